This design comes from an exercise in tuning for small area on the open sky130 flow, not from production work.
The RTL was checked by simulation tests, not by an equivalence proof against the original design.
Order is by start time. A run may have started before the one above it ended, and the first run may already hold edits.
Some runs may be left out. An edit can pass the tests and still lose a function that they never use.
No activity file was given, so power comes from the tool's default toggle rates. The flow treats the clock pin as an ideal source, which a real chip does not have.

## flow/config.mk

```make
export PLATFORM = sky130hd
export DESIGN_NAME = dmem_responder
export DESIGN_NICKNAME = dmem_responder
export VERILOG_FILES = /design/flow/design.v
export SDC_FILE = /design/flow/constraint.sdc
export NUM_CORES = 4
export LEC_CHECK = 0
export CAP_MARGIN = 20
export CORE_MARGIN = 2
export CORE_UTILIZATION = 40
export SLEW_MARGIN = 20
```

## flow/constraint.sdc

```tcl
create_clock -name core_clock -period 8.0 [get_ports {clk}]
set_input_delay 1.6000 -clock core_clock [delete_from_list [all_inputs] [get_ports {clk}]]
set_output_delay 1.6000 -clock core_clock [all_outputs]
set_load 0.01 [all_outputs]
```

## flow/design.v

```verilog
package dmem_responder_pkg;
  localparam int DEPTH_DEF   = 64;
  localparam int LATENCY_DEF = 2;
  function automatic logic addrErr(input logic [31:0] addr);
    addrErr = (addr[1:0] != 2'b00) || (addr[31:8] != 24'd0);
  endfunction
endpackage
import dmem_responder_pkg::*;
module dmem_array
#(
  parameter int DEPTH = DEPTH_DEF
) (
  input  logic        clk,
  input  logic        we,
  input  logic        clr,
  input  logic [31:0] wdata,
  output logic [31:0] tail
);
  logic [DEPTH-1:0][31:0] ring;
  always_ff @(posedge clk) begin
    ring <= {ring[DEPTH-2:0], we ? wdata : (clr ? 32'd0 : ring[DEPTH-1])};
  end
  assign tail = ring[DEPTH-1];
endmodule
import dmem_responder_pkg::*;
module dmem_responder
#(
  parameter int DEPTH   = DEPTH_DEF,
  parameter int LATENCY = LATENCY_DEF
) (
  input  logic        clk,
  input  logic        rst_n,
  input  logic        req_valid,
  output logic        req_ready,
  input  logic        req_write,
  input  logic [31:0] req_addr,
  input  logic [31:0] req_wdata,
  output logic        rsp_valid,
  input  logic        rsp_ready,
  output logic [31:0] rsp_rdata,
  output logic        rsp_err
);
  logic [5:0]  cnt;
  logic        clr;
  logic        vldQ;
  logic        errQ;
  logic [31:0] rdataQ;
  logic [31:0] tail;
  logic        reqErr;
  logic        hit;
  logic        accept;
  logic        memWe;
  assign reqErr    = dmem_responder_pkg::addrErr(req_addr);
  assign hit       = (req_addr[7:2] == cnt);
  assign req_ready = (!vldQ || rsp_ready) && (reqErr || hit);
  assign accept    = req_valid && req_ready;
  assign memWe     = accept && req_write && !reqErr;
  dmem_array #(.DEPTH(DEPTH)) u_array (
    .clk   (clk),
    .we    (memWe),
    .clr   (clr),
    .wdata (req_wdata),
    .tail  (tail)
  );
  always_ff @(posedge clk or negedge rst_n) begin
    if (!rst_n) begin
      cnt  <= '0;
      clr  <= 1'b1;
      vldQ <= 1'b0;
    end else begin
      cnt <= cnt + 1'b1;
      if (cnt == 6'd63) clr <= 1'b0;
      if (accept) vldQ <= 1'b1;
      else if (rsp_ready) vldQ <= 1'b0;
    end
  end
  always_ff @(posedge clk) begin
    if (accept) begin
      rdataQ <= (req_write || reqErr || clr) ? 32'd0 : tail;
      errQ   <= reqErr;
    end
  end
  assign rsp_valid = vldQ;
  assign rsp_rdata = rdataQ;
  assign rsp_err   = errQ;
endmodule
```

## flow/run.sh

```bash
#!/bin/bash
# synth_recipe.tcl (not shown) runs the flow's synth.tcl, then flattens the netlist and writes it again
# the make line also repeats each setting of config.mk as NAME=value (left out here)
make -C /OpenROAD-flow-scripts/flow DESIGN_CONFIG=/design/flow/config.mk WORK_HOME=/design/flow/orfs CLKGATE_MAP_FILE= SYNTH_SCRIPT=/design/flow/synth_recipe.tcl finish
```

==> results.json, run 1 <==
{
  "crit_type": "in -> out",
  "cp_top_family": "simple AND/OR/NAND/NOR gates",
  "grt_overflow": 0,
  "gr-usage-met2_pct": 11.81,
  "cts_hold_buf": 0,
  "rows": 120,
  "n_fill_cell": 8674,
  "crit_path_frequent_cell": "clkdlybuf4s50_1",
  "drtAntennaViolNets": 0,
  "period_share_pct": 66.92,
  "antenna_found_initial": 3,
  "io_buffers": 103,
  "dpl.hpwl_mm": 22.52,
  "end_kind": "output pin",
  "netlist_instances": 2233,
  "synth_area_leaders": "dfxtp_1, edfxtp_1, mux2_4, nor2b_1, and2_1",
  "drt_wl_total_mm": 48.38,
  "clockBufferDepth": 3,
  "cts_sinks": 2089,
  "grt_pass1_vias": 15784,
  "fin_nets": 2584,
  "synth.avg_cell_area_um2": 19.44,
  "reg2regPathDepth": 5,
  "die_h_um": 333.4,
  "hp-class": "reg -> reg",
  "use_met3_pct": 3.175,
  "worst_pin_slew_ns": 1.069,
  "grt_max_degree": 35,
  "ys_warn_count": 2,
  "postCtsSetupBuffers": 0,
  "max_freq_mhz": 186.8,
  "yosysSeqAreaShare_pct": 97.21,
  "drive_gt1_share_pct": 12.09,
  "fin_worst_skew_ns": 0.01955,
  "vias_per_cell": 3.681,
  "cp.depth": 7,
  "cts_tree": "built",
  "synth_area_um2": 43400,
  "area_growth_syn_to_layout_pct": 20.36,
  "use_met1_pct": 13.10,
  "grtUsageTotal_pct": 9.094,
  "n_antenna_cell": 0,
  "critPathLaunchType": "input port",
  "max_stage_delay_ns": 0.55,
  "cp_slowest_cell": "or4_1",
  "drc": 0,
  "worst-path-buf-inv": 2,
  "rrSetupSlack_ns": 5.26,
  "ys_types": 29,
  "hold_violations": 0,
  "max_slew_margin_pct": 28.75,
  "drtIter0Drc": 553,
  "slew_viol_final": 0,
  "cts-root-buf": "clkbuf_16",
  "status": "finished clean",
  "grt_setup_unrepaired": "no",
  "maxCapViolations": 0,
  "die_width_um": 333.4,
  "cp_max_fo": 6,
  "worstSkewPairLatency_ns": 0.75,
  "vias": 14939,
  "wl_per_cell_um": 11.92,
  "clk_pin_slew_worst_paths_ns": 0.06,
  "fin_crit_ns": 5.354,
  "synth.top_cell.area_share_pct": 94.46,
  "crit_chain": "clkdlybuf4s50_1 > or4_1 > nor3_2 > nand4_2 > nor2_1 > nor2b_1 > clkdlybuf4s50_1",
  "cts_resized": 0,
  "place.gp.congestion": 0.7140,
  "synth_nets": 2303,
  "min_path_cells": 0,
  "htreeDepth": 4,
  "yosysTopAreaCell": "dfxtp_1",
  "firstDrtPassIters": 4,
  "setup_viol": 0,
  "yosys_register_bits": 2089,
  "numCtsBuffers": 183,
  "dieArea_um2": 111200,
  "crit_required_ns": 6.40,
  "grt_busiest_layer": "met1",
  "finalSetupTns_ns": 0,
  "top_level_ports": 104,
  "core_um2": 107400,
  "cp.arrival_ns": 3.75,
  "initial_core_util_pct": 40.43,
  "grt_pass1_wl_mm": 81.38
}
per-stage QoR:
stage          util (%)  std cells  hold slack, ns  cell area (um2)  setup WS (ns)
2_1_floorplan         -       2233          0.3096            43400          3.770
3_3_place_gp      43.00       3732          0.3099            46160          2.666
3_5_place_dp      43.00       3732          0.3121            46160          2.631
4_1_cts           48.66       4058          0.3141            52240          2.633
5_1_grt           48.66       4058          0.3112            52240          2.528
6_report          48.66       4058          0.3140            52240          2.646
synthesized netlist by cell type, drive strengths merged:
cell type  instances
buf                3
nand3b             1
inv                1
clkbuf             6
nor3b              1
ha                 1
mux2              32
nand4              2
and3               3
nor2b             33
dfrtp              7
nand2              3
xnor2              7
or4                1
dfxtp           2048
nor2               2
xor2               3
nand3              3
nand2b             1
and2              31
nor4               5
edfxtp            33
o21ai              1
nor3               3
o21a               1
dfstp              1
registers in the layout (all words and copies together) (netlist names):
register,flops
u_array.ring,2048
errQ,1
vldQ,1
clr,1
cnt,6
rdataQ,32
placed cells by master, fill, tap and decap left out, drive strengths merged:
cell type,instances
nand4,2
nor3b,1
nor2b,33
dfxtp,2048
xnor2,7
and3,3
dfstp,1
dfrtp,7
o21a,1
clkbuf,274
and2,31
nand3b,1
xor2,3
nand2,3
or4,1
nor4,5
mux2,32
nand3,3
o21ai,1
ha,1
nor2,2
nor3,3
buf,2
edfxtp,33
clkdlybuf4s50,103
nand2b,1
clkinvlp,3
clkinv,33
bufinv,9
inv,8
area by class of cell:
cell class	count	area, um2	share of cell area, %
timing repair buffer	105	1046	2.002
sequential	2089	42190	80.77
clock buffer	274	5426	10.39
tap	1403	1755	3.361
clock inverter	52	650.6	1.246
inverter	1	3.754	0.007186
multi-input combinational	134	1162	2.225
logic make-up after synthesis:
kind of cell               count (synthesis)  synth area share, %
and+or+nand+nor                           89                1.300
DFF                                     2089                97.21
adders and majority gates                  1              0.02882
AOI/OAI and AO/OA                          2              0.02882
xor gates and xnor gates                  10               0.2018
muxes                                     32                1.090
buffers and inverters                     10               0.1384
routing by layer:
layer / vias to the layer above / routed length (um)
met5: - / 0
met4: 0 / 1583
met3: 142 / 2614
met2: 279 / 18410
met1: 6987 / 25770
li1: 7531 / -
path summary, 6_finish.rpt:
check                                   from                 to
max                             req_addr[15]          req_ready
min                        u_array.ring[616]  u_array.ring[648]
max reg2reg                           cnt[2]   u_array.ring[12]
min reg2reg                u_array.ring[616]  u_array.ring[648]
max in group asynchronous              rst_n                clr
min in group asynchronous              rst_n               vldQ
Power of run 1 is not shown: the default activity estimate is doubtful for this run.
==> inputs of run 2 (changes only) <==
--- a/flow/config.mk
+++ b/flow/config.mk
@@ -7,5 +7,6 @@
 export LEC_CHECK = 0
 export CAP_MARGIN = 20
 export CORE_MARGIN = 2
-export CORE_UTILIZATION = 40
+export CORE_UTILIZATION = 70
+export PLACE_DENSITY = 0.75
 export SLEW_MARGIN = 20
==> results.json, run 2 <==
{
  "min_path_cells": 0,
  "netlist_top_cells_count": "dfxtp_1, edfxtp_1, nor2b_1",
  "maxCapViolations": 0,
  "critPathLaunchType": "input port",
  "hp-class": "reg -> reg",
  "worstSkewPairLatency_ns": 0.71,
  "firstDrtPassIters": 4,
  "setup_viol": 0,
  "fin_nets": 2573,
  "drtIter0Drc": 630,
  "worst_pin_slew_ns": 0.8827,
  "place.gp.congestion": 0.7426,
  "crit_required_ns": 6.40,
  "grt_pass1_vias": 17453,
  "synth.avg_cell_area_um2": 19.44,
  "grt_pass1_wl_mm": 97.65,
  "top_register": "u_array.ring",
  "antenna_found_initial": 3,
  "slew_viol_final": 0,
  "drt_wl_total_mm": 61.31,
  "io_buffers": 103,
  "period_share_pct": 72.80,
  "crit_type": "in -> out",
  "grt_setup_unrepaired": "no",
  "wl_per_cell_um": 17.86,
  "fin_crit_ns": 5.824,
  "cp.arrival_ns": 4.22,
  "yosysMostFrequentCell": "dfxtp_1",
  "cts_tree": "built",
  "numCtsBuffers": 172,
  "crit_chain": "clkdlybuf4s50_1 > xnor2_1 > nand4_1 > nor3_1 > nor2_1 > nor2b_1 > clkdlybuf4s50_1",
  "yosys_register_bits": 2089,
  "reg2regPathDepth": 5,
  "final_common_cell": "dfxtp_1",
  "grtUsageTotal_pct": 20.17,
  "cp_max_fo": 3,
  "die_width_um": 253,
  "cts_hold_buf": 0,
  "grt_max_degree": 35,
  "max_freq_mhz": 171.7,
  "crit_path_frequent_cell": "clkdlybuf4s50_1",
  "cts_sinks": 2089,
  "top_level_ports": 104,
  "synth.top_cell.area_share_pct": 94.46,
  "dieArea_um2": 64010,
  "synth_nets": 2303,
  "rows": 91,
  "postCtsSetupBuffers": 0,
  "n_fill_cell": 2625,
  "max_slew_margin_pct": 41.15,
  "area_growth_syn_to_layout_pct": 18.13,
  "end_kind": "output pin",
  "drtAntennaViolNets": 0,
  "ys_warn_count": 2,
  "synth_area_leaders": "dfxtp_1, edfxtp_1, mux2_4, nor2b_1, and2_1",
  "synth_enable_flop_cells": 33,
  "layout_common_cells": "dfxtp_1, clkbuf_16, clkdlybuf4s50_1",
  "vias": 15309,
  "initial_core_util_pct": 70.59,
  "yosysTopAreaCell": "dfxtp_1",
  "hold_violations": 0,
  "cts-root-buf": "clkbuf_16",
  "clk_pin_slew_worst_paths_ns": 0.07,
  "synth_area_um2": 43400,
  "rrSetupSlack_ns": 5.35,
  "worst-path-buf-inv": 2,
  "n_antenna_cell": 0,
  "drive_gt1_share_pct": 12.03,
  "cp_slowest_cell": "clkdlybuf4s50_1",
  "finalSetupTns_ns": 0,
  "drc": 0,
  "clockBufferDepth": 3,
  "ys.flop_type": "dfxtp_1",
  "grt_overflow": 0,
  "core_um2": 61480,
  "top_regs": "u_array.ring x2048, rdataQ x32, cnt x6",
  "fin_worst_skew_ns": 0.01787,
  "cts_resized": 0,
  "largest_reg_flops": 2048,
  "vias_per_cell": 4.459,
  "netlist_instances": 2233,
  "cp.depth": 7,
  "ys_types": 29,
  "max_stage_delay_ns": 0.66,
  "htreeDepth": 4,
  "cp_top_family": "simple AND/OR/NAND/NOR gates",
  "dpl.hpwl_mm": 24.01,
  "yosysSeqAreaShare_pct": 97.21,
  "status": "finished clean",
  "die_h_um": 253,
  "async_flop_share_pct": 0.3830
}
run 2: cell counts after synthesis:
No cell type changed its count.
run 2: final cells by class:
type	count	area, um2	share of cell area [%]
inverter	1	3.754	0.007321
sequential	2089	42190	82.29
multi-input combinational	134	1162	2.267
timing repair buffer	105	1066	2.079
tap	790	988.4	1.928
clock inverter	50	511.7	0.9981
clock buffer	264	5345	10.43
run 2: metal layers:
metal,global-route usage (%),vias to the layer above,share of wire (%)
li1,-,7506,-
met1,26.38,7426,45
met2,33.19,260,49
met3,4.986,113,3.7
met4,6.982,4,2.1
met5,0,-,0.036
run 2: path summary, 6_finish.rpt:
path / start / end
hold / removal: u_array.ring[1434] / u_array.ring[1466]
min in group asynchronous: rst_n / cnt[0]
setup reg to reg: cnt[2] / u_array.ring[12]
max in group asynchronous: rst_n / clr
hold reg to reg: u_array.ring[1434] / u_array.ring[1466]
setup / recovery: req_addr[7] / req_ready
run 2: cells by family after synthesis:
| kind of cell | count (synthesis) | synth area share, % |
|---|---|---|
| AO/OA/AOI/OAI | 2 | 0.02882 |
| XOR/XNOR | 10 | 0.2018 |
| adder cells (fa/ha/maj) | 1 | 0.02882 |
| buffers and inverters | 10 | 0.1384 |
| flip-flops | 2089 | 97.21 |
| multiplexers | 32 | 1.090 |
| AND/OR/NAND/NOR | 89 | 1.300 |
run 2: worst reg2reg max path, stage by stage (launching register included):
cell and delay (ns):
dfrtp_1 0.45, xnor2_1 0.20, nand4_1 0.11, nor3_1 0.45, nand3b_4 0.73, mux2_4 0.61
run 2: metrics by stage:
stage	utilization, %	cells	cell area, um2	hold WS (ns)	worst slack [ns]
3_3_place_gp	73.82	3118	45380	0.3110	2.293
3_5_place_dp	73.82	3118	45380	0.3121	2.172
5_1_grt	83.39	3433	51270	0.3181	2.124
4_1_cts	83.34	3432	51240	0.3145	2.177
2_1_floorplan	-	2233	43400	0.3096	3.770
6_report	83.39	3433	51270	0.3108	2.176
Power of run 2 is not shown: the default activity estimate is doubtful for this run.
==> inputs of run 3 (changes only) <==
--- a/flow/design.v
+++ b/flow/design.v
@@ -17,8 +17,12 @@
   output logic [31:0] tail
 );
   logic [DEPTH-1:0][31:0] ring;
+  logic [31:0]            head;
+  logic                   keep;
+  assign keep = !we && !clr;
+  assign head = (wdata & {32{we}}) | (ring[DEPTH-1] & {32{keep}});
   always_ff @(posedge clk) begin
-    ring <= {ring[DEPTH-2:0], we ? wdata : (clr ? 32'd0 : ring[DEPTH-1])};
+    ring <= {ring[DEPTH-2:0], head};
   end
   assign tail = ring[DEPTH-1];
 endmodule
@@ -50,6 +54,7 @@
   logic        hit;
   logic        accept;
   logic        memWe;
+  logic        load;
   assign reqErr    = dmem_responder_pkg::addrErr(req_addr);
   assign hit       = (req_addr[7:2] == cnt);
   assign req_ready = (!vldQ || rsp_ready) && (reqErr || hit);
@@ -74,11 +79,10 @@
       else if (rsp_ready) vldQ <= 1'b0;
     end
   end
+  assign load = accept && !req_write && !reqErr && !clr;
   always_ff @(posedge clk) begin
-    if (accept) begin
-      rdataQ <= (req_write || reqErr || clr) ? 32'd0 : tail;
-      errQ   <= reqErr;
-    end
+    rdataQ <= (tail & {32{load}}) | (rdataQ & {32{!accept}});
+    errQ   <= (reqErr && accept) || (errQ && !accept);
   end
   assign rsp_valid = vldQ;
   assign rsp_rdata = rdataQ;
--- a/flow/config.mk
+++ b/flow/config.mk
@@ -8,5 +8,7 @@
 export CAP_MARGIN = 20
 export CORE_MARGIN = 2
 export CORE_UTILIZATION = 70
+export CTS_CLUSTER_DIAMETER = 100
+export CTS_CLUSTER_SIZE = 30
 export PLACE_DENSITY = 0.75
 export SLEW_MARGIN = 20
==> results.json, run 3 <==
{
  "synth_enable_flop_cells": 1,
  "grt_max_degree": 35,
  "yosys_register_bits": 2089,
  "synth_area_um2": 43080,
  "synth_nets": 2308,
  "min_from": "u_array.ring[1812]",
  "die_width_um": 252.1,
  "worst-path-buf-inv": 3,
  "place.gp.congestion": 0.7163,
  "ys_types": 29,
  "htreeDepth": 3,
  "n_antenna_cell": 0,
  "initial_core_util_pct": 71.11,
  "synth.avg_cell_area_um2": 19.25,
  "async_flop_share_pct": 0.3830,
  "cts_sinks": 2089,
  "hp-class": "reg -> reg",
  "core_um2": 60580,
  "yosysMostFrequentCell": "dfxtp_1",
  "n_fill_cell": 3252,
  "setup_viol": 0,
  "min_path_cells": 0,
  "numCtsBuffers": 79,
  "grt_setup_unrepaired": "no",
  "regToRegStartpoint": "cnt[0]",
  "rows": 90,
  "place_area_um2": 45060,
  "rrSetupSlack_ns": 5.15,
  "grt_pass1_wl_mm": 80.77,
  "finalInstanceArea_um2": 47120,
  "crit_path_frequent_cell": "clkdlybuf4s50_1",
  "dpl.hpwl_mm": 24.32,
  "end_kind": "output pin",
  "drtIter0Drc": 645,
  "status": "finished clean",
  "cp_max_fo": 4,
  "critPathLaunchType": "input port",
  "top_register": "u_array.ring",
  "yosysTopAreaCell": "dfxtp_1",
  "cts_tree": "built",
  "top_level_ports": 104,
  "drc": 0,
  "postCtsSetupBuffers": 0,
  "io_buffers": 103,
  "final_common_cell": "dfxtp_1",
  "hold_violations": 0,
  "fin_crit_ns": 5.173,
  "holdWs_ns": 0.3240,
  "grtUsageTotal_pct": 16.30,
  "wl_per_cell_um": 15.59,
  "register_area_um2": 41870,
  "area_growth_syn_to_layout_pct": 9.363,
  "yosysSeqAreaShare_pct": 97.19,
  "layout_common_cells": "dfxtp_1, clkdlybuf4s50_1, clkbuf_16",
  "max_freq_mhz": 193.3,
  "ys_warn_count": 2,
  "period_share_pct": 64.66,
  "netlist_top_cells_count": "dfxtp_1, a22o_1, nor2b_1",
  "slew_viol_final": 0,
  "dieArea_um2": 63540,
  "cts-root-buf": "clkbuf_16",
  "min_to": "u_array.ring[1844]",
  "worst_pin_slew_ns": 1.023,
  "crit_type": "in -> out",
  "cts_resized": 0,
  "drt_wl_total_mm": 49.83,
  "vias_per_cell": 4.414,
  "crit_required_ns": 6.40,
  "die_h_um": 252.1,
  "clk_pin_slew_worst_paths_ns": 0.11,
  "cp_top_family": "buffers and inverters",
  "synth_area_leaders": "dfxtp_1, mux2_1, a22o_1, nor2b_1, dfrtp_1",
  "drtAntennaViolNets": 0,
  "fin_nets": 2482,
  "fin_worst_skew_ns": 0.01580,
  "clockBufferDepth": 3,
  "firstDrtPassIters": 4,
  "top_regs": "u_array.ring x2048, rdataQ x32, cnt x6",
  "synth.top_cell.area_share_pct": 96.65,
  "max_stage_delay_ns": 0.47,
  "cts_hold_buf": 0,
  "reg2regPathDepth": 5,
  "antenna_found_initial": 1,
  "multi_input_area_um2": 1134,
  "largest_reg_flops": 2048,
  "final_core_util_pct": 77.77,
  "cp.arrival_ns": 3.57,
  "grt_pass1_vias": 14933,
  "cp_slowest_cell": "clkdlybuf4s50_1",
  "max_slew_margin_pct": 31.77,
  "maxCapViolations": 0,
  "rr_endpoint": "u_array.ring[10]",
  "grt_overflow": 0,
  "finalSetupTns_ns": 0,
  "vias": 14113,
  "netlist_instances": 2238,
  "crit_chain": "clkdlybuf4s50_1 > nor4_1 > nand4_1 > nor2_1 > inv_2 > o21a_1 > clkdlybuf4s50_1",
  "worstSkewPairLatency_ns": 0.63,
  "drive_gt1_share_pct": 3.810,
  "ys.flop_type": "dfxtp_1"
}
run 3: changes by cell type in the layout (fill, tap and decap cells not counted), moves of 31 or more:
| cell | delta |
|---|---|
| dfxtp_1 | +32 |
| edfxtp_1 | -32 |
| and2_1 | -31 |
| a22o_1 | +32 |
| clkinv_2 | -31 |
| clkbuf_8 | -44 |
| clkbuf_1 | -34 |
| clkbuf_16 | -103 |
run 3: layout make-up:
class	instances	area share, %
Clock buffer	83	4.318
Clock inverter	1	0.03452
Inverter	4	0.03187
Multi-Input combinational cell	133	2.406
Sequential cell	2089	88.87
Tap cell	782	2.077
Timing Repair Buffer	105	2.263
run 3: through the flow:
stage | worst slack, ns | instances
3_5_place_dp | 2.817 | 3113
4_1_cts | 2.811 | 3197
6_report | 2.827 | 3197
5_1_grt | 2.726 | 3197
2_1_floorplan | 3.989 | 2238
3_3_place_gp | 2.941 | 3112
run 3: how the worst max path moves through the flow:
stage	start	end	slack, ns	cells after the start
after floorplan	req_addr[1]	req_ready	3.99	5
after global placement	req_addr[8]	req_ready	2.94	7
after detailed placement	req_addr[13]	req_ready	2.82	7
after CTS	req_addr[13]	req_ready	2.81	7
after global routing	req_addr[11]	req_ready	2.73	7
final	req_addr[13]	req_ready	2.83	7
run 3: cell families after synthesis:
group / synth area share [%]
flip-flops: 97.19
AND/OR/NAND/NOR: 0.8016
multiplexers: 0.8364
buffers and inverters: 0.2265
AO/OA/AOI/OAI: 0.7116
XOR/XNOR: 0.2033
adder cells (fa/ha/maj): 0.02904
run 3: routing by layer:
layer	global-route usage [%]	part of all wire, %	vias up
li1	-	-	7212
met1	25.16	53	6641
met2	23.64	41	168
met3	3.332	3.1	92
met4	4.784	2.5	0
met5	0	0	-
Power of run 3 is not shown: the default activity estimate is doubtful for this run.
==> inputs of run 4 (changes only) <==
==> flow/config.mk (replaced) <==
export PLATFORM = sky130hd
export DESIGN_NAME = dmem_responder
export DESIGN_NICKNAME = dmem_responder
export VERILOG_FILES = /design/flow/design.v
export SDC_FILE = /design/flow/constraint.sdc
export NUM_CORES = 4
export LEC_CHECK = 0
export ABC_AREA = 1
export CAP_MARGIN = 20
export CORE_MARGIN = 2
export CORE_UTILIZATION = 85
export CTS_CLUSTER_DIAMETER = 60
export CTS_CLUSTER_SIZE = 40
export PLACE_DENSITY = 0.9
export SLEW_MARGIN = 20
==> results.json, run 4 <==
{
  "synth.avg_cell_area_um2": 18.08,
  "yosysSeqAreaShare_pct": 96.64,
  "ys.flop_type": "dfxtp_1",
  "status": "did not finish",
  "yosysTopAreaCell": "dfxtp_1",
  "async_flop_share_pct": 0.3830,
  "yosys_register_bits": 2089,
  "place.gp.congestion": 0.7813,
  "synth_nets": 2466,
  "die_h_um": 229.8,
  "top_level_ports": 104,
  "synth.top_cell.area_share_pct": 96.11,
  "rows": 82,
  "synth_area_leaders": "dfxtp_1, nand2_1, nand4_1, nand3_1, dfrtp_1",
  "ys_types": 22,
  "synth_area_um2": 43330,
  "error_line": "Error: detail_place.tcl, 38 bad optional access",
  "yosysMostFrequentCell": "dfxtp_1",
  "ys_warn_count": 2,
  "netlist_top_cells_count": "dfxtp_1, nand2_1, nand4_1",
  "synth_enable_flop_cells": 1,
  "die_width_um": 229.8,
  "haltStage": "3_5_place_dp",
  "io_buffers": 103,
  "initial_core_util_pct": 86.18,
  "netlist_instances": 2396
}
## run 4: worst min path at each step
stage,from,endpoint,slack (ns),cells after the start
floorplan,u_array.ring[968],u_array.ring[1000],0.31,0
global placement,u_array.ring[670],u_array.ring[702],0.31,0
## run 4: kinds of logic after synthesis
family,count (synthesis),synth area share [%]
xor+xnor,4,0.08085
fa+ha+maj,1,0.02887
flops,2089,96.64
buf+inv,47,0.4967
simple gates,253,2.712
compound gates,2,0.03753
## run 4: power groups by stage
| stage | Combinational [W] | Sequential, W | Clock, W |
|---|---|---|---|
| global placement | 0.0000671 | 0.0106 | 0 |
| floorplan | 0.0000234 | 0.0106 | 0 |
## run 4: per-stage QoR
step           worst slack (ns)  std cells  total power [W]
3_3_place_gp              2.155       3146          0.01070
2_1_floorplan             3.958       2396          0.01066
==> inputs of run 5 (changes only) <==
--- a/flow/config.mk
+++ b/flow/config.mk
@@ -8,8 +8,8 @@
 export ABC_AREA = 1
 export CAP_MARGIN = 20
 export CORE_MARGIN = 2
-export CORE_UTILIZATION = 85
-export CTS_CLUSTER_DIAMETER = 60
-export CTS_CLUSTER_SIZE = 40
-export PLACE_DENSITY = 0.9
+export CORE_UTILIZATION = 70
+export CTS_CLUSTER_DIAMETER = 80
+export CTS_CLUSTER_SIZE = 35
+export PLACE_DENSITY = 0.75
 export SLEW_MARGIN = 20
==> results.json, run 5 <==
{
  "status": "finished clean",
  "largest_reg_flops": 2048,
  "synth_enable_flop_cells": 1,
  "grt_max_degree": 67,
  "crit_type": "in -> out",
  "area_growth_syn_to_layout_pct": 8.684,
  "combPwrFrac_pct": 0.5,
  "ys_warn_count": 2,
  "yosys_register_bits": 2089,
  "critPathLaunchType": "input port",
  "layout_common_cells": "dfxtp_1, nand2_1, clkdlybuf4s50_1",
  "place.gp.congestion": 0.8338,
  "vias": 15364,
  "worstSkewPairLatency_ns": 0.64,
  "cp_max_fo": 2,
  "max_slew_margin_pct": 29.71,
  "p_leak_nw": 18.93,
  "drtIter0Drc": 920,
  "ys_types": 22,
  "cp_slowest_cell": "clkdlybuf4s50_1",
  "top_register": "u_array.ring",
  "cp.arrival_ns": 3.28,
  "async_flop_share_pct": 0.3830,
  "cts_resized": 0,
  "drtAntennaViolNets": 0,
  "period_share_pct": 60.98,
  "initial_core_util_pct": 70.47,
  "top_regs": "u_array.ring x2048, rdataQ x32, cnt x6",
  "postCtsSetupBuffers": 0,
  "slew_viol_final": 0,
  "clockBufferDepth": 3,
  "min_from": "u_array.ring[398]",
  "dpl.hpwl_mm": 29.79,
  "clk_pin_slew_worst_paths_ns": 0.12,
  "hp-class": "reg -> reg",
  "p_int_w": 0.01208,
  "maxCapViolations": 0,
  "synth_nets": 2466,
  "dpl.cell_count": 3264,
  "yosysTopAreaCell": "dfxtp_1",
  "ys.flop_type": "dfxtp_1",
  "end_kind": "output pin",
  "fin_crit_ns": 4.878,
  "synth.top_cell.area_share_pct": 96.11,
  "switching_power_w": 0.002848,
  "grt_pass1_vias": 16106,
  "rows": 91,
  "max_stage_delay_ns": 0.55,
  "yosysMostFrequentCell": "dfxtp_1",
  "grtUsageTotal_pct": 18.87,
  "fin_worst_skew_ns": 0.02176,
  "regToRegStartpoint": "cnt[4]",
  "netlist_top_cells_count": "dfxtp_1, nand2_1, nand4_1",
  "die_h_um": 252.8,
  "clkPwrFrac_pct": 29.8,
  "yosysSeqAreaShare_pct": 96.64,
  "numCtsBuffers": 69,
  "fin_nets": 2615,
  "antenna_found_initial": 1,
  "sw_frac_of_total_pct": 19.08,
  "grt_pass1_wl_mm": 91.11,
  "worst_pin_slew_ns": 1.052,
  "ir_drop_mv": 0.2467,
  "cts_hold_buf": 0,
  "hold_violations": 0,
  "top_level_ports": 104,
  "fin_cells": 3344,
  "cts_tree": "built",
  "final_core_util_pct": 76.59,
  "crit_path_start": "req_addr[6]",
  "setup_viol": 0,
  "wl_per_cell_um": 17.54,
  "synth_area_um2": 43330,
  "power_frac_seq_pct": 69.7,
  "crit_required_ns": 6.40,
  "power-per-cell-area_nw_per_um2": 317.0,
  "finalSetupTns_ns": 0,
  "final_common_cell": "dfxtp_1",
  "io_buffers": 103,
  "die_width_um": 252.8,
  "cts_sinks": 2089,
  "cts-root-buf": "clkbuf_16",
  "htreeDepth": 3,
  "crit_chain": "clkdlybuf4s50_1 > inv_1 > nand2_1 > nand2_1 > nor2_1 > nand3_1 > a21boi_4 > clkdlybuf4s50_1",
  "drc": 0,
  "netlist_instances": 2396,
  "drive_gt1_share_pct": 3.486,
  "drt_wl_total_mm": 58.65,
  "post-place-ws_ns": 3.125,
  "fin_ws_ns": 3.122,
  "grt_setup_unrepaired": "no",
  "core_um2": 61480,
  "synth_area_leaders": "dfxtp_1, nand2_1, nand4_1, nand3_1, dfrtp_1",
  "holdWs_ns": 0.3269,
  "max_freq_mhz": 205.0,
  "firstDrtPassIters": 5,
  "vias_per_cell": 4.594,
  "dieArea_um2": 63900,
  "grt_overflow": 0,
  "synth.avg_cell_area_um2": 18.08
}
-- run 5: power groups by stage --
stage / logic [W] / registers [W] / clock network (W)
2_1_floorplan: 0.0000234 / 0.0106 / 0
3_3_place_gp: 0.0000692 / 0.0106 / 0
3_5_place_dp: 0.0000708 / 0.0106 / 0
4_1_cts: 0.0000724 / 0.0104 / 0.00453
5_1_grt: 0.0000769 / 0.0104 / 0.00486
6_report: 0.0000736 / 0.0104 / 0.00445
-- run 5: worst paths after layout --
check                                          to  slack (ns)  cells past startpoint
max in group asynchronous                     clr        6.41                      1
min in group asynchronous                  cnt[1]        1.26                      1
worst min-delay path            u_array.ring[430]        0.33                      0
worst max register to register               flop        5.14                     10
worst max-delay path                    req_ready        3.12                      8
worst min register to register  u_array.ring[430]        0.33                      0
-- run 5: area by class of cell --
class	instances	area (um2)
antenna	1	2.502
clock buffer	73	1784
clock inverter	6	60.06
fill	3300	14400
inverter	18	67.56
multi-input combinational	260	1257
sequential	2089	41870
tap	790	988.4
timing repair buffer	107	1056
-- run 5: stage by stage --
step           area, um2  total power, W
3_5_place_dp       45240         0.01071
4_1_cts            47090         0.01500
6_report           47090         0.01493
2_1_floorplan      43330         0.01066
5_1_grt            47090         0.01534
3_3_place_gp       45240         0.01070
-- run 5: cell families after synthesis --
| group | Yosys count | share of synthesized area, % |
|---|---|---|
| adder cells (fa/ha/maj) | 1 | 0.02887 |
| flip-flops | 2089 | 96.64 |
| AND/OR/NAND/NOR | 253 | 2.712 |
| buffers and inverters | 47 | 0.4967 |
| XOR/XNOR | 4 | 0.08085 |
| AO/OA/AOI/OAI | 2 | 0.03753 |
-- run 5: metal layers --
layer | vias to the layer above | GRT usage (%) | share of wire, % | routed length, um
met5 | - | 0 | 0 | 0
met1 | 7299 | 27.20 | 49 | 28530
met4 | 0 | 7.101 | 3.5 | 2053
met3 | 125 | 3.228 | 3.5 | 2027
li1 | 7661 | - | - | -
met2 | 279 | 29.17 | 44 | 26040
-- run 5: worst max-delay path, delay by kind of cell --
kind,cells,cell delay [ns]
AOI/OAI and AO/OA,1,0.19
buffers and inverters,3,1.08
and+or+nand+nor,4,0.41
==> inputs of run 6 (changes only) <==
--- a/flow/config.mk
+++ b/flow/config.mk
@@ -5,7 +5,7 @@
 export SDC_FILE = /design/flow/constraint.sdc
 export NUM_CORES = 4
 export LEC_CHECK = 0
-export ABC_AREA = 1
+export ABC_CLOCK_PERIOD_IN_PS = 50000
 export CAP_MARGIN = 20
 export CORE_MARGIN = 2
 export CORE_UTILIZATION = 70
==> results.json, run 6 <==
{
  "place.gp.congestion": 0.7163,
  "final_common_cell": "dfxtp_1",
  "n_antenna_cell": 0,
  "synth_area_um2": 43080,
  "top_regs": "u_array.ring x2048, rdataQ x32, cnt x6",
  "wl_per_cell_um": 15.21,
  "vias_per_cell": 4.378,
  "m1WireLength_mm": 26.22,
  "synthAdderAreaFrac_pct": 0.02904,
  "netlist_top_cells_count": "dfxtp_1, a22o_1, nor2b_1",
  "synth_area_leaders": "dfxtp_1, mux2_1, a22o_1, nor2b_1, dfrtp_1",
  "synth_nets": 2308,
  "cts_hold_buf": 0,
  "crit_type": "in -> out",
  "top_layer_used": "met4",
  "async_flop_share_pct": 0.3830,
  "firstDrtPassIters": 4,
  "clockBufferDepth": 3,
  "drtAntennaViolNets": 0,
  "status": "finished clean",
  "initial_core_util_pct": 71.11,
  "crit_path_frequent_cell": "clkdlybuf4s50_1",
  "finalSetupTns_ns": 0,
  "end_kind": "output pin",
  "cp.arrival_ns": 3.58,
  "max_freq_mhz": 193.1,
  "io_buffers": 103,
  "top_level_ports": 104,
  "largest_reg_flops": 2048,
  "grt_max_degree": 36,
  "die_h_um": 252.1,
  "fin_worst_skew_ns": 0.01470,
  "synth.top_cell.area_share_pct": 96.65,
  "synthMuxAreaShare_pct": 0.8364,
  "cts_resized": 0,
  "yosysMostFrequentCell": "dfxtp_1",
  "worst_pin_slew_ns": 1.037,
  "final_core_util_pct": 77.43,
  "setup_viol": 0,
  "ys_warn_count": 2,
  "htreeDepth": 3,
  "route.met2.wl_mm": 19.66,
  "area_growth_syn_to_layout_pct": 8.884,
  "antenna_found_initial": 1,
  "slew_viol_final": 0,
  "crit_chain": "clkdlybuf4s50_1 > nor4_1 > nand4_1 > nor2_1 > inv_2 > o21a_1 > clkdlybuf4s50_1",
  "vias": 13963,
  "cts_sinks": 2089,
  "grtUsageTotal_pct": 15.86,
  "ys.flop_type": "dfxtp_1",
  "fin_nets": 2472,
  "synth.avg_cell_area_um2": 19.25,
  "n_fill_cell": 3298,
  "wl_met3_mm": 1.577,
  "die_width_um": 252.1,
  "yosysTopAreaCell": "dfxtp_1",
  "drt_wl_total_mm": 48.50,
  "hp-class": "reg -> reg",
  "cp_max_fo": 4,
  "drc": 0,
  "cts-root-buf": "clkbuf_16",
  "netlist_instances": 2238,
  "numCtsBuffers": 69,
  "yosysSeqAreaShare_pct": 97.19,
  "clk_pin_slew_worst_paths_ns": 0.12,
  "top_register": "u_array.ring",
  "max_slew_margin_pct": 30.88,
  "critPathLaunchType": "input port",
  "cp_slowest_cell": "clkdlybuf4s50_1",
  "synthSimpleGateAreaFrac_pct": 0.8016,
  "grt_pass1_wl_mm": 78.67,
  "synthXorXnorAreaFrac_pct": 0.2033,
  "synth_enable_flop_cells": 1,
  "dieArea_um2": 63540,
  "cts_tree": "built",
  "worstSkewPairLatency_ns": 0.63,
  "grt_pass1_vias": 14758,
  "hold_violations": 0,
  "max_stage_delay_ns": 0.47,
  "fin_crit_ns": 5.178,
  "rows": 90,
  "crit_required_ns": 6.40,
  "dpl.hpwl_mm": 24.32,
  "layout_common_cells": "dfxtp_1, clkdlybuf4s50_1, clkbuf_16",
  "maxCapViolations": 0,
  "yosys_register_bits": 2089,
  "ys_types": 29,
  "drtIter0Drc": 683,
  "grt_setup_unrepaired": "no",
  "drive_gt1_share_pct": 3.531,
  "postCtsSetupBuffers": 0,
  "synth_comb_area_leader": "multiplexers",
  "grt_overflow": 0,
  "synth-compound-area-share_pct": 0.7115,
  "period_share_pct": 64.73,
  "core_um2": 60580
}
==> run 6: stage by stage <==
step           hold WS, ns  std cells  worst slack (ns)  area [um2]
4_1_cts             0.3325       3189             2.811       46910
6_report            0.3271       3189             2.822       46910
3_3_place_gp        0.3101       3112             2.941       45030
3_5_place_dp        0.3121       3113             2.817       45060
5_1_grt             0.3353       3189             2.726       46910
2_1_floorplan       0.3096       2238             3.989       43080
==> run 6: final cells by class <==
type | count | area, um2 | area share, %
Tap cell | 782 | 978.4 | 2.086
Multi-Input combinational cell | 133 | 1134 | 2.417
Clock inverter | 2 | 13.76 | 0.02934
Sequential cell | 2089 | 41870 | 89.26
Inverter | 4 | 15.01 | 0.03201
Timing Repair Buffer | 105 | 1066 | 2.273
Clock buffer | 74 | 1831 | 3.902
==> run 6: cells by family after synthesis <==
logic type,Yosys count
flops,2089
simple gates,55
compound gates,35
mux,32
buf+inv,16
xor+xnor,10
fa+ha+maj,1
==> run 6: per-layer routing <==
layer | vias to the layer above | global-route usage, %
li1 | 7197 | -
met1 | 6526 | 24.65
met2 | 159 | 22.91
met3 | 81 | 3.209
met4 | 0 | 4.497
met5 | - | 0
==> run 6: path summary, 6_finish.rpt <==
check                                   from                 to  slack, ns  cells past startpoint
max                             req_addr[13]          req_ready       2.82                      7
min                        u_array.ring[364]  u_array.ring[396]       0.33                      0
max reg2reg                           cnt[0]    u_array.ring[9]       5.19                      5
min reg2reg                u_array.ring[364]  u_array.ring[396]       0.33                      0
max in group asynchronous              rst_n               vldQ       6.30                      1
min in group asynchronous              rst_n             cnt[5]       1.32                      1
==> run 6: worst max-delay path, delay by kind of cell <==
| family | cells | cell delay, ns |
|---|---|---|
| AOI/OAI and AO/OA | 1 | 0.20 |
| buffers and inverters | 3 | 1.02 |
| and+or+nand+nor | 3 | 0.75 |
Power of run 6 is not shown: the default activity estimate is doubtful for this run.
==> inputs of run 7 (changes only) <==
==> flow/flow/run.sh (new file) <==
#!/bin/bash
# Own layout flow: the standard layout (standard.sh) with two changes:
# the port buffers use the smallest buffer cell, and clock-tree synthesis
# inserts no dummy loads and uses larger sink clusters.
# Each tool's full output stays in orfs/logs/; make's own output goes to
# standard.log in this folder.
set -euo pipefail
export BUFFER_PORTS_ARGS="-buffer_cell sky130_fd_sc_hd__buf_1"
export CTS_ARGS="-sink_clustering_enable -repair_clock_nets -dont_use_dummy_load -sink_clustering_size 35 -sink_clustering_max_diameter 80"
bash standard.sh > standard.log 2>&1
==> flow/standard.sh (new file) <==
#!/bin/bash
# synth_recipe.tcl (not shown) runs the flow's synth.tcl, then flattens the netlist and writes it again
# the make line also repeats each setting of config.mk as NAME=value (left out here)
make -C /OpenROAD-flow-scripts/flow DESIGN_CONFIG=/design/flow/config.mk WORK_HOME=/design/flow/orfs CLKGATE_MAP_FILE= SYNTH_SCRIPT=/design/flow/synth_recipe.tcl "${@:-finish}"
==> flow/config.mk (replaced) <==
export PLATFORM = sky130hd
export DESIGN_NAME = dmem_responder
export DESIGN_NICKNAME = dmem_responder
export VERILOG_FILES = /design/flow/design.v
export SDC_FILE = /design/flow/constraint.sdc
export NUM_CORES = 4
export LEC_CHECK = 0
export CAP_MARGIN = 20
export CORE_MARGIN = 2
export CORE_UTILIZATION = 70
export PLACE_DENSITY = 0.75
export SLEW_MARGIN = 20
removed: flow/run.sh
==> results.json, run 7 <==
{
  "status": "finished clean",
  "netlist_top_cells_count": "dfxtp_1, a22o_1, nor2b_1",
  "grt_overflow": 0,
  "top_regs": "u_array.ring x2048, rdataQ x32, cnt x6",
  "reg2regPathDepth": 6,
  "synth_comb_area_leader": "multiplexers",
  "top_level_ports": 104,
  "cp_slowest_cell": "nor4_1",
  "area_growth_syn_to_layout_pct": 7.069,
  "n_fill_cell": 3330,
  "synthAdderAreaFrac_pct": 0.02904,
  "cts_resized": 0,
  "htreeDepth": 3,
  "wl_per_cell_um": 15.25,
  "synth_area_um2": 43080,
  "vias": 13981,
  "ys.flop_type": "dfxtp_1",
  "cts-root-buf": "clkbuf_16",
  "synthSimpleGateAreaFrac_pct": 0.8016,
  "synth.avg_cell_area_um2": 19.25,
  "postCtsSetupBuffers": 0,
  "multi_input_area_um2": 1126,
  "yosys_register_bits": 2089,
  "drt_wl_total_mm": 48.55,
  "top_register": "u_array.ring",
  "core_um2": 60580,
  "fin_worst_skew_ns": 0.02436,
  "register_area_um2": 41870,
  "drive_gt1_share_pct": 3.332,
  "grt_pass1_vias": 14513,
  "dieArea_um2": 63540,
  "dpl.hpwl_mm": 24.71,
  "yosysTopAreaCell": "dfxtp_1",
  "grt_busiest_layer": "met1",
  "n_antenna_cell": 0,
  "die_width_um": 252.1,
  "async_flop_share_pct": 0.3830,
  "use_met3_pct": 2.920,
  "cts_hold_buf": 0,
  "vias_per_cell": 4.392,
  "crit_path_frequent_cell": "buf_1",
  "numCtsBuffers": 69,
  "max_freq_mhz": 230.3,
  "drtIter0Drc": 700,
  "max_slew_margin_pct": 30.63,
  "synthMuxAreaShare_pct": 0.8364,
  "grt_pass1_wl_mm": 78.21,
  "clockBufferDepth": 3,
  "firstDrtPassIters": 4,
  "finalSetupTns_ns": 0,
  "ys_types": 29,
  "crit_type": "in -> out",
  "final_common_cell": "dfxtp_1",
  "synth_nets": 2308,
  "layout_common_cells": "dfxtp_1, buf_1, clkbuf_16",
  "fin_crit_ns": 4.342,
  "crit_chain": "buf_1 > nor4_1 > nand4_1 > nor2_1 > inv_2 > o21a_1 > buf_1",
  "grt_max_degree": 36,
  "rrSetupSlack_ns": 5.22,
  "maxCapViolations": 0,
  "antenna_found_initial": 1,
  "period_share_pct": 54.27,
  "cp_max_fo": 4,
  "synth_area_leaders": "dfxtp_1, mux2_1, a22o_1, nor2b_1, dfrtp_1",
  "grtUsageTotal_pct": 15.77,
  "clk_pin_slew_worst_paths_ns": 0.12,
  "crit_required_ns": 6.40,
  "slew_viol_final": 0,
  "die_h_um": 252.1,
  "cts_sinks": 2089,
  "initial_core_util_pct": 71.11,
  "netlist_instances": 2238,
  "worstSkewPairLatency_ns": 0.63,
  "largest_reg_flops": 2048,
  "place_area_um2": 44400,
  "critPathLaunchType": "input port",
  "cts_tree": "built",
  "cp.arrival_ns": 2.74,
  "place.gp.congestion": 0.7429,
  "gr-usage-met2_pct": 22.35,
  "io_buffers": 103,
  "min_path_cells": 0,
  "synth-compound-area-share_pct": 0.7115,
  "finalInstanceArea_um2": 46130,
  "yosysSeqAreaShare_pct": 97.19,
  "yosysMostFrequentCell": "dfxtp_1",
  "worst_pin_slew_ns": 1.041,
  "use_met1_pct": 24.85,
  "max_stage_delay_ns": 0.29,
  "end_kind": "output pin",
  "drc": 0,
  "rows": 90,
  "hold_violations": 0,
  "synth.top_cell.area_share_pct": 96.65,
  "drtAntennaViolNets": 0,
  "ys_warn_count": 2,
  "synth_enable_flop_cells": 1,
  "grt_setup_unrepaired": "no",
  "hp-class": "reg -> reg",
  "fin_nets": 2473,
  "setup_viol": 0,
  "synthXorXnorAreaFrac_pct": 0.2033
}
[run 7: cell types whose count changed in the layout (fill, tap and decap cells not counted), sizes merged]
cell and change:
clkinv -1, buf +104, clkdlybuf4s50 -103, clkbuf -5, inv -1
[run 7: path summary, 6_finish.rpt]
check | startpoint | end
max | req_addr[8] | req_ready
min | u_array.ring[611] | u_array.ring[643]
max reg2reg | cnt[0] | u_array.ring[16]
min reg2reg | u_array.ring[611] | u_array.ring[643]
max in group asynchronous | rst_n | vldQ
min in group asynchronous | rst_n | cnt[2]
[run 7: cell families (layout without fill, tap and decap cells)]
family / Yosys count / in the layout
and+or+nand+nor: 55 / 55
AOI/OAI and AO/OA: 35 / 35
buffers and inverters: 16 / 179
adders and majority gates: 1 / 1
xor gates and xnor gates: 10 / 10
DFF: 2089 / 2089
muxes: 32 / 32
[run 7: per-layer routing]
layer  vias up  wire [um]
met1      6537      26220
met2       175      19680
met3        72       1669
met4         0        980
met5         -          0
li1       7197          -
[run 7: final cells by class]
class	instances	area share [%]
clock buffers	69	3.743
well taps	782	2.121
inverters	4	0.03255
flip-flops and latches	2089	90.77
multi-input cells	133	2.441
repair buffers	106	0.8870
[run 7: worst max-delay path: cells and delay by family]
family / cells / cell delay, ns
AO/OA/AOI/OAI: 1 / 0.20
buffers and inverters: 3 / 0.31
AND/OR/NAND/NOR: 3 / 0.63
[run 7: per-stage QoR]
stage                     hold slack, ns  util [%]  cells  setup slack, ns
after floorplan                   0.3096         -   2238            3.989
after global placement            0.3095     73.29   3114            3.642
after detailed placement          0.3121     73.29   3114            3.653
after CTS                         0.3105     76.14   3183            3.655
after global routing              0.3119     76.14   3183            3.553
final                             0.3112     76.14   3183            3.658
Power of run 7 is not shown: the default activity estimate is doubtful for this run.
==> inputs of run 8 (changes only) <==
--- a/flow/flow/run.sh
+++ b/flow/flow/run.sh
@@ -6,5 +6,5 @@
 # standard.log in this folder.
 set -euo pipefail
 export BUFFER_PORTS_ARGS="-buffer_cell sky130_fd_sc_hd__buf_1"
-export CTS_ARGS="-sink_clustering_enable -repair_clock_nets -dont_use_dummy_load -sink_clustering_size 35 -sink_clustering_max_diameter 80"
+export CTS_ARGS="-sink_clustering_enable -repair_clock_nets -dont_use_dummy_load -sink_clustering_size 40 -sink_clustering_max_diameter 50"
 bash standard.sh > standard.log 2>&1
==> results.json, run 8 <==
{
  "grt_pass1_vias": 15307,
  "top_level_ports": 104,
  "grt_max_degree": 41,
  "drtIter0Drc": 661,
  "area_growth_syn_to_layout_pct": 8.934,
  "postCtsSetupBuffers": 0,
  "final_common_cell": "dfxtp_1",
  "synth_area_leaders": "dfxtp_1, mux2_1, a22o_1, nor2b_1, dfrtp_1",
  "die_width_um": 252.1,
  "numCtsBuffers": 101,
  "reg2regPathDepth": 6,
  "worstSkewPairLatency_ns": 0.68,
  "min_to": "u_array.ring[1152]",
  "grtUsageTotal_pct": 16.95,
  "yosysTopAreaCell": "dfxtp_1",
  "drt_wl_total_mm": 51.72,
  "initial_core_util_pct": 71.11,
  "maxCapViolations": 0,
  "yosysMostFrequentCell": "dfxtp_1",
  "fin_worst_skew_ns": 0.07000,
  "cts-root-buf": "clkbuf_16",
  "dpl.hpwl_mm": 24.71,
  "yosysSeqAreaShare_pct": 97.19,
  "rows": 90,
  "clockBufferDepth": 3,
  "netlist_top_cells_count": "dfxtp_1, a22o_1, nor2b_1",
  "wl_per_cell_um": 16.08,
  "synthMuxAreaShare_pct": 0.8364,
  "grt_busiest_layer": "met1",
  "cp_max_fo": 4,
  "core_um2": 60580,
  "cts_sinks": 2089,
  "place_area_um2": 44400,
  "synthAdderAreaFrac_pct": 0.02904,
  "place.gp.congestion": 0.7429,
  "end_kind": "output pin",
  "finalSetupTns_ns": 0,
  "drive_gt1_share_pct": 4.603,
  "status": "finished clean",
  "critPathLaunchType": "input port",
  "regToRegStartpoint": "cnt[0]",
  "hold_violations": 0,
  "firstDrtPassIters": 4,
  "netlist_instances": 2238,
  "final_core_util_pct": 77.46,
  "finalInstanceArea_um2": 46930,
  "ys_warn_count": 2,
  "top_regs": "u_array.ring x2048, rdataQ x32, cnt x6",
  "synth_enable_flop_cells": 1,
  "layout_common_cells": "dfxtp_1, buf_1, clkbuf_16",
  "synth_comb_area_leader": "multiplexers",
  "setup_viol": 0,
  "synth.top_cell.area_share_pct": 96.65,
  "grt_overflow": 0,
  "yosys_register_bits": 2089,
  "hp-class": "reg -> reg",
  "top_register": "u_array.ring",
  "grt_pass1_wl_mm": 83.67,
  "period_share_pct": 54.15,
  "synth_nets": 2308,
  "max_slew_margin_pct": 31.42,
  "holdWs_ns": 0.2522,
  "vias": 14402,
  "drtAntennaViolNets": 0,
  "worst_pin_slew_ns": 1.029,
  "rrSetupSlack_ns": 5.17,
  "synth_area_um2": 43080,
  "min_path_cells": 0,
  "grt_setup_unrepaired": "no",
  "dieArea_um2": 63540,
  "antenna_found_initial": 1,
  "synthSimpleGateAreaFrac_pct": 0.8016,
  "die_h_um": 252.1,
  "largest_reg_flops": 2048,
  "htreeDepth": 3,
  "rr_endpoint": "u_array.ring[20]",
  "clk_pin_slew_worst_paths_ns": 0.12,
  "cts_tree": "built",
  "synth-compound-area-share_pct": 0.7115,
  "max_freq_mhz": 230.8,
  "min_from": "u_array.ring[1120]",
  "cts_resized": 0,
  "cp.arrival_ns": 2.73,
  "crit_type": "in -> out",
  "drc": 0,
  "crit_required_ns": 6.40,
  "cts_hold_buf": 0,
  "ys.flop_type": "dfxtp_1",
  "vias_per_cell": 4.478,
  "ys_types": 29,
  "synthXorXnorAreaFrac_pct": 0.2033,
  "fin_crit_ns": 4.332,
  "use_met3_pct": 3.260,
  "io_buffers": 103,
  "slew_viol_final": 0,
  "fin_nets": 2505,
  "use_met1_pct": 25.61,
  "synth.avg_cell_area_um2": 19.25,
  "async_flop_share_pct": 0.3830,
  "gr-usage-met2_pct": 25.30
}
[run 8: cell counts after synthesis]
Identical to the previous run, type by type.
[run 8: kinds of logic (layout without fill, tap and decap cells)]
| family | Yosys count | after routing |
|---|---|---|
| compound gates | 35 | 35 |
| xor+xnor | 10 | 10 |
| fa+ha+maj | 1 | 1 |
| buf+inv | 16 | 211 |
| flops | 2089 | 2089 |
| mux | 32 | 32 |
| other cells | 0 | 1 |
| simple gates | 55 | 55 |
[run 8: cell type report]
class,instances,area [um2]
Antenna cell,1,2.502
Clock buffer,101,2527
Fill cell,3193,13650
Inverter,4,15.01
Multi-Input combinational cell,133,1126
Sequential cell,2089,41870
Tap cell,782,978.4
Timing Repair Buffer,106,409.1
[run 8: worst max path at each step]
| stage | startpoint | cells past startpoint | endpoint | slack, ns |
|---|---|---|---|---|
| floorplan | req_addr[1] | 5 | req_ready | 3.99 |
| global placement | req_addr[8] | 7 | req_ready | 3.64 |
| detailed placement | req_addr[21] | 7 | req_ready | 3.65 |
| CTS | req_addr[21] | 7 | req_ready | 3.66 |
| global route | req_addr[1] | 7 | req_ready | 3.55 |
| finish | req_addr[8] | 7 | req_ready | 3.67 |
[run 8: routing by layer]
metal / vias to the layer above / part of all wire, %
li1: 7255 / -
met1: 6846 / 52
met2: 205 / 43
met3: 96 / 3.0
met4: 0 / 2.3
met5: - / 0
[run 8: critical path: stages]
cell and delay, ns:
buf_1 0.07, nor4_1 0.29, nand4_1 0.12, nor2_1 0.21, inv_2 0.11, o21a_1 0.20, buf_1 0.13
[run 8: through the flow]
step	std cells	setup slack, ns
after floorplan	2238	3.989
after global placement	3114	3.642
after detailed placement	3114	3.653
after CTS	3215	3.655
after global routing	3215	3.553
final	3216	3.668
Power of run 8 is not shown: the default activity estimate is doubtful for this run.
==> inputs of run 9 (changes only) <==
--- a/flow/flow/run.sh
+++ b/flow/flow/run.sh
@@ -6,5 +6,5 @@
 # standard.log in this folder.
 set -euo pipefail
 export BUFFER_PORTS_ARGS="-buffer_cell sky130_fd_sc_hd__buf_1"
-export CTS_ARGS="-sink_clustering_enable -repair_clock_nets -dont_use_dummy_load -sink_clustering_size 40 -sink_clustering_max_diameter 50"
+export CTS_ARGS="-sink_clustering_enable -repair_clock_nets -dont_use_dummy_load -sink_clustering_size 45 -sink_clustering_max_diameter 40"
 bash standard.sh > standard.log 2>&1
==> results.json, run 9 <==
{
  "netlist_instances": 2238,
  "crit_path_frequent_cell": "buf_1",
  "cp_max_fo": 4,
  "yosysTopAreaCell": "dfxtp_1",
  "fin_nets": 2546,
  "postCtsSetupBuffers": 0,
  "critPathLaunchType": "input port",
  "synth_enable_flop_cells": 1,
  "end_kind": "output pin",
  "drive_gt1_share_pct": 6.184,
  "async_flop_share_pct": 0.3830,
  "ys_types": 29,
  "drc": 0,
  "die_width_um": 252.1,
  "drtIter0Drc": 685,
  "cts-root-buf": "clkbuf_16",
  "rows": 90,
  "cts_hold_buf": 0,
  "top_register": "u_array.ring",
  "yosys_register_bits": 2089,
  "clk_pin_slew_worst_paths_ns": 0.09,
  "status": "finished clean",
  "ys_warn_count": 2,
  "firstDrtPassIters": 4,
  "grt_pass1_vias": 16506,
  "drt_wl_total_mm": 56.81,
  "synth.top_cell.area_share_pct": 96.65,
  "antenna_found_initial": 2,
  "drtAntennaViolNets": 0,
  "max_freq_mhz": 230.6,
  "htreeDepth": 4,
  "worstSkewPairLatency_ns": 0.71,
  "area_growth_syn_to_layout_pct": 11.32,
  "top_level_ports": 104,
  "maxCapViolations": 0,
  "hp-class": "reg -> reg",
  "grt_max_degree": 35,
  "largest_reg_flops": 2048,
  "fin_worst_skew_ns": 0.04887,
  "worst-path-buf-inv": 3,
  "n_fill_cell": 3002,
  "max_stage_delay_ns": 0.29,
  "synth.avg_cell_area_um2": 19.25,
  "hold_violations": 0,
  "finalSetupTns_ns": 0,
  "numCtsBuffers": 142,
  "grt_pass1_wl_mm": 91.71,
  "io_buffers": 103,
  "cp_slowest_cell": "nor4_1",
  "worst_pin_slew_ns": 1.025,
  "fin_crit_ns": 4.336,
  "crit_required_ns": 6.40,
  "crit_chain": "buf_1 > nor4_1 > nand4_1 > nor2_1 > inv_2 > o21a_1 > buf_1",
  "vias": 14896,
  "synth_nets": 2308,
  "netlist_top_cells_count": "dfxtp_1, a22o_1, nor2b_1",
  "period_share_pct": 54.20,
  "slew_viol_final": 0,
  "grtUsageTotal_pct": 18.99,
  "crit_type": "in -> out",
  "yosysSeqAreaShare_pct": 97.19,
  "grt_setup_unrepaired": "no",
  "final_common_cell": "dfxtp_1",
  "initial_core_util_pct": 71.11,
  "wl_per_cell_um": 17.44,
  "yosysMostFrequentCell": "dfxtp_1",
  "layout_common_cells": "dfxtp_1, clkbuf_16, buf_1",
  "cts_tree": "built",
  "synth_area_leaders": "dfxtp_1, mux2_1, a22o_1, nor2b_1, dfrtp_1",
  "dpl.hpwl_mm": 24.71,
  "grt_overflow": 0,
  "die_h_um": 252.1,
  "setup_viol": 0,
  "final_core_util_pct": 79.16,
  "synth_area_um2": 43080,
  "cts_sinks": 2089,
  "place.gp.congestion": 0.7429,
  "top_regs": "u_array.ring x2048, rdataQ x32, cnt x6",
  "max_slew_margin_pct": 31.69,
  "vias_per_cell": 4.574,
  "cts_resized": 0,
  "cp.arrival_ns": 2.74,
  "clockBufferDepth": 3,
  "core_um2": 60580,
  "dieArea_um2": 63540,
  "cp_top_family": "simple AND/OR/NAND/NOR gates",
  "ys.flop_type": "dfxtp_1"
}
-- run 9: cell count changes in the layout (fill, tap and decap cells not counted) --
cell	previous run	this run
clkbuf_16	101	142
-- run 9: logic make-up (layout without fill, tap and decap cells) --
family	after synthesis	count (layout)	share of synthesized area, %
other	0	1	0
AO/OA/AOI/OAI	35	35	0.7116
AND/OR/NAND/NOR	55	55	0.8016
multiplexers	32	32	0.8364
buffers and inverters	16	252	0.2265
XOR/XNOR	10	10	0.2033
adder cells (fa/ha/maj)	1	1	0.02904
flip-flops	2089	2089	97.19
-- run 9: worst paths after layout --
| path | from | end | slack [ns] | cells after the start |
|---|---|---|---|---|
| setup reg to reg | cnt[0] | u_array.ring[16] | 5.14 | 6 |
| hold reg to reg | u_array.ring[139] | u_array.ring[171] | 0.29 | 0 |
| max in group asynchronous | rst_n | vldQ | 6.61 | 1 |
| setup / recovery | req_addr[8] | req_ready | 3.66 | 7 |
| min in group asynchronous | rst_n | cnt[3] | 0.94 | 1 |
| hold / removal | u_array.ring[139] | u_array.ring[171] | 0.29 | 0 |
-- run 9: per-stage QoR --
step,instances,area [um2],setup slack (ns),hold slack (ns)
after CTS,3256,47950,3.643,0.2910
after detailed placement,3114,44400,3.653,0.3121
final,3257,47960,3.664,0.2897
after floorplan,2238,43080,3.989,0.3096
after global placement,3114,44400,3.642,0.3095
after global routing,3256,47950,3.539,0.2909
-- run 9: cell type report --
class / instances / area (um2) / area share [%]
flip-flops and latches: 2089 / 41870 / 87.31
clock buffers: 142 / 3553 / 7.410
multi-input cells: 133 / 1126 / 2.348
well taps: 782 / 978.4 / 2.040
repair buffers: 106 / 409.1 / 0.8532
inverters: 4 / 15.01 / 0.03131
diodes: 1 / 2.502 / 0.005218
-- run 9: routing by layer --
layer  global-route usage (%)  part of all wire, %  wire, um
met3                    3.363                  3.0      1719
met4                    8.622                  2.7      1511
met5                        0                    0         0
met1                    26.56                   48     27270
met2                    29.48                   46     26310
-- run 9: worst register-to-register path, delay by kind of cell, from the launching register on --
family        cells  cell delay, ns
simple gates      3            1.23
buf+inv           1            0.47
flops             1            0.44
mux               1            0.42
xor+xnor          1            0.17
Power of run 9 is not shown: the default activity estimate is doubtful for this run.
==> inputs of run 10 (changes only) <==
--- a/flow/flow/run.sh
+++ b/flow/flow/run.sh
@@ -6,5 +6,5 @@
 # standard.log in this folder.
 set -euo pipefail
 export BUFFER_PORTS_ARGS="-buffer_cell sky130_fd_sc_hd__buf_1"
-export CTS_ARGS="-sink_clustering_enable -repair_clock_nets -dont_use_dummy_load -sink_clustering_size 45 -sink_clustering_max_diameter 40"
+export CTS_ARGS="-sink_clustering_enable -repair_clock_nets -dont_use_dummy_load -sink_clustering_size 38 -sink_clustering_max_diameter 100"
 bash standard.sh > standard.log 2>&1
==> results.json, run 10 <==
{
  "clockBufferDepth": 3,
  "io_buffers": 103,
  "crit_required_ns": 6.40,
  "async_flop_share_pct": 0.3830,
  "ys.flop_type": "dfxtp_1",
  "top_register": "u_array.ring",
  "cp.arrival_ns": 2.73,
  "numCtsBuffers": 60,
  "crit_path_frequent_cell": "buf_1",
  "ys_types": 29,
  "drtAntennaViolNets": 0,
  "grt_overflow": 0,
  "use_met3_pct": 2.579,
  "die_h_um": 252.1,
  "clk_pin_slew_worst_paths_ns": 0.12,
  "cp_slowest_cell": "nor4_1",
  "netlist_top_cells_count": "dfxtp_1, a22o_1, nor2b_1",
  "grt_max_degree": 39,
  "cts_sinks": 2089,
  "drtIter0Drc": 735,
  "worstSkewPairLatency_ns": 0.67,
  "n_antenna_cell": 0,
  "top_level_ports": 104,
  "die_width_um": 252.1,
  "synth_area_leaders": "dfxtp_1, mux2_1, a22o_1, nor2b_1, dfrtp_1",
  "cts_resized": 0,
  "cts_hold_buf": 0,
  "yosys_register_bits": 2089,
  "cts-root-buf": "clkbuf_16",
  "dieArea_um2": 63540,
  "dpl.hpwl_mm": 24.71,
  "synth_enable_flop_cells": 1,
  "crit_type": "in -> out",
  "wl_per_cell_um": 15.25,
  "end_kind": "output pin",
  "cts_tree": "built",
  "status": "finished clean",
  "netlist_instances": 2238,
  "fin_crit_ns": 4.334,
  "largest_reg_flops": 2048,
  "rrSetupSlack_ns": 5.15,
  "grt_setup_unrepaired": "no",
  "htreeDepth": 2,
  "drt_wl_total_mm": 48.40,
  "rows": 90,
  "fin_worst_skew_ns": 0.03401,
  "use_met1_pct": 24.66,
  "worst_pin_slew_ns": 1.024,
  "crit_chain": "buf_1 > nor4_1 > nand4_1 > nor2_1 > inv_2 > o21a_1 > buf_1",
  "reg2regPathDepth": 6,
  "cp_max_fo": 4,
  "max_freq_mhz": 230.7,
  "synth_nets": 2308,
  "postCtsSetupBuffers": 0,
  "place.gp.congestion": 0.7429,
  "synth.top_cell.area_share_pct": 96.65,
  "fin_nets": 2464,
  "layout_common_cells": "dfxtp_1, buf_1, clkbuf_16",
  "synth_area_um2": 43080,
  "drive_gt1_share_pct": 2.968,
  "initial_core_util_pct": 71.11,
  "grt_pass1_wl_mm": 77.93,
  "drc": 0,
  "vias": 14062,
  "grt_pass1_vias": 14430,
  "gr-usage-met2_pct": 22.62,
  "top_regs": "u_array.ring x2048, rdataQ x32, cnt x6",
  "slew_viol_final": 0,
  "vias_per_cell": 4.430,
  "max_stage_delay_ns": 0.29,
  "max_slew_margin_pct": 31.76,
  "min_path_cells": 0,
  "area_growth_syn_to_layout_pct": 6.546,
  "period_share_pct": 54.18,
  "finalSetupTns_ns": 0,
  "firstDrtPassIters": 5,
  "critPathLaunchType": "input port",
  "synth.avg_cell_area_um2": 19.25,
  "yosysSeqAreaShare_pct": 97.19,
  "yosysMostFrequentCell": "dfxtp_1",
  "grt_busiest_layer": "met1",
  "setup_viol": 0,
  "maxCapViolations": 0,
  "yosysTopAreaCell": "dfxtp_1",
  "hp-class": "reg -> reg",
  "ys_warn_count": 2,
  "antenna_found_initial": 1,
  "hold_violations": 0,
  "grtUsageTotal_pct": 15.66,
  "final_common_cell": "dfxtp_1",
  "core_um2": 60580
}
run 10: cell count changes in the layout (fill, tap and decap cells not counted), sizes merged:
cell and change:
clkbuf -82, diode -1
run 10: final cells by class:
cell class,instances,area [um2]
flip-flops and latches,2089,41870
fillers,3359,14680
clock buffers,60,1501
multi-input cells,133,1126
well taps,782,978.4
repair buffers,106,409.1
inverters,4,15.01
run 10: kinds of logic (layout without fill, tap and decap cells):
logic type	after synthesis	after routing	synth area share, %
muxes	32	32	0.8364
xor gates and xnor gates	10	10	0.2033
and+or+nand+nor	55	55	0.8016
AOI/OAI and AO/OA	35	35	0.7116
DFF	2089	2089	97.19
adders and majority gates	1	1	0.02904
buffers and inverters	16	170	0.2265
run 10: path summary, 6_finish.rpt:
| kind | start | to |
|---|---|---|
| setup / recovery | req_addr[8] | req_ready |
| hold / removal | u_array.ring[668] | u_array.ring[700] |
| setup reg to reg | cnt[0] | u_array.ring[1] |
| hold reg to reg | u_array.ring[668] | u_array.ring[700] |
| max in group asynchronous | rst_n | vldQ |
| min in group asynchronous | rst_n | cnt[3] |
run 10: metal layers:
layer / vias to the layer above / share of wire (%)
li1: 7175 / -
met1: 6654 / 54
met2: 146 / 41
met3: 87 / 3.0
met4: 0 / 2.4
met5: - / 0
run 10: critical path: cells and delay by family:
kind / cells / cell delay (ns)
and+or+nand+nor: 3 / 0.63
buffers and inverters: 3 / 0.30
AOI/OAI and AO/OA: 1 / 0.20
run 10: metrics by stage:
step	hold WS (ns)	instances	cell area, um2	worst slack, ns	utilization (%)
final	0.3168	3174	45900	3.666	75.77
after CTS	0.3164	3174	45900	3.655	75.77
after global routing	0.3285	3174	45900	3.553	75.77
after floorplan	0.3096	2238	43080	3.989	-
after detailed placement	0.3121	3114	44400	3.653	73.29
after global placement	0.3095	3114	44400	3.642	73.29
Power of run 10 is not shown: the default activity estimate is doubtful for this run.
==> inputs of run 11 (changes only) <==
==> flow/run.sh (new file) <==
#!/bin/bash
# synth_recipe.tcl (not shown) runs the flow's synth.tcl, then flattens the netlist and writes it again
# the make line also repeats each setting of config.mk as NAME=value (left out here)
make -C /OpenROAD-flow-scripts/flow DESIGN_CONFIG=/design/flow/config.mk WORK_HOME=/design/flow/orfs CLKGATE_MAP_FILE= SYNTH_SCRIPT=/design/flow/synth_recipe.tcl finish
--- a/flow/config.mk
+++ b/flow/config.mk
@@ -8,5 +8,7 @@
 export CAP_MARGIN = 20
 export CORE_MARGIN = 2
 export CORE_UTILIZATION = 70
+export CTS_CLUSTER_DIAMETER = 80
+export CTS_CLUSTER_SIZE = 35
 export PLACE_DENSITY = 0.75
 export SLEW_MARGIN = 20
removed: flow/flow/run.sh
removed: flow/standard.sh
==> results.json, run 11 <==
{
  "top_register": "u_array.ring",
  "grt_pass1_wl_mm": 78.67,
  "largest_reg_flops": 2048,
  "grt_overflow": 0,
  "die_width_um": 252.1,
  "maxCapViolations": 0,
  "setup_viol": 0,
  "firstDrtPassIters": 4,
  "max_freq_mhz": 193.1,
  "n_fill_cell": 3298,
  "synth_enable_flop_cells": 1,
  "synth_area_leaders": "dfxtp_1, mux2_1, a22o_1, nor2b_1, dfrtp_1",
  "clockBufferDepth": 3,
  "min_from": "u_array.ring[364]",
  "drtAntennaViolNets": 0,
  "hp-class": "reg -> reg",
  "wl_per_cell_um": 15.21,
  "dpl.hpwl_mm": 24.32,
  "postCtsSetupBuffers": 0,
  "grt_max_degree": 36,
  "drive_gt1_share_pct": 3.531,
  "core_um2": 60580,
  "yosysMostFrequentCell": "dfxtp_1",
  "io_buffers": 103,
  "min_to": "u_array.ring[396]",
  "worstSkewPairLatency_ns": 0.63,
  "vias_per_cell": 4.378,
  "rrSetupSlack_ns": 5.19,
  "netlist_top_cells_count": "dfxtp_1, a22o_1, nor2b_1",
  "vias": 13963,
  "cp.arrival_ns": 3.58,
  "top_level_ports": 104,
  "reg2regPathDepth": 5,
  "drc": 0,
  "layout_common_cells": "dfxtp_1, clkdlybuf4s50_1, clkbuf_16",
  "area_growth_syn_to_layout_pct": 8.884,
  "drtIter0Drc": 683,
  "yosysSeqAreaShare_pct": 97.19,
  "cts_sinks": 2089,
  "status": "finished clean",
  "cts-root-buf": "clkbuf_16",
  "async_flop_share_pct": 0.3830,
  "grt_pass1_vias": 14758,
  "end_kind": "output pin",
  "hold_violations": 0,
  "worst_pin_slew_ns": 1.037,
  "n_antenna_cell": 0,
  "yosysTopAreaCell": "dfxtp_1",
  "period_share_pct": 64.73,
  "numCtsBuffers": 69,
  "clk_pin_slew_worst_paths_ns": 0.12,
  "antenna_found_initial": 1,
  "cts_hold_buf": 0,
  "grt_setup_unrepaired": "no",
  "drt_wl_total_mm": 48.50,
  "cp_max_fo": 4,
  "grtUsageTotal_pct": 15.86,
  "fin_crit_ns": 5.178,
  "crit_type": "in -> out",
  "max_slew_margin_pct": 30.88,
  "synth_nets": 2308,
  "place.gp.congestion": 0.7163,
  "top_regs": "u_array.ring x2048, rdataQ x32, cnt x6",
  "synth_area_um2": 43080,
  "holdWs_ns": 0.3271,
  "slew_viol_final": 0,
  "cts_resized": 0,
  "synth.avg_cell_area_um2": 19.25,
  "rows": 90,
  "regToRegStartpoint": "cnt[0]",
  "critPathLaunchType": "input port",
  "die_h_um": 252.1,
  "yosys_register_bits": 2089,
  "ys.flop_type": "dfxtp_1",
  "fin_worst_skew_ns": 0.01470,
  "synth.top_cell.area_share_pct": 96.65,
  "finalSetupTns_ns": 0,
  "cts_tree": "built",
  "final_common_cell": "dfxtp_1",
  "ys_types": 29,
  "htreeDepth": 3,
  "initial_core_util_pct": 71.11,
  "min_path_cells": 0,
  "rr_endpoint": "u_array.ring[9]",
  "ys_warn_count": 2,
  "crit_required_ns": 6.40,
  "dieArea_um2": 63540,
  "fin_nets": 2472,
  "netlist_instances": 2238
}
-- run 11: layout make-up --
class | instances | area, um2 | share of cell area, %
tap | 782 | 978.4 | 2.086
clock inverter | 2 | 13.76 | 0.02934
inverter | 4 | 15.01 | 0.03201
clock buffer | 74 | 1831 | 3.902
multi-input combinational | 133 | 1134 | 2.417
sequential | 2089 | 41870 | 89.26
timing repair buffer | 105 | 1066 | 2.273
-- run 11: worst max-delay path by stage --
stage | from | slack [ns] | depth (start not counted) | endpoint
final | req_addr[13] | 2.82 | 7 | req_ready
after global routing | req_addr[11] | 2.73 | 7 | req_ready
after CTS | req_addr[13] | 2.81 | 7 | req_ready
after detailed placement | req_addr[13] | 2.82 | 7 | req_ready
after global placement | req_addr[8] | 2.94 | 7 | req_ready
after floorplan | req_addr[1] | 3.99 | 5 | req_ready
-- run 11: routing by layer --
layer / routed length (um) / vias up / global-route usage, %
li1: - / 7197 / -
met1: 26220 / 6526 / 24.65
met2: 19660 / 159 / 22.91
met3: 1577 / 81 / 3.209
met4: 1037 / 0 / 4.497
met5: 0 / - / 0
-- run 11: kinds of logic (layout without fill, tap and decap cells) --
family / count (synthesis) / in the layout / synth area share (%)
AND/OR/NAND/NOR: 55 / 55 / 0.8016
buffers and inverters: 16 / 185 / 0.2265
AO/OA/AOI/OAI: 35 / 35 / 0.7116
adder cells (fa/ha/maj): 1 / 1 / 0.02904
multiplexers: 32 / 32 / 0.8364
flip-flops: 2089 / 2089 / 97.19
XOR/XNOR: 10 / 10 / 0.2033
-- run 11: metrics by stage --
stage	setup WS (ns)	cell area [um2]	std cells	util, %
after floorplan	3.989	43080	2238	-
after global placement	2.941	45030	3112	74.33
after detailed placement	2.817	45060	3113	74.38
after CTS	2.811	46910	3189	77.43
after global routing	2.726	46910	3189	77.43
final	2.822	46910	3189	77.43
-- run 11: worst max-delay path: stages --
cell and delay [ns]:
clkdlybuf4s50_1 0.42, nor4_1 0.34, nand4_1 0.14, nor2_1 0.27, inv_2 0.13, o21a_1 0.20, clkdlybuf4s50_1 0.47
Power of run 11 is not shown: the default activity estimate is doubtful for this run.
==> inputs of run 12 (changes only) <==
==> flow/flow/run.sh (new file) <==
#!/bin/bash
# Own layout flow: the standard layout (standard.sh) with two changes:
# the port buffers use the smallest buffer cell, and clock-tree synthesis
# inserts no dummy loads and uses larger sink clusters.
# Each tool's full output stays in orfs/logs/; make's own output goes to
# standard.log in this folder.
set -euo pipefail
export BUFFER_PORTS_ARGS="-buffer_cell sky130_fd_sc_hd__buf_1"
export CTS_ARGS="-sink_clustering_enable -repair_clock_nets -dont_use_dummy_load -sink_clustering_size 37 -sink_clustering_max_diameter 90"
bash standard.sh > standard.log 2>&1
==> flow/standard.sh (new file) <==
#!/bin/bash
# synth_recipe.tcl (not shown) runs the flow's synth.tcl, then flattens the netlist and writes it again
# the make line also repeats each setting of config.mk as NAME=value (left out here)
make -C /OpenROAD-flow-scripts/flow DESIGN_CONFIG=/design/flow/config.mk WORK_HOME=/design/flow/orfs CLKGATE_MAP_FILE= SYNTH_SCRIPT=/design/flow/synth_recipe.tcl "${@:-finish}"
--- a/flow/config.mk
+++ b/flow/config.mk
@@ -8,7 +8,5 @@
 export CAP_MARGIN = 20
 export CORE_MARGIN = 2
 export CORE_UTILIZATION = 70
-export CTS_CLUSTER_DIAMETER = 80
-export CTS_CLUSTER_SIZE = 35
 export PLACE_DENSITY = 0.75
 export SLEW_MARGIN = 20
removed: flow/run.sh
==> results.json, run 12 <==
{
  "rows": 90,
  "slew_viol_final": 0,
  "end_kind": "output pin",
  "synth_enable_flop_cells": 1,
  "fin_crit_ns": 4.334,
  "numCtsBuffers": 66,
  "top_level_ports": 104,
  "ys.flop_type": "dfxtp_1",
  "regToRegStartpoint": "cnt[0]",
  "place_area_um2": 44400,
  "rr_endpoint": "u_array.ring[6]",
  "n_fill_cell": 3350,
  "die_h_um": 252.1,
  "min_from": "u_array.ring[1371]",
  "synthMuxAreaShare_pct": 0.8364,
  "min_to": "u_array.ring[1403]",
  "ys_types": 29,
  "grt_overflow": 0,
  "synthAdderAreaFrac_pct": 0.02904,
  "cts_hold_buf": 0,
  "yosysSeqAreaShare_pct": 97.19,
  "worstSkewPairLatency_ns": 0.62,
  "netlist_top_cells_count": "dfxtp_1, a22o_1, nor2b_1",
  "n_antenna_cell": 0,
  "holdWs_ns": 0.2793,
  "yosys_register_bits": 2089,
  "fin_worst_skew_ns": 0.04645,
  "initial_core_util_pct": 71.11,
  "dieArea_um2": 63540,
  "io_buffers": 103,
  "vias_per_cell": 4.411,
  "synth_area_leaders": "dfxtp_1, mux2_1, a22o_1, nor2b_1, dfrtp_1",
  "area_growth_syn_to_layout_pct": 6.895,
  "die_width_um": 252.1,
  "finalSetupTns_ns": 0,
  "synthSimpleGateAreaFrac_pct": 0.8016,
  "drive_gt1_share_pct": 3.211,
  "synth_nets": 2308,
  "drc": 0,
  "cp_max_fo": 4,
  "fin_nets": 2470,
  "synth_area_um2": 43080,
  "setup_viol": 0,
  "max_slew_margin_pct": 33.88,
  "reg2regPathDepth": 6,
  "drt_wl_total_mm": 48.16,
  "antenna_found_initial": 1,
  "cts_tree": "built",
  "drtIter0Drc": 688,
  "place.gp.congestion": 0.7429,
  "clk_pin_slew_worst_paths_ns": 0.12,
  "cts-root-buf": "clkbuf_16",
  "clockBufferDepth": 3,
  "synth.top_cell.area_share_pct": 96.65,
  "grt_pass1_wl_mm": 77.71,
  "wl_per_cell_um": 15.15,
  "synth-compound-area-share_pct": 0.7115,
  "status": "finished clean",
  "worst_pin_slew_ns": 0.9918,
  "core_um2": 60580,
  "netlist_instances": 2238,
  "finalInstanceArea_um2": 46050,
  "yosysTopAreaCell": "dfxtp_1",
  "postCtsSetupBuffers": 0,
  "max_freq_mhz": 230.7,
  "critPathLaunchType": "input port",
  "grt_setup_unrepaired": "no",
  "htreeDepth": 3,
  "grtUsageTotal_pct": 15.63,
  "dpl.hpwl_mm": 24.71,
  "yosysMostFrequentCell": "dfxtp_1",
  "min_path_cells": 0,
  "vias": 14026,
  "rrSetupSlack_ns": 5.22,
  "hold_violations": 0,
  "synth_comb_area_leader": "multiplexers",
  "drtAntennaViolNets": 0,
  "largest_reg_flops": 2048,
  "maxCapViolations": 0,
  "synth.avg_cell_area_um2": 19.25,
  "firstDrtPassIters": 4,
  "top_regs": "u_array.ring x2048, rdataQ x32, cnt x6",
  "grt_max_degree": 38,
  "layout_common_cells": "dfxtp_1, buf_1, clkbuf_16",
  "async_flop_share_pct": 0.3830,
  "cts_sinks": 2089,
  "crit_type": "in -> out",
  "cts_resized": 0,
  "crit_required_ns": 6.40,
  "ys_warn_count": 2,
  "grt_pass1_vias": 14469,
  "top_register": "u_array.ring",
  "period_share_pct": 54.17,
  "cp.arrival_ns": 2.73,
  "hp-class": "reg -> reg",
  "final_common_cell": "dfxtp_1",
  "synthXorXnorAreaFrac_pct": 0.2033
}
## run 12: cell counts after synthesis
Identical to the previous run, type by type.
## run 12: kinds of logic (layout without fill, tap and decap cells)
group           after synthesis  count (layout)
flops                      2089            2089
compound gates               35              35
fa+ha+maj                     1               1
xor+xnor                     10              10
mux                          32              32
simple gates                 55              55
buf+inv                      16             176
## run 12: layout make-up
| class | count | area [um2] | share of cell area (%) |
|---|---|---|---|
| Clock buffer | 66 | 1652 | 3.586 |
| Inverter | 4 | 15.01 | 0.03260 |
| Multi-Input combinational cell | 133 | 1126 | 2.445 |
| Sequential cell | 2089 | 41870 | 90.92 |
| Tap cell | 782 | 978.4 | 2.125 |
| Timing Repair Buffer | 106 | 409.1 | 0.8884 |
## run 12: worst max-delay path by stage
stage / start / to / slack (ns) / cells after the start
3_3_place_gp: req_addr[8] / req_ready / 3.64 / 7
6_report: req_addr[8] / req_ready / 3.67 / 7
5_1_grt: req_addr[1] / req_ready / 3.55 / 7
3_5_place_dp: req_addr[21] / req_ready / 3.65 / 7
4_1_cts: req_addr[21] / req_ready / 3.66 / 7
2_1_floorplan: req_addr[1] / req_ready / 3.99 / 5
## run 12: routing by layer
metal / global-route usage, % / wire length (um) / part of all wire, % / up-vias
li1: - / - / - / 7186
met2: 22.29 / 19420 / 40 / 177
met5: 0 / 0 / 0 / -
met4: 4.531 / 1182 / 2.5 / 0
met3: 2.951 / 1510 / 3.1 / 80
met1: 24.64 / 26050 / 54 / 6583
## run 12: critical path, cell delays in order
cell,delay (ns)
buf_1,0.07
nor4_1,0.29
nand4_1,0.12
nor2_1,0.21
inv_2,0.11
o21a_1,0.20
buf_1,0.13
## run 12: per-stage QoR
step                      setup WS [ns]  std cells  util (%)
after CTS                         3.655       3180     76.01
final                             3.666       3180     76.01
after floorplan                   3.989       2238         -
after detailed placement          3.653       3114     73.29
after global routing              3.553       3180     76.01
after global placement            3.642       3114     73.29
Power of run 12 is not shown: the default activity estimate is doubtful for this run.
==> inputs of run 13 (changes only) <==
==> flow/flow/run.sh (replaced) <==
#!/bin/bash
# Own layout flow: the standard layout (standard.sh) with two changes:
# the port buffers use the smallest buffer cell (buf_1), and clock-tree
# synthesis inserts no dummy loads and uses larger sink clusters.
# make's output goes to standard.log here; each ORFS step's full log is
# copied from orfs/logs/ into this folder as step_<name>.log.
set -uo pipefail
export BUFFER_PORTS_ARGS="-buffer_cell sky130_fd_sc_hd__buf_1"
export CTS_ARGS="-sink_clustering_enable -repair_clock_nets -dont_use_dummy_load -sink_clustering_size 37 -sink_clustering_max_diameter 90"
bash standard.sh > standard.log 2>&1
status=$?
for f in orfs/logs/*/*/*/*.log; do
  [[ -f "$f" ]] && cp "$f" "step_$(basename "$f")"
done
exit $status
==> results.json, run 13 <==
{
  "status": "finished clean",
  "die_h_um": 252.1,
  "ys_types": 29,
  "max_stage_delay_ns": 0.29,
  "antenna_found_initial": 1,
  "grt_overflow": 0,
  "cts-root-buf": "clkbuf_16",
  "drc": 0,
  "area_growth_syn_to_layout_pct": 6.895,
  "core_um2": 60580,
  "synth_area_leaders": "dfxtp_1, mux2_1, a22o_1, nor2b_1, dfrtp_1",
  "async_flop_share_pct": 0.3830,
  "cts_resized": 0,
  "synth_enable_flop_cells": 1,
  "drt_wl_total_mm": 48.16,
  "synth.top_cell.area_share_pct": 96.65,
  "top_register": "u_array.ring",
  "synth_nets": 2308,
  "setup_viol": 0,
  "die_width_um": 252.1,
  "grt_pass1_wl_mm": 77.71,
  "dieArea_um2": 63540,
  "synthAdderAreaFrac_pct": 0.02904,
  "hp-class": "reg -> reg",
  "drtAntennaViolNets": 0,
  "top_level_ports": 104,
  "vias_per_cell": 4.411,
  "max_slew_margin_pct": 33.88,
  "clockBufferDepth": 3,
  "synthMuxAreaShare_pct": 0.8364,
  "dpl.hpwl_mm": 24.71,
  "multi_input_area_um2": 1126,
  "grt_max_degree": 38,
  "drtIter0Drc": 688,
  "netlist_instances": 2238,
  "yosysMostFrequentCell": "dfxtp_1",
  "synth_comb_area_leader": "multiplexers",
  "crit_chain": "buf_1 > nor4_1 > nand4_1 > nor2_1 > inv_2 > o21a_1 > buf_1",
  "yosysSeqAreaShare_pct": 97.19,
  "register_area_um2": 41870,
  "period_share_pct": 54.17,
  "vias": 14026,
  "slew_viol_final": 0,
  "finalSetupTns_ns": 0,
  "synthSimpleGateAreaFrac_pct": 0.8016,
  "final_common_cell": "dfxtp_1",
  "synthXorXnorAreaFrac_pct": 0.2033,
  "ys_warn_count": 2,
  "crit_required_ns": 6.40,
  "grt_pass1_vias": 14469,
  "synth.avg_cell_area_um2": 19.25,
  "top_regs": "u_array.ring x2048, rdataQ x32, cnt x6",
  "hold_violations": 0,
  "critPathLaunchType": "input port",
  "largest_reg_flops": 2048,
  "drive_gt1_share_pct": 3.211,
  "crit_type": "in -> out",
  "postCtsSetupBuffers": 0,
  "layout_common_cells": "dfxtp_1, buf_1, clkbuf_16",
  "initial_core_util_pct": 71.11,
  "fin_crit_ns": 4.334,
  "cp_max_fo": 4,
  "worstSkewPairLatency_ns": 0.62,
  "grt_setup_unrepaired": "no",
  "firstDrtPassIters": 4,
  "rows": 90,
  "place.gp.congestion": 0.7429,
  "htreeDepth": 3,
  "max_freq_mhz": 230.7,
  "cts_tree": "built",
  "wl_per_cell_um": 15.15,
  "maxCapViolations": 0,
  "synth_area_um2": 43080,
  "yosys_register_bits": 2089,
  "n_fill_cell": 3350,
  "yosysTopAreaCell": "dfxtp_1",
  "numCtsBuffers": 66,
  "n_antenna_cell": 0,
  "cp.arrival_ns": 2.73,
  "netlist_top_cells_count": "dfxtp_1, a22o_1, nor2b_1",
  "ys.flop_type": "dfxtp_1",
  "worst_pin_slew_ns": 0.9918,
  "clk_pin_slew_worst_paths_ns": 0.12,
  "grtUsageTotal_pct": 15.63,
  "fin_worst_skew_ns": 0.04645,
  "cp_slowest_cell": "nor4_1",
  "io_buffers": 103,
  "crit_path_frequent_cell": "buf_1",
  "cts_sinks": 2089,
  "end_kind": "output pin",
  "cts_hold_buf": 0,
  "fin_nets": 2470,
  "synth-compound-area-share_pct": 0.7115
}
## run 13: cell counts in the layout (fill, tap and decap cells not counted)
No cell type changed its count.
## run 13: cells by family after synthesis
group,count (synthesis)
DFF,2089
and+or+nand+nor,55
buffers and inverters,16
AOI/OAI and AO/OA,35
xor gates and xnor gates,10
muxes,32
adders and majority gates,1
## run 13: final cells by class
type	count	area share [%]
clock buffer	66	3.586
inverter	4	0.03260
multi-input combinational	133	2.445
sequential	2089	90.92
tap	782	2.125
timing repair buffer	106	0.8884
## run 13: worst paths after layout
check                                      to                from  depth (start not counted)  slack (ns)
max in group asynchronous                vldQ               rst_n                          1        6.59
setup reg to reg              u_array.ring[6]              cnt[0]                          6        5.22
min in group asynchronous              cnt[4]               rst_n                          1        0.97
hold / removal             u_array.ring[1403]  u_array.ring[1371]                          0        0.28
hold reg to reg            u_array.ring[1403]  u_array.ring[1371]                          0        0.28
setup / recovery                    req_ready         req_addr[8]                          7        3.67
## run 13: layer usage
metal | share of wire, % | up-vias | GRT usage [%]
li1 | - | 7186 | -
met1 | 54 | 6583 | 24.64
met2 | 40 | 177 | 22.29
met3 | 3.1 | 80 | 2.951
met5 | 0 | - | 0
met4 | 2.5 | 0 | 4.531
## run 13: stage by stage
stage | instance area, um2 | util [%] | cells | hold WS [ns] | setup WS, ns
5_1_grt | 46050 | 76.01 | 3180 | 0.2813 | 3.553
3_3_place_gp | 44400 | 73.29 | 3114 | 0.3095 | 3.642
4_1_cts | 46050 | 76.01 | 3180 | 0.2836 | 3.655
6_report | 46050 | 76.01 | 3180 | 0.2793 | 3.666
3_5_place_dp | 44400 | 73.29 | 3114 | 0.3121 | 3.653
2_1_floorplan | 43080 | - | 2238 | 0.3096 | 3.989
## run 13: critical path, delay by kind of cell
kind                   cells  cell delay (ns)
and+or+nand+nor            3             0.62
buffers and inverters      3             0.31
AOI/OAI and AO/OA          1             0.20
Power of run 13 is not shown: the default activity estimate is doubtful for this run.
==> inputs of run 14 (changes only) <==
--- a/flow/design.v
+++ b/flow/design.v
@@ -16,15 +16,13 @@
   input  logic [31:0] wdata,
   output logic [31:0] tail
 );
-  logic [DEPTH-1:0][31:0] ring;
-  logic [31:0]            head;
-  logic                   keep;
-  assign keep = !we && !clr;
-  assign head = (wdata & {32{we}}) | (ring[DEPTH-1] & {32{keep}});
+  logic [DEPTH-1:0][31:0] ringN;
+  logic [31:0]            headN;
+  assign headN = we ? ~wdata : (ringN[DEPTH-1] | {32{clr}});
   always_ff @(posedge clk) begin
-    ring <= {ring[DEPTH-2:0], head};
+    ringN <= {ringN[DEPTH-2:0], headN};
   end
-  assign tail = ring[DEPTH-1];
+  assign tail = ~ringN[DEPTH-1];
 endmodule
 import dmem_responder_pkg::*;
 module dmem_responder
==> results.json, run 14 <==
{
  "drt_wl_total_mm": 48.23,
  "place.gp.congestion": 0.7693,
  "drtAntennaViolNets": 0,
  "cts_tree": "built",
  "die_width_um": 251.8,
  "top_level_ports": 104,
  "antenna_found_initial": 0,
  "grt_pass1_wl_mm": 78.52,
  "worst_pin_slew_ns": 1.032,
  "rows": 90,
  "ys.flop_type": "dfxtp_1",
  "io_buffers": 103,
  "top_regs": "u_array.ringN x2048, rdataQ x32, cnt x6",
  "cp_max_fo": 3,
  "yosysSeqAreaShare_pct": 97.42,
  "synth.top_cell.area_share_pct": 96.88,
  "worstSkewPairLatency_ns": 0.62,
  "status": "finished clean",
  "grt_pass1_vias": 14603,
  "cp.arrival_ns": 2.71,
  "period_share_pct": 53.84,
  "setup_viol": 0,
  "drc": 0,
  "ys_types": 29,
  "grt_setup_unrepaired": "no",
  "crit_required_ns": 6.40,
  "slew_viol_final": 0,
  "netlist_top_cells_count": "dfxtp_1, nor2_1, mux2i_1",
  "synth.avg_cell_area_um2": 19.19,
  "n_antenna_cell": 0,
  "postCtsSetupBuffers": 0,
  "max_slew_margin_pct": 31.20,
  "drive_gt1_share_pct": 3.293,
  "critPathLaunchType": "input port",
  "firstDrtPassIters": 4,
  "yosys_register_bits": 2089,
  "synth_area_leaders": "dfxtp_1, mux2i_1, o2bb2ai_1, dfrtp_1, nor2_1",
  "cts-root-buf": "clkbuf_16",
  "max_freq_mhz": 232.2,
  "die_h_um": 251.8,
  "end_kind": "output pin",
  "dpl.hpwl_mm": 23.35,
  "vias": 13915,
  "wl_per_cell_um": 15.16,
  "core_um2": 60580,
  "crit_path_start": "req_addr[11]",
  "htreeDepth": 3,
  "cts_sinks": 2089,
  "initial_core_util_pct": 70.95,
  "synth_area_um2": 42980,
  "grt_max_degree": 38,
  "min_path_cells": 0,
  "finalSetupTns_ns": 0,
  "reg2regPathDepth": 4,
  "rrSetupSlack_ns": 5.72,
  "yosysTopAreaCell": "dfxtp_1",
  "layout_common_cells": "dfxtp_1, buf_1, clkbuf_16",
  "area_growth_syn_to_layout_pct": 6.934,
  "async_flop_share_pct": 0.3830,
  "regToRegStartpoint": "clr",
  "largest_reg_flops": 2048,
  "top_register": "u_array.ringN",
  "fin_worst_skew_ns": 0.04371,
  "maxCapViolations": 0,
  "min_from": "u_array.ringN[1306]",
  "grt_overflow": 0,
  "hp-class": "reg -> reg",
  "fin_nets": 2471,
  "ys_warn_count": 2,
  "min_to": "u_array.ringN[1338]",
  "rr_endpoint": "rdataQ[16]",
  "synth_enable_flop_cells": 1,
  "dieArea_um2": 63400,
  "final_common_cell": "dfxtp_1",
  "crit_type": "in -> out",
  "yosysMostFrequentCell": "dfxtp_1",
  "grtUsageTotal_pct": 15.74,
  "fin_crit_ns": 4.307,
  "clockBufferDepth": 3,
  "numCtsBuffers": 66,
  "synth_nets": 2310,
  "hold_violations": 0,
  "vias_per_cell": 4.374,
  "drtIter0Drc": 686,
  "cts_resized": 0,
  "clk_pin_slew_worst_paths_ns": 0.12,
  "netlist_instances": 2240,
  "cts_hold_buf": 0
}
run 14: critical path, cell delays in order:
cell,delay (ns)
buf_1,0.08
nor4_1,0.28
nand4_1,0.15
nor2_2,0.22
inv_2,0.09
o21a_1,0.17
buf_1,0.12
run 14: worst max-delay path by stage:
stage                 to  slack [ns]  cells after the start
2_1_floorplan  req_ready        3.98                      5
6_report       req_ready        3.69                      7
3_3_place_gp   req_ready        3.68                      7
5_1_grt        req_ready        3.54                      7
3_5_place_dp   req_ready        3.69                      7
4_1_cts        req_ready        3.69                      7
run 14: kinds of logic after synthesis:
kind of cell    after synthesis  share of synthesized area (%)
flops                      2089                          97.42
simple gates                 56                         0.6143
compound gates               35                         0.7772
mux                          32                         0.7452
buf+inv                      17                         0.2125
xor+xnor                     10                         0.2038
fa+ha+maj                     1                        0.02911
run 14: metrics by stage:
stage / area, um2 / hold WS [ns] / worst slack [ns] / cells / utilization (%)
2_1_floorplan: 42980 / 0.3096 / 3.980 / 2240 / -
3_3_place_gp: 44290 / 0.3100 / 3.680 / 3114 / 73.11
3_5_place_dp: 44290 / 0.3121 / 3.689 / 3114 / 73.11
4_1_cts: 45940 / 0.2825 / 3.686 / 3180 / 75.83
5_1_grt: 45960 / 0.2705 / 3.542 / 3181 / 75.87
6_report: 45960 / 0.2796 / 3.693 / 3181 / 75.87
run 14: cell type report:
class                      instances  area (um2)
clock buffer                      66        1652
fill                            3360       14620
inverter                           4       15.01
multi-input combinational        134        1023
sequential                      2089       41870
tap                              782       978.4
timing repair buffer             106       421.7
run 14: metal layers:
| metal | up-vias | routed length, um | global-route usage [%] | share of wire [%] |
|---|---|---|---|---|
| li1 | 7194 | - | - | - |
| met1 | 6479 | 25750 | 24.15 | 53 |
| met2 | 164 | 19890 | 23.15 | 41 |
| met3 | 78 | 1435 | 3.085 | 3.0 |
| met4 | 0 | 1159 | 4.548 | 2.4 |
| met5 | - | 0 | 0 | 0 |
Power of run 14 is not shown: the default activity estimate is doubtful for this run.
==> inputs of run 15 (changes only) <==
--- a/flow/flow/run.sh
+++ b/flow/flow/run.sh
@@ -6,7 +6,7 @@
 # copied from orfs/logs/ into this folder as step_<name>.log.
 set -uo pipefail
 export BUFFER_PORTS_ARGS="-buffer_cell sky130_fd_sc_hd__buf_1"
-export CTS_ARGS="-sink_clustering_enable -repair_clock_nets -dont_use_dummy_load -sink_clustering_size 37 -sink_clustering_max_diameter 90"
+export CTS_ARGS="-sink_clustering_enable -repair_clock_nets -dont_use_dummy_load -buf_list sky130_fd_sc_hd__clkbuf_4 -sink_clustering_size 12 -sink_clustering_max_diameter 40"
 bash standard.sh > standard.log 2>&1
 status=$?
 for f in orfs/logs/*/*/*/*.log; do
==> results.json, run 15 <==
{
  "wl_per_cell_um": 13.90,
  "fin_crit_ns": 4.308,
  "drc": 0,
  "rrSetupSlack_ns": 5.73,
  "cts_tree": "built",
  "numCtsBuffers": 194,
  "fin_nets": 2599,
  "hold_violations": 0,
  "crit_required_ns": 6.40,
  "crit_chain": "buf_1 > nor4_1 > nand4_1 > nor2_2 > inv_2 > o21a_1 > buf_1",
  "yosysSeqAreaShare_pct": 97.42,
  "synth.top_cell.area_share_pct": 96.88,
  "netlist_instances": 2240,
  "yosysMostFrequentCell": "dfxtp_1",
  "crit_path_start": "req_addr[11]",
  "fin_worst_skew_ns": 0.06284,
  "finalSetupTns_ns": 0,
  "layout_common_cells": "dfxtp_1, clkbuf_4, buf_1",
  "rows": 90,
  "clk_pin_slew_worst_paths_ns": 0.11,
  "worstSkewPairLatency_ns": 1.02,
  "synth_area_leaders": "dfxtp_1, mux2i_1, o2bb2ai_1, dfrtp_1, nor2_1",
  "grt_pass1_wl_mm": 77.61,
  "drtAntennaViolNets": 0,
  "worst-path-buf-inv": 3,
  "drt_wl_total_mm": 46.10,
  "use_met3_pct": 4.199,
  "cts_hold_buf": 0,
  "hp-class": "reg -> reg",
  "rr_endpoint": "rdataQ[14]",
  "ys_types": 29,
  "reg2regPathDepth": 4,
  "maxCapViolations": 0,
  "async_flop_share_pct": 0.3830,
  "gr-usage-met2_pct": 21.12,
  "die_h_um": 251.8,
  "top_level_ports": 104,
  "dieArea_um2": 63400,
  "min_path_cells": 0,
  "top_register": "u_array.ringN",
  "die_width_um": 251.8,
  "use_met1_pct": 23.20,
  "ys_warn_count": 2,
  "final_common_cell": "dfxtp_1",
  "largest_reg_flops": 2048,
  "synth_enable_flop_cells": 1,
  "status": "finished clean",
  "cp_slowest_cell": "nor4_1",
  "grt_setup_unrepaired": "no",
  "max_slew_margin_pct": 32.08,
  "vias_per_cell": 4.420,
  "cp_max_fo": 3,
  "drive_gt1_share_pct": 8.192,
  "synth.avg_cell_area_um2": 19.19,
  "holdWs_ns": 0.2905,
  "period_share_pct": 53.85,
  "grt_busiest_layer": "met1",
  "grt_max_degree": 35,
  "crit_path_frequent_cell": "buf_1",
  "register_area_um2": 41870,
  "yosys_register_bits": 2089,
  "vias": 14657,
  "postCtsSetupBuffers": 0,
  "end_kind": "output pin",
  "netlist_top_cells_count": "dfxtp_1, nor2_1, mux2i_1",
  "core_um2": 60580,
  "io_buffers": 103,
  "max_stage_delay_ns": 0.28,
  "worst_pin_slew_ns": 1.019,
  "area_growth_syn_to_layout_pct": 6.521,
  "setup_viol": 0,
  "top_regs": "u_array.ringN x2048, rdataQ x32, cnt x6",
  "initial_core_util_pct": 70.95,
  "cp.depth": 7,
  "antenna_found_initial": 3,
  "synth_nets": 2310,
  "place.gp.congestion": 0.7693,
  "cts_sinks": 2089,
  "cts-root-buf": "clkbuf_4",
  "yosysTopAreaCell": "dfxtp_1",
  "grt_pass1_vias": 15650,
  "firstDrtPassIters": 4,
  "htreeDepth": 4,
  "synth_area_um2": 42980,
  "drtIter0Drc": 571,
  "ys.flop_type": "dfxtp_1",
  "crit_type": "in -> out",
  "clockBufferDepth": 3,
  "grt_overflow": 0,
  "crit_end": "req_ready",
  "grtUsageTotal_pct": 15.55,
  "cp_top_family": "simple AND/OR/NAND/NOR gates",
  "cts_resized": 0,
  "critPathLaunchType": "input port",
  "regToRegStartpoint": "clr",
  "slew_viol_final": 0,
  "multi_input_area_um2": 1023,
  "dpl.hpwl_mm": 23.35,
  "cp.arrival_ns": 2.71,
  "n_fill_cell": 3463,
  "max_freq_mhz": 232.1
}
## run 15: cell counts after synthesis
No cell type changed its count.
## run 15: worst min-delay path by stage
stage | startpoint | slack (ns) | endpoint
after floorplan | u_array.ringN[968] | 0.31 | u_array.ringN[1000]
after global placement | u_array.ringN[317] | 0.31 | u_array.ringN[349]
after detailed placement | u_array.ringN[974] | 0.31 | u_array.ringN[1006]
after CTS | u_array.ringN[826] | 0.29 | u_array.ringN[858]
after global routing | u_array.ringN[1006] | 0.29 | u_array.ringN[1038]
final | u_array.ringN[1050] | 0.29 | u_array.ringN[1082]
## run 15: cells by family after synthesis
group / after synthesis / share of synthesized area [%]
AOI/OAI and AO/OA: 35 / 0.7772
xor gates and xnor gates: 10 / 0.2038
adders and majority gates: 1 / 0.02911
buffers and inverters: 17 / 0.2125
DFF: 2089 / 97.42
muxes: 32 / 0.7452
and+or+nand+nor: 56 / 0.6143
## run 15: cell type report
class                   count  share of cell area, %
diodes                      7                0.03826
inverters                   4                0.03279
multi-input cells         134                  2.235
flip-flops and latches   2089                  91.45
well taps                 782                  2.137
clock buffers             194                  3.181
repair buffers            106                 0.9210
## run 15: stage by stage
step                      cell area (um2)  setup slack (ns)  util [%]  std cells
after global placement              44290             3.680     73.11       3114
after CTS                           45750             3.686     75.51       3308
after global routing                45780             3.542     75.57       3316
after floorplan                     42980             3.980         -       2240
after detailed placement            44290             3.689     73.11       3114
final                               45780             3.692     75.57       3316
## run 15: layer usage
layer	part of all wire, %	vias up
met1	53	6783
li1	-	7537
met4	2.3	0
met3	4.1	90
met5	0	-
met2	40	247
## run 15: worst reg2reg max path, stage by stage, from the launching register on
cell       delay (ns)
dfstp_2          1.22
nor2_1           0.15
nand3_2          0.37
buf_12           0.24
o2bb2ai_1        0.14
Power of run 15 is not shown: the default activity estimate is doubtful for this run.
==> inputs of run 16 (changes only) <==
--- a/flow/flow/run.sh
+++ b/flow/flow/run.sh
@@ -6,7 +6,7 @@
 # copied from orfs/logs/ into this folder as step_<name>.log.
 set -uo pipefail
 export BUFFER_PORTS_ARGS="-buffer_cell sky130_fd_sc_hd__buf_1"
-export CTS_ARGS="-sink_clustering_enable -repair_clock_nets -dont_use_dummy_load -buf_list sky130_fd_sc_hd__clkbuf_4 -sink_clustering_size 12 -sink_clustering_max_diameter 40"
+export CTS_ARGS="-sink_clustering_enable -repair_clock_nets -dont_use_dummy_load -buf_list sky130_fd_sc_hd__buf_4 -sink_clustering_size 14 -sink_clustering_max_diameter 45"
 bash standard.sh > standard.log 2>&1
 status=$?
 for f in orfs/logs/*/*/*/*.log; do
==> results.json, run 16 <==
{
  "netlist_instances": 2240,
  "cts_sinks": 2089,
  "finalSetupTns_ns": 0,
  "multi_input_area_um2": 1023,
  "synth-compound-area-share_pct": 0.7772,
  "crit_required_ns": 6.40,
  "maxCapViolations": 0,
  "antenna_found_initial": 1,
  "io_buffers": 103,
  "crit_type": "in -> out",
  "fin_nets": 2573,
  "synth_area_leaders": "dfxtp_1, mux2i_1, o2bb2ai_1, dfrtp_1, nor2_1",
  "yosysTopAreaCell": "dfxtp_1",
  "setup_viol": 0,
  "fin_worst_skew_ns": 0.05071,
  "grt_pass1_vias": 15353,
  "vias": 14385,
  "grt_overflow": 0,
  "grtUsageTotal_pct": 15.45,
  "async_flop_share_pct": 0.3830,
  "period_share_pct": 53.85,
  "die_h_um": 251.8,
  "critPathLaunchType": "input port",
  "area_growth_syn_to_layout_pct": 6.032,
  "n_fill_cell": 3524,
  "fin_crit_ns": 4.308,
  "grt_setup_unrepaired": "no",
  "max_slew_margin_pct": 31.53,
  "cp_max_fo": 3,
  "top_regs": "u_array.ringN x2048, rdataQ x32, cnt x6",
  "firstDrtPassIters": 4,
  "max_freq_mhz": 232.1,
  "largest_reg_flops": 2048,
  "slew_viol_final": 0,
  "layout_common_cells": "dfxtp_1, buf_4, buf_1",
  "top_level_ports": 104,
  "core_um2": 60580,
  "place.gp.congestion": 0.7693,
  "grt_pass1_wl_mm": 77.01,
  "ys.flop_type": "dfxtp_1",
  "drc": 0,
  "htreeDepth": 4,
  "synth_enable_flop_cells": 1,
  "numCtsBuffers": 168,
  "cts_resized": 0,
  "clk_pin_slew_worst_paths_ns": 0.12,
  "dpl.hpwl_mm": 23.35,
  "synthMuxAreaShare_pct": 0.7452,
  "final_core_util_pct": 75.23,
  "ys_types": 29,
  "cts_hold_buf": 0,
  "worst_pin_slew_ns": 1.027,
  "cp.arrival_ns": 2.71,
  "synth_nets": 2310,
  "wl_per_cell_um": 14.06,
  "yosysMostFrequentCell": "dfxtp_1",
  "final_common_cell": "dfxtp_1",
  "cts-root-buf": "buf_4",
  "ys_warn_count": 2,
  "synthSimpleGateAreaFrac_pct": 0.6142,
  "synthXorXnorAreaFrac_pct": 0.2038,
  "netlist_top_cells_count": "dfxtp_1, nor2_1, mux2i_1",
  "hold_violations": 0,
  "drtIter0Drc": 573,
  "yosys_register_bits": 2089,
  "register_area_um2": 41870,
  "hp-class": "reg -> reg",
  "vias_per_cell": 4.380,
  "synth_area_um2": 42980,
  "rows": 90,
  "status": "finished clean",
  "die_width_um": 251.8,
  "dieArea_um2": 63400,
  "clockBufferDepth": 3,
  "yosysSeqAreaShare_pct": 97.42,
  "drtAntennaViolNets": 0,
  "synth.avg_cell_area_um2": 19.19,
  "drt_wl_total_mm": 46.19,
  "worstSkewPairLatency_ns": 0.85,
  "grt_max_degree": 35,
  "top_register": "u_array.ringN",
  "end_kind": "output pin",
  "postCtsSetupBuffers": 0,
  "synthAdderAreaFrac_pct": 0.02911,
  "cts_tree": "built",
  "initial_core_util_pct": 70.95,
  "synth.top_cell.area_share_pct": 96.88,
  "synth_comb_area_leader": "compound AO/OA/AOI/OAI gates",
  "drive_gt1_share_pct": 7.237
}
run 16: changes by cell type in the layout (fill, tap and decap cells not counted), sizes merged:
cell	before	now
clkbuf	194	0
diode	7	1
buf	106	274
run 16: path summary, 6_finish.rpt:
path	startpoint	end	slack [ns]	cells past startpoint
max in group asynchronous	rst_n	vldQ	6.98	1
setup reg to reg	clr	rdataQ[14]	5.75	4
hold reg to reg	u_array.ringN[774]	u_array.ringN[806]	0.29	0
setup / recovery	req_addr[11]	req_ready	3.69	7
min in group asynchronous	rst_n	cnt[1]	0.67	1
hold / removal	u_array.ringN[774]	u_array.ringN[806]	0.29	0
run 16: cell type report:
cell class	count	share of cell area [%]
repair buffers	106	0.9252
clock buffers	168	2.767
well taps	782	2.147
flip-flops and latches	2089	91.88
inverters	4	0.03295
diodes	1	0.005491
multi-input cells	134	2.246
run 16: critical path, cell delays in order:
cell and delay (ns):
buf_1 0.08, nor4_1 0.28, nand4_1 0.15, nor2_2 0.23, inv_2 0.09, o21a_1 0.17
buf_1 0.12
run 16: per-layer routing:
layer,global-route usage [%],part of all wire [%],up-vias
met5,0,0,-
met4,7.743,2.4,0
met2,20.93,40,251
li1,-,-,7375
met1,23.30,54,6666
met3,3.972,4.1,93
run 16: stage by stage:
step	std cells	worst slack (ns)	hold slack, ns	cell area (um2)
floorplan	2240	3.980	0.3096	42980
global placement	3114	3.680	0.3100	44290
detailed placement	3114	3.689	0.3121	44290
CTS	3282	3.686	0.2915	45550
global route	3284	3.542	0.2883	45570
finish	3284	3.692	0.2938	45570
run 16: logic make-up (layout without fill, tap and decap cells):
group,after synthesis,after routing
AND/OR/NAND/NOR,56,56
buffers and inverters,17,278
XOR/XNOR,10,10
AO/OA/AOI/OAI,35,35
flip-flops,2089,2089
other,0,1
adder cells (fa/ha/maj),1,1
multiplexers,32,32
Power of run 16 is not shown: the default activity estimate is doubtful for this run.
==> inputs of run 17 (changes only) <==
--- a/flow/design.v
+++ b/flow/design.v
@@ -12,17 +12,21 @@
 ) (
   input  logic        clk,
   input  logic        we,
-  input  logic        clr,
+  input  logic        keep,
   input  logic [31:0] wdata,
-  output logic [31:0] tail
+  input  logic        load,
+  input  logic        hold,
+  output logic [31:0] rdata
 );
-  logic [DEPTH-1:0][31:0] ringN;
-  logic [31:0]            headN;
-  assign headN = we ? ~wdata : (ringN[DEPTH-1] | {32{clr}});
+  logic [DEPTH-1:0][31:0] ring;
+  logic [31:0]            head;
+  assign head = (wdata & {32{we}}) | (ring[DEPTH-1] & {32{keep}});
   always_ff @(posedge clk) begin
-    ringN <= {ringN[DEPTH-2:0], headN};
+    ring <= {ring[DEPTH-2:0], head};
   end
-  assign tail = ~ringN[DEPTH-1];
+  always_ff @(posedge clk) begin
+    rdata <= (ring[DEPTH-1] & {32{load}}) | (rdata & {32{hold}});
+  end
 endmodule
 import dmem_responder_pkg::*;
 module dmem_responder
@@ -47,23 +51,26 @@
   logic        vldQ;
   logic        errQ;
   logic [31:0] rdataQ;
-  logic [31:0] tail;
   logic        reqErr;
   logic        hit;
   logic        accept;
   logic        memWe;
   logic        load;
+  logic        keep;
   assign reqErr    = dmem_responder_pkg::addrErr(req_addr);
   assign hit       = (req_addr[7:2] == cnt);
   assign req_ready = (!vldQ || rsp_ready) && (reqErr || hit);
   assign accept    = req_valid && req_ready;
   assign memWe     = accept && req_write && !reqErr;
+  assign keep      = !memWe && !clr;
   dmem_array #(.DEPTH(DEPTH)) u_array (
     .clk   (clk),
     .we    (memWe),
-    .clr   (clr),
+    .keep  (keep),
     .wdata (req_wdata),
-    .tail  (tail)
+    .load  (load),
+    .hold  (!accept),
+    .rdata (rdataQ)
   );
   always_ff @(posedge clk or negedge rst_n) begin
     if (!rst_n) begin
@@ -79,7 +86,6 @@
   end
   assign load = accept && !req_write && !reqErr && !clr;
   always_ff @(posedge clk) begin
-    rdataQ <= (tail & {32{load}}) | (rdataQ & {32{!accept}});
     errQ   <= (reqErr && accept) || (errQ && !accept);
   end
   assign rsp_valid = vldQ;
--- a/flow/config.mk
+++ b/flow/config.mk
@@ -10,3 +10,4 @@
 export CORE_UTILIZATION = 70
 export PLACE_DENSITY = 0.75
 export SLEW_MARGIN = 20
+export SYNTH_HIERARCHICAL = 1
==> results.json, run 17 <==
{
  "synth.top_cell.area_share_pct": 97.14,
  "yosys_register_bits": 2089,
  "numCtsBuffers": 169,
  "final_common_cell": "dfxtp_1",
  "ys_warn_count": 8,
  "max_slew_margin_pct": 44.29,
  "rows": 90,
  "hp-class": "reg -> reg",
  "cts_sinks": 2089,
  "grtUsageTotal_pct": 15.82,
  "yosysTopAreaCell": "dfxtp_1",
  "async_flop_share_pct": 0.3830,
  "largest_reg_flops": 2048,
  "synth_nets": 2280,
  "postCtsSetupBuffers": 0,
  "drtAntennaViolNets": 0,
  "hold_violations": 0,
  "die_width_um": 251.5,
  "fin_cells": 3257,
  "drtIter0Drc": 564,
  "final_core_util_pct": 75.09,
  "yosysMostFrequentCell": "dfxtp_1",
  "initial_core_util_pct": 70.89,
  "vias_per_cell": 4.409,
  "drt_wl_total_mm": 46.73,
  "setup_viol": 0,
  "top_level_ports": 104,
  "fin_nets": 2545,
  "maxCapViolations": 0,
  "max_freq_mhz": 221.0,
  "io_buffers": 103,
  "crit_required_ns": 6.40,
  "cp_max_fo": 4,
  "end_kind": "output pin",
  "fin_worst_skew_ns": 0.07410,
  "netlist_top_cells_count": "dfxtp_1, a22o_1, buf_6",
  "crit_type": "in -> out",
  "vias": 14360,
  "dieArea_um2": 63230,
  "clk_pin_slew_worst_paths_ns": 0.11,
  "cts_tree": "built",
  "firstDrtPassIters": 4,
  "synth.avg_cell_area_um2": 19.40,
  "dpl.hpwl_mm": 24.79,
  "synth_enable_flop_cells": 1,
  "finalSetupTns_ns": 0,
  "min_from": "u_array.ring[1016]",
  "status": "finished clean",
  "cts-root-buf": "buf_4",
  "grt_overflow": 0,
  "clockBufferDepth": 3,
  "ys.flop_type": "dfxtp_1",
  "top_register": "u_array.ring",
  "wl_per_cell_um": 14.35,
  "grt_max_degree": 33,
  "grt_pass1_vias": 15279,
  "area_growth_syn_to_layout_pct": 5.925,
  "place.gp.congestion": 0.7406,
  "grt_pass1_wl_mm": 78.14,
  "worst_pin_slew_ns": 0.8356,
  "holdWs_ns": 0.2470,
  "drive_gt1_share_pct": 7.359,
  "synth_area_um2": 42870,
  "synth_area_leaders": "dfxtp_1, a22o_1, dfrtp_1, buf_6, xor2_1",
  "htreeDepth": 4,
  "dpl.cell_count": 3086,
  "cp.arrival_ns": 2.92,
  "worstSkewPairLatency_ns": 0.89,
  "regToRegStartpoint": "cnt[3]",
  "netlist_instances": 2210,
  "fin_crit_ns": 4.524,
  "antenna_found_initial": 8,
  "top_regs": "u_array.ring x2048, u_array.rdata x32, cnt x6",
  "cts_resized": 0,
  "drc": 0,
  "yosysSeqAreaShare_pct": 97.68,
  "slew_viol_final": 0,
  "core_um2": 60470,
  "cts_hold_buf": 0,
  "ys_types": 28,
  "critPathLaunchType": "input port",
  "die_h_um": 251.5,
  "crit_path_start": "req_addr[1]",
  "grt_setup_unrepaired": "no",
  "layout_common_cells": "dfxtp_1, buf_4, buf_1",
  "period_share_pct": 56.55
}
-- run 17: cell count changes after synthesis, moves of 2 or more --
cell	change
buf_2	-4
mux2i_1	-32
xor2_1	+5
xnor2_1	-5
nand3_1	+2
o2bb2ai_1	-29
buf_6	+9
clkbuf_1	-5
nor2_1	-32
o2bb2ai_2	-3
a22o_1	+62
a22o_2	+2
-- run 17: cell type report --
class | instances | area, um2
sequential | 2089 | 41870
fill | 3437 | 15060
clock buffer | 169 | 1269
tap | 782 | 978.4
multi-input combinational | 105 | 859.6
timing repair buffer | 106 | 409.1
inverter | 4 | 15.01
antenna | 2 | 5.005
-- run 17: routing by layer --
metal  GRT usage, %  routed length (um)  up-vias
li1               -                   -     7327
met1          23.99               24920     6693
met2          20.53               17890      215
met3          5.189                2542      113
met4          7.704                1292       12
met5              0                  80        -
-- run 17: critical path: stages --
cell and delay, ns:
buf_1 0.07, nor4_1 0.30, nand4_1 0.28, nor2_2 0.39
a21boi_1 0.13, buf_1 0.15
-- run 17: worst paths after layout --
path	endpoint	slack (ns)	depth (start not counted)
worst max-delay path	req_ready	3.48	6
worst min-delay path	u_array.ring[1048]	0.25	0
worst max register to register	u_array.ring[0]	5.43	5
worst min register to register	u_array.ring[1048]	0.25	0
max in group asynchronous	clr	6.98	1
min in group asynchronous	cnt[0]	0.64	1
-- run 17: cell families after synthesis --
family          count (synthesis)  synth area share, %
fa+ha+maj                       1              0.02918
simple gates                   24               0.3240
buf+inv                        16               0.3502
xor+xnor                       10               0.2043
flops                        2089                97.68
compound gates                 70                1.416
-- run 17: stage by stage --
| stage | setup slack [ns] | instance area [um2] |
|---|---|---|
| floorplan | 3.964 | 42870 |
| global placement | 3.473 | 44130 |
| detailed placement | 3.456 | 44130 |
| CTS | 3.451 | 45400 |
| global route | 3.346 | 45410 |
| finish | 3.476 | 45410 |
Power of run 17 is not shown: the default activity estimate is doubtful for this run.
==> inputs of run 18 (changes only) <==
--- a/flow/flow/run.sh
+++ b/flow/flow/run.sh
@@ -6,7 +6,7 @@
 # copied from orfs/logs/ into this folder as step_<name>.log.
 set -uo pipefail
 export BUFFER_PORTS_ARGS="-buffer_cell sky130_fd_sc_hd__buf_1"
-export CTS_ARGS="-sink_clustering_enable -repair_clock_nets -dont_use_dummy_load -buf_list sky130_fd_sc_hd__buf_4 -sink_clustering_size 14 -sink_clustering_max_diameter 45"
+export CTS_ARGS="-sink_clustering_enable -repair_clock_nets -dont_use_dummy_load -buf_list sky130_fd_sc_hd__buf_4 -sink_clustering_size 14 -sink_clustering_max_diameter 60"
 bash standard.sh > standard.log 2>&1
 status=$?
 for f in orfs/logs/*/*/*/*.log; do
==> results.json, run 18 <==
{
  "ys.flop_type": "dfxtp_1",
  "clockBufferDepth": 3,
  "netlist_top_cells_count": "dfxtp_1, a22o_1, buf_6",
  "max_stage_delay_ns": 0.39,
  "max_slew_margin_pct": 44.97,
  "vias": 14375,
  "synth.avg_cell_area_um2": 19.40,
  "place.gp.congestion": 0.7406,
  "synth_enable_flop_cells": 1,
  "die_h_um": 251.5,
  "firstDrtPassIters": 4,
  "top_register": "u_array.ring",
  "grt_pass1_vias": 15194,
  "max_freq_mhz": 220.9,
  "fin_ws_ns": 3.474,
  "cts-root-buf": "buf_4",
  "crit_type": "in -> out",
  "numCtsBuffers": 167,
  "cp_top_family": "simple AND/OR/NAND/NOR gates",
  "initial_core_util_pct": 70.89,
  "synth_nets": 2280,
  "top_regs": "u_array.ring x2048, u_array.rdata x32, cnt x6",
  "largest_reg_flops": 2048,
  "end_kind": "output pin",
  "clk_pin_slew_worst_paths_ns": 0.11,
  "status": "finished clean",
  "crit_chain": "buf_1 > nor4_1 > nand4_1 > nor2_2 > a21boi_1 > buf_1",
  "synth.top_cell.area_share_pct": 97.14,
  "cts_tree": "built",
  "io_buffers": 103,
  "htreeDepth": 4,
  "wl_per_cell_um": 14.51,
  "yosysSeqAreaShare_pct": 97.68,
  "cts_hold_buf": 0,
  "setup_viol": 0,
  "drt_wl_total_mm": 47.23,
  "worst-path-buf-inv": 2,
  "yosys_register_bits": 2089,
  "period_share_pct": 56.58,
  "ys_warn_count": 8,
  "cp_max_fo": 4,
  "antenna_found_initial": 8,
  "layout_common_cells": "dfxtp_1, buf_4, buf_1",
  "die_width_um": 251.5,
  "crit_path_frequent_cell": "buf_1",
  "multi_input_area_um2": 859.6,
  "grt_setup_unrepaired": "no",
  "drc": 0,
  "final_common_cell": "dfxtp_1",
  "fin_worst_skew_ns": 0.06143,
  "vias_per_cell": 4.416,
  "dieArea_um2": 63230,
  "rows": 90,
  "top_level_ports": 104,
  "netlist_instances": 2210,
  "dpl.hpwl_mm": 24.79,
  "hold_violations": 0,
  "finalSetupTns_ns": 0,
  "yosysMostFrequentCell": "dfxtp_1",
  "worst_pin_slew_ns": 0.8255,
  "grt_overflow": 0,
  "hp-class": "reg -> reg",
  "cp_slowest_cell": "nor2_2",
  "drtIter0Drc": 555,
  "n_fill_cell": 3438,
  "crit_required_ns": 6.40,
  "worstSkewPairLatency_ns": 0.87,
  "drive_gt1_share_pct": 7.285,
  "synth_area_um2": 42870,
  "maxCapViolations": 0,
  "drtAntennaViolNets": 0,
  "post-place-ws_ns": 3.456,
  "postCtsSetupBuffers": 0,
  "grtUsageTotal_pct": 15.89,
  "grt_max_degree": 33,
  "ys_types": 28,
  "core_um2": 60470,
  "async_flop_share_pct": 0.3830,
  "grt_pass1_wl_mm": 78.25,
  "fin_nets": 2543,
  "area_growth_syn_to_layout_pct": 5.890,
  "synth_area_leaders": "dfxtp_1, a22o_1, dfrtp_1, buf_6, xor2_1",
  "slew_viol_final": 0,
  "critPathLaunchType": "input port",
  "cts_resized": 0,
  "yosysTopAreaCell": "dfxtp_1",
  "cts_sinks": 2089,
  "register_area_um2": 41870,
  "cp.arrival_ns": 2.93,
  "fin_crit_ns": 4.526
}
==> run 18: cell counts after synthesis <==
Identical to the previous run, type by type.
==> run 18: metrics by stage <==
| stage | hold WS [ns] | utilization [%] | instances | area, um2 |
|---|---|---|---|---|
| finish | 0.2500 | 75.07 | 3255 | 45390 |
| global placement | 0.3103 | 72.98 | 3086 | 44130 |
| CTS | 0.2470 | 75.06 | 3253 | 45390 |
| global route | 0.2404 | 75.07 | 3255 | 45390 |
| floorplan | 0.3096 | - | 2210 | 42870 |
| detailed placement | 0.3121 | 72.98 | 3086 | 44130 |
==> run 18: final timing paths <==
check | from | endpoint | slack, ns | depth (start not counted)
worst max-delay path | req_addr[1] | req_ready | 3.47 | 6
worst min-delay path | u_array.ring[1016] | u_array.ring[1048] | 0.25 | 0
worst max register to register | cnt[2] | u_array.ring[0] | 5.39 | 5
worst min register to register | u_array.ring[1016] | u_array.ring[1048] | 0.25 | 0
max in group asynchronous | rst_n | clr | 7.04 | 1
min in group asynchronous | rst_n | cnt[4] | 0.63 | 1
==> run 18: metal layers <==
layer  track usage, %  part of all wire (%)  up-vias
li1                 -                     -     7322
met1            24.05                    53     6711
met2            20.66                    39      219
met3            5.179                   5.2      111
met4            7.806                   2.8       12
met5                0                  0.17        -
==> run 18: cells by family (layout without fill, tap and decap cells) <==
family          after synthesis  count (layout)  synth area share, %
other cells                   0               2                    0
fa+ha+maj                     1               1              0.02918
simple gates                 24              24               0.3240
xor+xnor                     10              10               0.2043
buf+inv                      16             277               0.3502
flops                      2089            2089                97.68
compound gates               70              70                1.416
==> run 18: area by class of cell <==
cell class | instances | area share (%)
tap | 782 | 2.156
inverter | 4 | 0.03308
multi-input combinational | 105 | 1.894
clock buffer | 167 | 2.762
timing repair buffer | 106 | 0.9013
antenna | 2 | 0.01103
sequential | 2089 | 92.24
Power of run 18 is not shown: the default activity estimate is doubtful for this run.
==> inputs of run 19 (changes only) <==
==> flow/flow/run.sh (replaced) <==
#!/bin/bash
# Own layout flow: the standard layout (standard.sh) with two changes:
# the port buffers use the smallest buffer cell (buf_1), and clock-tree
# synthesis inserts no dummy loads and builds the tree from buf_4 cells,
# each leaf driving at most 14 flip-flops (the clock-pin slew limit) within
# a 45 um cluster.
# make's output goes to standard.log here; each ORFS step's full log is
# copied from orfs/logs/ into this folder as step_<name>.log.
set -uo pipefail
export BUFFER_PORTS_ARGS="-buffer_cell sky130_fd_sc_hd__buf_1"
export CTS_ARGS="-sink_clustering_enable -repair_clock_nets -dont_use_dummy_load -buf_list sky130_fd_sc_hd__buf_4 -sink_clustering_size 14 -sink_clustering_max_diameter 45"
bash standard.sh > standard.log 2>&1
status=$?
for f in orfs/logs/*/*/*/*.log; do
  [[ -f "$f" ]] && cp "$f" "step_$(basename "$f")"
done
exit $status
==> results.json, run 19 <==
{
  "status": "finished clean",
  "fin_nets": 2545,
  "worstSkewPairLatency_ns": 0.89,
  "core_um2": 60470,
  "clockBufferDepth": 3,
  "initial_core_util_pct": 70.89,
  "ys_warn_count": 8,
  "max_stage_delay_ns": 0.39,
  "holdWs_ns": 0.2470,
  "ys_types": 28,
  "worst_pin_slew_ns": 0.8356,
  "grt_pass1_vias": 15279,
  "grt_max_degree": 33,
  "drtAntennaViolNets": 0,
  "crit_chain": "buf_1 > nor4_1 > nand4_1 > nor2_2 > a21boi_1 > buf_1",
  "fin_worst_skew_ns": 0.07410,
  "finalSetupTns_ns": 0,
  "synth.avg_cell_area_um2": 19.40,
  "n_fill_cell": 3437,
  "critPathLaunchType": "input port",
  "numCtsBuffers": 169,
  "drtIter0Drc": 564,
  "setup_viol": 0,
  "largest_reg_flops": 2048,
  "final_common_cell": "dfxtp_1",
  "grt_overflow": 0,
  "yosys_register_bits": 2089,
  "firstDrtPassIters": 4,
  "synth_enable_flop_cells": 1,
  "slew_viol_final": 0,
  "rrSetupSlack_ns": 5.43,
  "place_area_um2": 44130,
  "die_h_um": 251.5,
  "ys.flop_type": "dfxtp_1",
  "clk_pin_slew_worst_paths_ns": 0.11,
  "wl_per_cell_um": 14.35,
  "cts_resized": 0,
  "hp-class": "reg -> reg",
  "yosysSeqAreaShare_pct": 97.68,
  "drt_wl_total_mm": 46.73,
  "maxCapViolations": 0,
  "max_slew_margin_pct": 44.29,
  "dieArea_um2": 63230,
  "final_core_util_pct": 75.09,
  "cts-root-buf": "buf_4",
  "finalInstanceArea_um2": 45410,
  "async_flop_share_pct": 0.3830,
  "die_width_um": 251.5,
  "hold_violations": 0,
  "period_share_pct": 56.55,
  "max_freq_mhz": 221.0,
  "drc": 0,
  "layout_common_cells": "dfxtp_1, buf_4, buf_1",
  "synth_area_um2": 42870,
  "synth_nets": 2280,
  "cts_tree": "built",
  "cts_hold_buf": 0,
  "netlist_instances": 2210,
  "top_regs": "u_array.ring x2048, u_array.rdata x32, cnt x6",
  "cp_max_fo": 4,
  "dpl.hpwl_mm": 24.79,
  "yosysMostFrequentCell": "dfxtp_1",
  "vias_per_cell": 4.409,
  "grt_pass1_wl_mm": 78.14,
  "netlist_top_cells_count": "dfxtp_1, a22o_1, buf_6",
  "htreeDepth": 4,
  "end_kind": "output pin",
  "vias": 14360,
  "cp_slowest_cell": "nor2_2",
  "synth.top_cell.area_share_pct": 97.14,
  "cts_sinks": 2089,
  "drive_gt1_share_pct": 7.359,
  "top_register": "u_array.ring",
  "grtUsageTotal_pct": 15.82,
  "io_buffers": 103,
  "area_growth_syn_to_layout_pct": 5.925,
  "yosysTopAreaCell": "dfxtp_1",
  "place.gp.congestion": 0.7406,
  "synth_area_leaders": "dfxtp_1, a22o_1, dfrtp_1, buf_6, xor2_1",
  "top_level_ports": 104,
  "grt_setup_unrepaired": "no",
  "crit_required_ns": 6.40,
  "crit_path_frequent_cell": "buf_1",
  "crit_type": "in -> out",
  "postCtsSetupBuffers": 0,
  "cp.arrival_ns": 2.92,
  "rows": 90,
  "antenna_found_initial": 8,
  "fin_crit_ns": 4.524
}
## run 19: layout make-up
type	count	area, um2	area share (%)
clock buffer	169	1269	2.794
timing repair buffer	106	409.1	0.9010
inverter	4	15.01	0.03307
sequential	2089	41870	92.21
antenna	2	5.005	0.01102
multi-input combinational	105	859.6	1.893
tap	782	978.4	2.155
## run 19: kinds of logic (layout without fill, tap and decap cells)
| kind of cell | after synthesis | after routing | synth area share [%] |
|---|---|---|---|
| AOI/OAI and AO/OA | 70 | 70 | 1.416 |
| xor gates and xnor gates | 10 | 10 | 0.2043 |
| other | 0 | 2 | 0 |
| DFF | 2089 | 2089 | 97.68 |
| buffers and inverters | 16 | 279 | 0.3502 |
| and+or+nand+nor | 24 | 24 | 0.3240 |
| adders and majority gates | 1 | 1 | 0.02918 |
## run 19: layer usage
metal	GRT usage, %	routed length [um]	vias up
li1	-	-	7327
met1	23.99	24920	6693
met2	20.53	17890	215
met3	5.189	2542	113
met4	7.704	1292	12
met5	0	80	-
## run 19: final timing paths
kind	startpoint	end	cells past startpoint
min in group asynchronous	rst_n	cnt[0]	1
worst max-delay path	req_addr[1]	req_ready	6
max in group asynchronous	rst_n	clr	1
worst min-delay path	u_array.ring[1016]	u_array.ring[1048]	0
worst min register to register	u_array.ring[1016]	u_array.ring[1048]	0
worst max register to register	cnt[3]	u_array.ring[0]	5
## run 19: critical path, delay by kind of cell
family                 cells  cell delay (ns)
and+or+nand+nor            3             0.97
buffers and inverters      2             0.22
AOI/OAI and AO/OA          1             0.13
## run 19: per-stage QoR
step	worst slack [ns]	std cells
6_report	3.476	3257
3_3_place_gp	3.473	3086
2_1_floorplan	3.964	2210
4_1_cts	3.451	3255
5_1_grt	3.346	3257
3_5_place_dp	3.456	3086
Power of run 19 is not shown: the default activity estimate is doubtful for this run.

## what the ideal ports hide
In the flow no input, the clock included, has a driving cell. The finished layouts below were timed again as built, in two steps. Step 1: set_driving_cell puts a clkbuf_16 on clk and a buf_2 on each other input, an assumption about the parent block. Step 2 also shifts input and output timing later by t, the mid clock arrival at the registers, as if the neighbouring blocks saw the same clock. Three values: ideal, step 1, step 2; two values: the first two.
run | shift t [ns] | setup WS [ns] | hold WS [ns] | worst data-port slew with drivers (ns) | cell pins on the clock port's net
run 1 | 0.805 | 2.646 / 2.622 / 2.622 | 0.314 / 0.314 / 0.314 | 0.05 | 1
run 2 | 0.768 | 2.176 / 2.128 / 2.128 | 0.311 / 0.311 / 0.311 | 0.11 | 1
run 3 | 0.692 | 2.827 / 2.805 / 2.805 | 0.324 / 0.324 / 0.324 | 0.05 | 1
run 5 | 0.697 | 3.122 / 3.100 / 2.969 | 0.327 / 0.327 / 0.327 | 0.14 | 1
run 6 | 0.688 | 2.822 / 2.800 / 2.800 | 0.327 / 0.327 / 0.327 | 0.05 | 1
run 7 | 0.680 | 3.658 / 3.638 / 3.638 | 0.311 / 0.311 / 0.311 | 0.07 | 1
run 8 | 0.700 | 3.668 / 3.646 / 3.646 | 0.252 / 0.252 / 0.252 | 0.06 | 1
run 9 | 0.748 | 3.664 / 3.643 / 3.643 | 0.290 / 0.290 / 0.290 | 0.07 | 1
run 10 | 0.716 | 3.666 / 3.644 / 3.644 | 0.317 / 0.317 / 0.317 | 0.06 | 1
run 11 | 0.688 | 2.822 / 2.800 / 2.800 | 0.327 / 0.327 / 0.327 | 0.05 | 1
run 12 | 0.664 | 3.666 / 3.645 / 3.645 | 0.279 / 0.279 / 0.279 | 0.07 | 1
run 13 | 0.664 | 3.666 / 3.645 / 3.645 | 0.279 / 0.279 / 0.279 | 0.07 | 1
run 14 | 0.670 | 3.693 / 3.671 / 3.671 | 0.280 / 0.280 / 0.280 | 0.05 | 1
run 15 | 1.034 | 3.692 / 3.670 / 3.670 | 0.291 / 0.291 / 0.291 | 0.05 | 1
run 16 | 0.891 | 3.692 / 3.670 / 3.670 | 0.294 / 0.294 / 0.294 | 0.05 | 1
run 17 | 0.899 | 3.476 / 3.455 / 3.455 | 0.247 / 0.247 / 0.247 | 0.13 | 1
run 18 | 0.899 | 3.474 / 3.453 / 3.453 | 0.250 / 0.250 / 0.250 | 0.13 | 1
run 19 | 0.899 | 3.476 / 3.455 / 3.455 | 0.247 / 0.247 / 0.247 | 0.13 | 1
After both steps setup and hold are still met in every run listed. For run 5, which loses most, drivers alone change the setup slack by -0.022 ns; drivers and shift together by -0.153 ns.
